Source: an optimization exercise on an open RTL-to-GDS flow (aim: small area and few clock cycles). Production flows keep margins and buffers that such runs may drop. In this exercise RTL edits were held to simulation tests only and were not proved equivalent to the original. The runs stand in the order in which they began. Some may have run side by side, so a run need not build on the results above it, and the first need not be the original design. Not every run is shown, and edits may drop behaviour that the tests do not exercise. No activity file was given, so power comes from the tool's default toggle rates.

==> flow/run.sh <==
#!/bin/bash
# synth_recipe.tcl (not shown) runs the flow's synth.tcl, then flattens the netlist and writes it again
# the make line also repeats each setting of config.mk as NAME=value (left out here)
make -C /OpenROAD-flow-scripts/flow DESIGN_CONFIG=/design/flow/config.mk WORK_HOME=/design/flow/orfs CLKGATE_MAP_FILE= SYNTH_SCRIPT=/design/flow/synth_recipe.tcl finish
==> flow/config.mk <==
export PLATFORM = sky130hd
export DESIGN_NAME = rgb_led_serial_transmitter
export DESIGN_NICKNAME = rgb_led_serial_transmitter
export VERILOG_FILES = /design/flow/design.v
export SDC_FILE = /design/flow/constraint.sdc
export NUM_CORES = 4
export LEC_CHECK = 0
export CAP_MARGIN = 20
export CORE_MARGIN = 2
export CORE_UTILIZATION = 40
export SLEW_MARGIN = 20
==> flow/constraint.sdc <==
create_clock -name core_clock -period 8.0 [get_ports {clk}]
set_input_delay 1.6000 -clock core_clock [delete_from_list [all_inputs] [get_ports {clk}]]
set_output_delay 1.6000 -clock core_clock [all_outputs]
set_load 0.01 [all_outputs]
==> flow/design.v <==
package rgbled_pkg;
  localparam int TICK_BITS_DEFAULT   = 10;
  localparam int QUEUE_DEPTH_DEFAULT = 2;
  localparam int CHAN_W     = 8;
  localparam int WORD_W     = 24;
  localparam int GAIN_W     = 16;
  localparam int SUM_W      = 10;
  localparam int HIGH_W     = 10;
  localparam int LOW_W      = 16;
  localparam int CFG_IDX_W  = 3;
  localparam int CFG_DATA_W = 16;
  localparam logic [CFG_IDX_W-1:0] REG_NORMALIZE = 3'd0;
  localparam logic [CFG_IDX_W-1:0] REG_GAIN      = 3'd1;
  localparam logic [CFG_IDX_W-1:0] REG_ONE_HIGH  = 3'd2;
  localparam logic [CFG_IDX_W-1:0] REG_ONE_LOW   = 3'd3;
  localparam logic [CFG_IDX_W-1:0] REG_ZERO_HIGH = 3'd4;
  localparam logic [CFG_IDX_W-1:0] REG_ZERO_LOW  = 3'd5;
  localparam logic [CFG_IDX_W-1:0] REG_LATCH_GAP = 3'd6;
  typedef struct packed {
    logic [WORD_W-1:0] word;
    logic              gap;
  } entry_t;
endpackage
import rgbled_pkg::*;
module rgbled_front
(
  input  logic              clk,
  input  logic              rst,
  input  logic              push,
  output logic              full,
  input  logic [CHAN_W-1:0] red,
  input  logic [CHAN_W-1:0] green,
  input  logic [CHAN_W-1:0] blue,
  input  logic              end_of_frame,
  input  logic              latch_request,
  input  logic              normalize_enable,
  input  logic [GAIN_W-1:0] global_gain,
  output logic              q_push,
  output rgbled_pkg::entry_t            q_entry,
  input  logic              q_full
);
  typedef enum logic [4:0] {
    S_IDLE  = 5'b00001,
    S_SCALE = 5'b00010,
    S_SETUP = 5'b00100,
    S_DIV   = 5'b01000,
    S_PUSH  = 5'b10000
  } state_t;
  state_t state, state_next;
  logic                          hold_valid;
  logic [2:0][CHAN_W-1:0]        hold_ch;     
  logic                          hold_gap;
  logic                          accept, take;
  logic [2:0][CHAN_W+GAIN_W-1:0] prod;
  logic [2:0][WORD_W-1:0]        num;
  logic [2:0][SUM_W-1:0]         rem;
  logic [2:0][CHAN_W-1:0]        dbits;
  logic [2:0][CHAN_W-1:0]        val;
  logic [2:0]                    satf;
  logic [SUM_W-1:0]              sum;
  logic                          gap;
  logic [2:0]                    step;
  assign take   = hold_valid && (state == S_IDLE);
  assign full   = hold_valid && !take;
  assign accept = push && !full;
  always_ff @(posedge clk) begin
    if (rst) begin
      hold_valid <= 1'b0;
    end else if (accept) begin
      hold_valid <= 1'b1;
    end else if (take) begin
      hold_valid <= 1'b0;
    end
  end
  always_ff @(posedge clk) begin
    if (accept) begin
      hold_ch[0] <= green;
      hold_ch[1] <= red;
      hold_ch[2] <= blue;
      hold_gap   <= end_of_frame && latch_request;
    end
  end
  always_comb begin
    state_next = state;
    unique case (state)
      S_IDLE:  if (hold_valid) state_next = S_SCALE;
      S_SCALE: state_next = normalize_enable ? S_SETUP : S_PUSH;
      S_SETUP: state_next = S_DIV;
      S_DIV:   if (step == 3'd7) state_next = S_PUSH;
      S_PUSH:  if (!q_full) state_next = S_IDLE;
      default: state_next = S_IDLE;
    endcase
  end
  always_ff @(posedge clk) begin
    if (rst) begin
      state <= S_IDLE;
    end else begin
      state <= state_next;
    end
  end
  always_ff @(posedge clk) begin
    logic [31:0]   n32;
    logic [SUM_W:0] rsh;
    case (state)
      S_IDLE: begin
        for (int c = 0; c < 3; c++) begin
          prod[c] <= (CHAN_W+GAIN_W)'(hold_ch[c]) * (CHAN_W+GAIN_W)'(global_gain);
        end
        sum  <= SUM_W'(hold_ch[0]) + SUM_W'(hold_ch[1]) + SUM_W'(hold_ch[2]);
        gap  <= hold_gap;
        step <= 3'd0;
      end
      S_SCALE: begin
        for (int c = 0; c < 3; c++) begin
          n32    = {prod[c], 8'h00} - {8'h00, prod[c]};
          num[c] <= n32[31:8];
          satf[c] <= 1'b0;
          val[c]  <= (prod[c][23:16] != 8'h00) ? 8'hFF : prod[c][15:8];
        end
      end
      S_SETUP: begin
        for (int c = 0; c < 3; c++) begin
          satf[c]  <= num[c] >= WORD_W'({sum, 8'h00});
          rem[c]   <= num[c][17:8];
          dbits[c] <= num[c][7:0];
          val[c]   <= 8'h00;
        end
      end
      S_DIV: begin
        for (int c = 0; c < 3; c++) begin
          rsh = {rem[c], dbits[c][7]};
          if (rsh >= {1'b0, sum}) begin
            rem[c] <= SUM_W'(rsh - {1'b0, sum});
            val[c] <= {val[c][6:0], 1'b1};
          end else begin
            rem[c] <= rsh[SUM_W-1:0];
            val[c] <= {val[c][6:0], 1'b0};
          end
          dbits[c] <= {dbits[c][6:0], 1'b0};
        end
        step <= step + 3'd1;
      end
      default: begin
      end
    endcase
  end
  always_comb begin
    logic zero_sum;
    zero_sum = normalize_enable && (sum == '0);
    for (int c = 0; c < 3; c++) begin
      q_entry.word[WORD_W-1-CHAN_W*c -: CHAN_W] =
        zero_sum ? 8'h00 : (satf[c] ? 8'hFF : val[c]);
    end
    q_entry.gap = gap;
  end
  assign q_push = (state == S_PUSH) && !q_full;
endmodule
import rgbled_pkg::*;
module rgbled_queue
#(
  parameter int DEPTH = QUEUE_DEPTH_DEFAULT
) (
  input  logic   clk,
  input  logic   rst,
  input  logic   wr_en,
  input  rgbled_pkg::entry_t wr_data,
  output logic   full,
  input  logic   rd_en,
  output rgbled_pkg::entry_t rd_data,
  output logic   empty
);
  localparam int PTR_W = (DEPTH > 1) ? $clog2(DEPTH) : 1;
  localparam int CNT_W = $clog2(DEPTH + 1);
  logic [WORD_W:0]  mem [DEPTH];   
  logic [PTR_W-1:0] wr_ptr, rd_ptr;
  logic [CNT_W-1:0] count;
  assign full    = (count == CNT_W'(DEPTH));
  assign empty   = (count == '0);
  assign rd_data = mem[rd_ptr];
  always_ff @(posedge clk) begin
    if (wr_en) begin
      mem[wr_ptr] <= wr_data;
    end
  end
  always_ff @(posedge clk) begin
    if (rst) begin
      wr_ptr <= '0;
      rd_ptr <= '0;
      count  <= '0;
    end else begin
      if (wr_en) begin
        wr_ptr <= (wr_ptr == PTR_W'(DEPTH - 1)) ? '0 : wr_ptr + 1'b1;
      end
      if (rd_en) begin
        rd_ptr <= (rd_ptr == PTR_W'(DEPTH - 1)) ? '0 : rd_ptr + 1'b1;
      end
      if (wr_en && !rd_en) begin
        count <= count + 1'b1;
      end else if (rd_en && !wr_en) begin
        count <= count - 1'b1;
      end
    end
  end
endmodule
import rgbled_pkg::*;
module rgbled_back
#(
  parameter int TICK_BITS = TICK_BITS_DEFAULT
) (
  input  logic                 clk,
  input  logic                 rst,
  input  rgbled_pkg::entry_t               q_data,
  input  logic                 q_empty,
  output logic                 q_pop,
  input  logic [TICK_BITS-1:0] one_high_ticks,
  input  logic [TICK_BITS-1:0] one_low_ticks,
  input  logic [TICK_BITS-1:0] zero_high_ticks,
  input  logic [TICK_BITS-1:0] zero_low_ticks,
  input  logic [LOW_W-1:0]     latch_gap_ticks,
  output logic                 empty,
  input  logic                 pop,
  output logic                 bit_value,
  output logic [HIGH_W-1:0]    high_time,
  output logic [LOW_W-1:0]     low_time,
  output logic                 is_gap,
  output logic                 last_pulse
);
  localparam int EXT_W = TICK_BITS + LOW_W;
  logic              cur_valid;
  logic [WORD_W-1:0] cur_word;
  logic              cur_gap;
  logic [4:0]        cur_idx;
  logic              cur_is_gap, cur_last;
  logic              out_valid, out_load;
  logic [EXT_W-1:0]  hi_ext, lo_ext;
  assign cur_is_gap = (cur_idx == 5'd24);
  assign cur_last   = cur_is_gap || (!cur_gap && cur_idx == 5'd23);
  assign out_load   = cur_valid && (!out_valid || pop);
  assign q_pop      = !q_empty && (!cur_valid || (out_load && cur_last));
  assign empty      = !out_valid;
  assign hi_ext = cur_word[WORD_W-1] ? EXT_W'(one_high_ticks) : EXT_W'(zero_high_ticks);
  assign lo_ext = cur_word[WORD_W-1] ? EXT_W'(one_low_ticks)  : EXT_W'(zero_low_ticks);
  always_ff @(posedge clk) begin
    if (rst) begin
      cur_valid <= 1'b0;
    end else if (q_pop) begin
      cur_valid <= 1'b1;
    end else if (out_load && cur_last) begin
      cur_valid <= 1'b0;
    end
  end
  always_ff @(posedge clk) begin
    if (q_pop) begin
      cur_word <= q_data.word;
      cur_gap  <= q_data.gap;
      cur_idx  <= 5'd0;
    end else if (out_load) begin
      cur_word <= {cur_word[WORD_W-2:0], 1'b0};
      cur_idx  <= cur_idx + 5'd1;
    end
  end
  always_ff @(posedge clk) begin
    if (rst) begin
      out_valid <= 1'b0;
    end else if (out_load) begin
      out_valid <= 1'b1;
    end else if (pop) begin
      out_valid <= 1'b0;
    end
  end
  always_ff @(posedge clk) begin
    if (out_load) begin
      is_gap     <= cur_is_gap;
      last_pulse <= cur_last;
      if (cur_is_gap) begin
        bit_value <= 1'b0;
        high_time <= '0;
        low_time  <= latch_gap_ticks;
      end else begin
        bit_value <= cur_word[WORD_W-1];
        high_time <= hi_ext[HIGH_W-1:0];
        low_time  <= lo_ext[LOW_W-1:0];
      end
    end
  end
endmodule
import rgbled_pkg::*;
module rgb_led_serial_transmitter
#(
  parameter int TICK_BITS   = TICK_BITS_DEFAULT,
  parameter int QUEUE_DEPTH = QUEUE_DEPTH_DEFAULT
) (
  input  logic                  clk,
  input  logic                  rst,
  input  logic                  push,
  output logic                  full,
  input  logic [CHAN_W-1:0]     red,
  input  logic [CHAN_W-1:0]     green,
  input  logic [CHAN_W-1:0]     blue,
  input  logic                  end_of_frame,
  input  logic                  latch_request,
  output logic                  empty,
  input  logic                  pop,
  output logic                  bit_value,
  output logic [HIGH_W-1:0]     high_time,
  output logic [LOW_W-1:0]      low_time,
  output logic                  is_gap,
  output logic                  last_pulse,
  input  logic                  cfg_valid,
  output logic                  cfg_ready,
  input  logic [CFG_IDX_W-1:0]  cfg_index,
  input  logic [CFG_DATA_W-1:0] cfg_data
);
  logic                 normalize_enable;
  logic [GAIN_W-1:0]    global_gain;
  logic [TICK_BITS-1:0] one_high_ticks;
  logic [TICK_BITS-1:0] one_low_ticks;
  logic [TICK_BITS-1:0] zero_high_ticks;
  logic [TICK_BITS-1:0] zero_low_ticks;
  logic [LOW_W-1:0]     latch_gap_ticks;
  logic   q_push, q_full, q_pop, q_empty;
  rgbled_pkg::entry_t q_wdata, q_rdata;
  assign cfg_ready = 1'b1;
  always_ff @(posedge clk) begin
    if (rst) begin
      normalize_enable <= 1'b0;
      global_gain      <= GAIN_W'(256);
      one_high_ticks   <= TICK_BITS'(80);
      one_low_ticks    <= TICK_BITS'(30);
      zero_high_ticks  <= TICK_BITS'(30);
      zero_low_ticks   <= TICK_BITS'(80);
      latch_gap_ticks  <= LOW_W'(5000);
    end else if (cfg_valid && cfg_ready) begin
      unique case (cfg_index)
        REG_NORMALIZE: normalize_enable <= cfg_data[0];
        REG_GAIN:      global_gain      <= cfg_data[GAIN_W-1:0];
        REG_ONE_HIGH:  one_high_ticks   <= cfg_data[TICK_BITS-1:0];
        REG_ONE_LOW:   one_low_ticks    <= cfg_data[TICK_BITS-1:0];
        REG_ZERO_HIGH: zero_high_ticks  <= cfg_data[TICK_BITS-1:0];
        REG_ZERO_LOW:  zero_low_ticks   <= cfg_data[TICK_BITS-1:0];
        REG_LATCH_GAP: latch_gap_ticks  <= cfg_data[LOW_W-1:0];
        default: begin
        end
      endcase
    end
  end
  rgbled_front u_front (
    .clk              (clk),
    .rst              (rst),
    .push             (push),
    .full             (full),
    .red              (red),
    .green            (green),
    .blue             (blue),
    .end_of_frame     (end_of_frame),
    .latch_request    (latch_request),
    .normalize_enable (normalize_enable),
    .global_gain      (global_gain),
    .q_push           (q_push),
    .q_entry          (q_wdata),
    .q_full           (q_full)
  );
  rgbled_queue #(
    .DEPTH (QUEUE_DEPTH)
  ) u_queue (
    .clk     (clk),
    .rst     (rst),
    .wr_en   (q_push),
    .wr_data (q_wdata),
    .full    (q_full),
    .rd_en   (q_pop),
    .rd_data (q_rdata),
    .empty   (q_empty)
  );
  rgbled_back #(
    .TICK_BITS (TICK_BITS)
  ) u_back (
    .clk             (clk),
    .rst             (rst),
    .q_data          (q_rdata),
    .q_empty         (q_empty),
    .q_pop           (q_pop),
    .one_high_ticks  (one_high_ticks),
    .one_low_ticks   (one_low_ticks),
    .zero_high_ticks (zero_high_ticks),
    .zero_low_ticks  (zero_low_ticks),
    .latch_gap_ticks (latch_gap_ticks),
    .empty           (empty),
    .pop             (pop),
    .bit_value       (bit_value),
    .high_time       (high_time),
    .low_time        (low_time),
    .is_gap          (is_gap),
    .last_pulse      (last_pulse)
  );
endmodule
==> results of run 1 <==
registers in the layout, indices dropped and copies added, names as in the netlist, 16 cells and up, named ones only:
name / flops
u_front.hold_ch: 24
u_queue.mem: 50
global_gain: 16
u_front.dbits: 24
u_back.low_time: 16
latch_gap_ticks: 16
u_front.prod: 72
u_back.cur_word: 24
u_front.num: 72
u_front.val: 24
u_front.rem: 30
area by class of cell:
class                           instances  share of cell area (%)
Multi-Input combinational cell       2419                   51.58
Inverter                              387                   3.835
Clock buffer                           64                   3.531
Tap cell                             1144                   3.776
Sequential cell                       459                   33.95
Clock inverter                         28                  0.7954
Timing Repair Buffer                  100                   2.528
cells by family (layout without fill, tap and decap cells):
group           after synthesis  after routing
fa+ha+maj                   518            518
mux                          81             81
simple gates               1121           1121
flops                       459            459
other cells                   1              1
buf+inv                     505            579
xor+xnor                    146            146
compound gates              552            552
worst max-delay path, delay by kind of cell, from the launching register on:
family          cells  cell delay, ns
xor+xnor            1            0.14
fa+ha+maj           5            2.35
simple gates        3            0.68
buf+inv             2            0.09
compound gates      4            1.05
flops               1            0.92
where the power goes:
part / internal (mW) / leakage [nW] / switching, mW / total (mW)
logic: 1.10 / 11.4 / 1.50 / 2.59
clock network: 1.32 / 0.790 / 0.995 / 2.32
registers: 3.00 / 4.19 / 0.223 / 3.22
total: 5.42 / 16.4 / 2.72 / 8.13
per-layer routing:
| layer | vias to the layer above | track usage, % | share of wire, % |
|---|---|---|---|
| met1 | 11390 | 25.43 | 48 |
| li1 | 11450 | - | - |
| met5 | - | 0 | 0 |
| met2 | 415 | 28.61 | 46 |
| met3 | 104 | 2.282 | 4.6 |
| met4 | 0 | 4.448 | 2.1 |
through the flow:
step / instances / worst slack, ns
6_report: 4601 / 2.493
3_5_place_dp: 4508 / 2.526
4_1_cts: 4600 / 2.512
5_1_grt: 4601 / 2.116
3_3_place_gp: 4508 / 2.541
2_1_floorplan: 3383 / 3.024
worst paths after layout:
check / startpoint / endpoint / slack, ns / depth (start not counted)
worst max-delay path: global_gain[3] / u_front.prod[65] / 2.49 / 15
worst min-delay path: u_front.hold_gap / u_front.gap / 0.42 / 0
worst max register to register: global_gain[3] / u_front.prod[65] / 2.49 / 15
worst min register to register: u_front.hold_gap / u_front.gap / 0.42 / 0
cell usage in the layout, fill, tap and decap left out, types with 42 or more instances in the layout:
master           Yosys  routed
nand2_1            374     373
nor2_1             176     175
clkdlybuf4s50_1      0      79
o21ai_0            125     125
and2_1             335     335
inv_1              386     384
a21oi_1            215     215
dfxtp_1             91      91
xnor2_1            112     112
o21a_1              51      51
nor3_1              44      43
ha_1               261     261
mux2i_1             72      72
a21o_1              42      42
clkbuf_16            0      51
edfxtp_1           368     368
fa_1               257     257
==> run_results.csv, run 1 <==
group,metric,value,unit
synthesis,yosysTopAreaCell,"edfxtp_1",
synthesis,synth_commonest_cells,"inv_1 (386), nand2_1 (374), edfxtp_1 (368)",
synthesis,synth_comb_area_leader,"adder cells",
route,drt_iter0_drc,1361,
placement,io_buffer_count,80,
synthesis,synth_cells,3383,
cts,clockBufferDepth,3,
worst_setup_path,worstPathRequired,8.35,ns
grt,grt_max_degree,94,
grt,grt_pass1_vias,23470,
final_layout,nets,3986,
final_layout,multi_input_area,0.01956,mm²
worst_setup_path,endpoint_kind,"register",
pwr,totalPowerFinal,8.134,mW
timing,hold_viol,0,
die,die_w,296.8,µm
die,num_rows,107,
die,pin_count,82,
route,wire_per_inst,16.95,µm
grt,grt_pass1_wl,127300,µm
timing,final-setup-viol-count,0,
synthesis,netlist_area,0.03429,mm²
grt,grt-ovfl-total,0,
cts,post-cts-setup-buffers,0,
worst_setup_path,path_cells,"and2_1 -> fa_1 -> fa_1 -> fa_1 -> inv_1 -> fa_1 -> inv_1 -> ha_1 -> or2_2 -> o311a_1 -> o211ai_1 -> nand2_1 -> a311o_1 -> a41o_1 -> xor2_1",
timing,tns,0,ns
timing,min_period,5.507,ns
route,wl,77970,µm
cts,holdBufCountCts,0,
timing,max_freq,181.6,MHz
die,core-area,0.08501,mm²
worst_setup_path,cpPeakStageDelay,0.92,ns
cts,h-tree-depth,2,
synthesis,ys_top_cells_by_area,"edfxtp_1 (32%), fa_1 (15%), ha_1 (9.5%)",
job,maxCapViolations,0,
outcome,status,"complete, no violations",
synthesis,synth.most_common_cell,"inv_1",
worst_setup_path,critPathKind,"register to register",
worst_setup_path,cp.arrival,5.86,ns
timing,finalCritPeriodShare,68.84,%
die,initial_utilization,40.34,%
final_layout,syn2layout_area_growth,10.55,%
route,drc_errors,0,
route,dr.pass1.iters,5,
synthesis,yosysTopAreaCellShare,32.22,%
route,via_per_inst,5.076,
cts,path_clk_slew,0.06,ns
synthesis,synth_area_per_cell,10.14,µm²
timing,hold_ws,0.4248,ns
cts,clk_latency,0.61,ns
synthesis,synth_cell_types,78,
synthesis,async_flop_share,0,%
worst_setup_path,worst_path_max_delay_cell,"dfxtp_1",
timing,rsz0062_at_grt,"false",
synthesis,syn_nets,3951,
timing,maxSlewHeadroom,28.15,%
worst_setup_path,worst-path-max-fanout,25,
final_layout,final_cell_area,0.03791,mm²
synthesis,ys.flop_type,"edfxtp_1",
synthesis,synth_compound_area_share,9.840,%
pwr,power_density,214.6,mW/mm²
final_layout,utilization,44.59,%
placement,gp_congestion,0.8615,
placement,dpl.hpwl,58270,µm
worst_setup_path,critPathMostFrequentCell,"fa_1",
final_layout,regArea,0.01287,mm²
synthesis,ys_warn_count,4,
synthesis,ys_ff_latch,459,
final_layout,nFillCells,8138,
cts,cts_root_buf,"clkbuf_16",
synthesis,yosysSeqAreaShare,37.54,%
route,ant_nets,0,
timing,tightest_slew,1.078,ns
cts,cts_resized,0,
cts,cts_buffers,51,
timing,clock_skew,0.03317,ns
cts,cts_tree,"done",
synthesis,synthMuxAreaShare,2.397,%
die,dieArea,0.08809,mm²
synthesis,synth-edff-count,368,
timing,maxSlewViolCount,0,
synthesis,synthAdderAreaFrac,24.52,%
grt,antenna_found_initial,1,
die,die_h,296.8,µm
pwr,leakagePower,16.38,nW
grt,grtUsageTotal,17.80,%
final_layout,drive_gt1_share,3.847,%
synthesis,synth_simple_gate_area_share,16.41,%
min_path,holdCritPathClass,"register to register",
worst_setup_path,critPathLaunchType,"register",
route,vias,23360,
final_layout,diodes,0,
pwr,irDropWorstVdd,0.1499,mV
placement,placed_cell_area,0.03625,mm²
synthesis,synth_xor_area_share,3.729,%
cts,cts_sinks,459,
Testbench counts, summed over its fixed seeds: cycles 30,920.
==> run 2, diff against run 1 <==
==> flow/design.v (replaced) <==
package rgbled_pkg;
  localparam int TICK_BITS_DEFAULT   = 10;
  localparam int QUEUE_DEPTH_DEFAULT = 2;
  localparam int CHAN_W     = 8;
  localparam int WORD_W     = 24;
  localparam int GAIN_W     = 16;
  localparam int SUM_W      = 10;
  localparam int HIGH_W     = 10;
  localparam int LOW_W      = 16;
  localparam int CFG_IDX_W  = 3;
  localparam int CFG_DATA_W = 16;
  localparam logic [CFG_IDX_W-1:0] REG_NORMALIZE = 3'd0;
  localparam logic [CFG_IDX_W-1:0] REG_GAIN      = 3'd1;
  localparam logic [CFG_IDX_W-1:0] REG_ONE_HIGH  = 3'd2;
  localparam logic [CFG_IDX_W-1:0] REG_ONE_LOW   = 3'd3;
  localparam logic [CFG_IDX_W-1:0] REG_ZERO_HIGH = 3'd4;
  localparam logic [CFG_IDX_W-1:0] REG_ZERO_LOW  = 3'd5;
  localparam logic [CFG_IDX_W-1:0] REG_LATCH_GAP = 3'd6;
  typedef struct packed {
    logic [WORD_W-1:0] word;
    logic              gap;
  } entry_t;
endpackage
import rgbled_pkg::*;
module rgb_led_serial_transmitter
#(
  parameter int TICK_BITS   = TICK_BITS_DEFAULT,
  parameter int QUEUE_DEPTH = QUEUE_DEPTH_DEFAULT
) (
  input  logic                  clk,
  input  logic                  rst,
  input  logic                  push,
  output logic                  full,
  input  logic [CHAN_W-1:0]     red,
  input  logic [CHAN_W-1:0]     green,
  input  logic [CHAN_W-1:0]     blue,
  input  logic                  end_of_frame,
  input  logic                  latch_request,
  output logic                  empty,
  input  logic                  pop,
  output logic                  bit_value,
  output logic [HIGH_W-1:0]     high_time,
  output logic [LOW_W-1:0]      low_time,
  output logic                  is_gap,
  output logic                  last_pulse,
  input  logic                  cfg_valid,
  output logic                  cfg_ready,
  input  logic [CFG_IDX_W-1:0]  cfg_index,
  input  logic [CFG_DATA_W-1:0] cfg_data
);
  logic                 normalize_enable;
  logic [GAIN_W-1:0]    global_gain;
  logic [TICK_BITS-1:0] one_high_ticks;
  logic [TICK_BITS-1:0] one_low_ticks;
  logic [TICK_BITS-1:0] zero_high_ticks;
  logic [TICK_BITS-1:0] zero_low_ticks;
  logic [LOW_W-1:0]     latch_gap_ticks;
  assign cfg_ready = 1'b1;
  always_ff @(posedge clk) begin
    if (rst) begin
      normalize_enable <= 1'b0;
      global_gain      <= GAIN_W'(256);
      one_high_ticks   <= TICK_BITS'(80);
      one_low_ticks    <= TICK_BITS'(30);
      zero_high_ticks  <= TICK_BITS'(30);
      zero_low_ticks   <= TICK_BITS'(80);
      latch_gap_ticks  <= LOW_W'(5000);
    end else if (cfg_valid) begin
      case (cfg_index)
        REG_NORMALIZE: normalize_enable <= cfg_data[0];
        REG_GAIN:      global_gain      <= cfg_data[GAIN_W-1:0];
        REG_ONE_HIGH:  one_high_ticks   <= cfg_data[TICK_BITS-1:0];
        REG_ONE_LOW:   one_low_ticks    <= cfg_data[TICK_BITS-1:0];
        REG_ZERO_HIGH: zero_high_ticks  <= cfg_data[TICK_BITS-1:0];
        REG_ZERO_LOW:  zero_low_ticks   <= cfg_data[TICK_BITS-1:0];
        REG_LATCH_GAP: latch_gap_ticks  <= cfg_data[LOW_W-1:0];
        default: begin
        end
      endcase
    end
  end
  logic              raw_valid;
  logic [CHAN_W-1:0] raw_g, raw_r, raw_b;
  logic              raw_gap;
  logic              accept, raw_done;
  logic              m_run, m_done;
  logic [1:0]        m_ch;         
  logic [2:0]        m_step;
  logic [23:0]       prod;
  logic              m_start, m_act;
  logic [1:0]        m_ch_act;
  logic [2:0]        m_step_act;
  logic [CHAN_W-1:0] m_x;
  logic [16:0]       m_sum;
  logic              e_valid;
  logic [1:0]        e_ch;         
  logic [2:0]        e_bit;
  logic              e_gap;
  logic [SUM_W-1:0]  e_d;
  logic [SUM_W-1:0]  e_rem;
  logic [7:0]        e_dbits;
  logic              e_sat;
  logic              ld, e_adv, e_ch_end, e_pix_end;
  logic              q_bit, q_ge;
  logic [SUM_W:0]    q_rsh;
  assign raw_done = m_act && (m_ch_act == 2'd2) && (m_step_act == 3'd7);
  assign full     = raw_valid && !raw_done;
  assign accept   = push && !full;
  always_ff @(posedge clk) begin
    if (rst) begin
      raw_valid <= 1'b0;
    end else if (accept) begin
      raw_valid <= 1'b1;
    end else if (raw_done) begin
      raw_valid <= 1'b0;
    end
  end
  always_ff @(posedge clk) begin
    if (accept) begin
      raw_g   <= green;
      raw_r   <= red;
      raw_b   <= blue;
      raw_gap <= end_of_frame && latch_request;
    end
  end
  assign m_start    = raw_valid && !m_run && (!m_done || ld);
  assign m_act      = m_run || m_start;
  assign m_ch_act   = m_start ? ((m_done && m_ch != 2'd2) ? m_ch + 2'd1 : 2'd0) : m_ch;
  assign m_step_act = m_start ? 3'd0 : m_step;
  always_comb begin
    case (m_ch_act)
      2'd0:    m_x = raw_g;
      2'd1:    m_x = raw_r;
      default: m_x = raw_b;
    endcase
  end
  assign m_sum = {1'b0, (m_step_act == 3'd0) ? 16'd0 : prod[23:8]}
               + {1'b0, m_x[m_step_act] ? global_gain : 16'd0};
  always_ff @(posedge clk) begin
    if (rst) begin
      m_run  <= 1'b0;
      m_done <= 1'b0;
    end else begin
      if (m_act) begin
        m_run  <= (m_step_act != 3'd7);
        m_done <= (m_step_act == 3'd7);
      end else if (ld) begin
        m_done <= 1'b0;
      end
    end
  end
  always_ff @(posedge clk) begin
    if (m_act) begin
      m_ch   <= m_ch_act;
      m_step <= m_step_act + 3'd1;
      prod   <= {m_sum, prod[7:1]};
    end
  end
  logic [23:0] num;
  logic [SUM_W-1:0] pix_sum, pix_d;
  assign num     = prod - {8'd0, prod[23:8]} - {23'd0, prod[7:0] != 8'd0};
  assign pix_sum = SUM_W'(raw_g) + SUM_W'(raw_r) + SUM_W'(raw_b);
  assign pix_d   = normalize_enable ? pix_sum : SUM_W'(255);
  assign e_ch_end  = (e_ch == 2'd3) || (e_bit == 3'd7);
  assign e_pix_end = (e_ch == 2'd3) || (e_ch == 2'd2 && e_bit == 3'd7 && !e_gap);
  assign e_adv     = e_valid && pop;
  assign ld        = m_done && (e_valid ? (e_adv && e_ch_end && !(e_ch == 2'd2 && e_gap))
                                        : 1'b1);
  logic [SUM_W-1:0] d_use;
  assign d_use = (ld && (!e_valid || e_pix_end)) ? pix_d : e_d;
  always_ff @(posedge clk) begin
    if (rst) begin
      e_valid <= 1'b0;
    end else if (ld) begin
      e_valid <= 1'b1;
    end else if (e_adv && e_pix_end) begin
      e_valid <= 1'b0;
    end
  end
  assign q_rsh = {e_rem, e_dbits[7]};
  assign q_ge  = q_rsh >= {1'b0, e_d};
  assign q_bit = (e_d != '0) && (e_sat || q_ge);
  always_ff @(posedge clk) begin
    if (ld) begin
      if (!e_valid || e_pix_end) begin
        e_ch  <= 2'd0;
        e_gap <= raw_gap;
        e_d   <= pix_d;
      end else begin
        e_ch  <= e_ch + 2'd1;
      end
      e_bit   <= 3'd0;
      e_sat   <= num[23:8] >= {6'd0, d_use};
      e_rem   <= num[17:8];
      e_dbits <= num[7:0];
    end else if (e_adv) begin
      if (e_ch_end) begin
        e_ch  <= 2'd3;    
      end
      e_bit   <= e_bit + 3'd1;
      e_rem   <= q_ge ? SUM_W'(q_rsh - {1'b0, e_d}) : q_rsh[SUM_W-1:0];
      e_dbits <= {e_dbits[6:0], 1'b0};
    end
  end
  assign empty      = !e_valid;
  assign is_gap     = (e_ch == 2'd3);
  assign bit_value  = !is_gap && q_bit;
  assign high_time  = is_gap ? '0 : (q_bit ? one_high_ticks : zero_high_ticks);
  assign low_time   = is_gap ? latch_gap_ticks
                             : LOW_W'(q_bit ? one_low_ticks : zero_low_ticks);
  assign last_pulse = is_gap || (e_ch == 2'd2 && e_bit == 3'd7 && !e_gap);
endmodule
==> run 2 against run 1 <==
Net effect: largest power group unchanged; combinational power shrank 64%; critical path depth grew 4; flip-flop and latch count shrank 293; clock skew shrank 0.017 ns; critical endpoint is now prod[23]; routed wire length shrank 72%; synthesized cell count shrank 68%; die area shrank 70%; design area shrank 69%.
==> run_results.csv, run 2 <==
group,metric,value,unit
synthesis,synth_area_per_cell,9.236,µm²
route,drc_errors,0,
final_layout,regMostFlops,"prod",
timing,hold_ws,0.4508,ns
final_layout,nets,1287,
timing,maxSlewHeadroom,43.46,%
timing,layout_setup_ws,1.571,ns
synthesis,synth.most_common_cell,"nand2_1",
worst_setup_path,worstPathRequired,8.17,ns
cts,post-cts-setup-buffers,0,
timing,hold_viol,0,
timing,max_freq,155.5,MHz
synthesis,ys_ff_latch,166,
grt,grt.busiest_layer,"met2",
timing,tns,0,ns
synthesis,ys.flop_type,"edfxtp_1",
final_layout,layout_commonest_cell,"nand2_1",
grt,grtUsageMet1,25.21,%
timing,tightest_slew,0.8460,ns
route,wire_per_inst,14.94,µm
pwr,p_comb_share,33.9,%
pwr,internal-power,1.792,mW
synthesis,yosysSeqAreaShare,42.30,%
synthesis,yosysTopAreaCellShare,26.11,%
die,pin_count,82,
synthesis,syn_nets,1216,
worst_setup_path,path_cells,"clkdlybuf4s50_1 -> inv_1 -> o211ai_2 -> a21boi_2 -> mux4_4 -> mux2i_1 -> mux2i_1 -> a21oi_2 -> nor2b_1 -> ha_1 -> fa_1 -> a21o_1 -> nand3_1 -> a31oi_1 -> a211o_1 -> a21o_1 -> a21oi_1 -> o21a_1 -> o21ai_0",
timing,final-setup-viol-count,0,
synthesis,synth-edff-count,86,
cts,clk_latency,0.43,ns
die,core-area,0.02432,mm²
grt,grt_pass1_wl,36510,µm
timing,min_period,6.429,ns
job,maxCapViolations,0,
route,via_per_inst,5.048,
cts,cts_sinks,166,
synthesis,synth_commonest_cells,"nand2_1 (205), a21oi_1 (109), edfxtp_1 (86)",
synthesis,synth_cell_types,63,
final_layout,layout_common_cells,"nand2_1 (205), a21oi_1 (108), edfxtp_1 (86)",
die,initial_utilization,40.68,%
grt,grt_use_met3,2.209,%
cts,cts_resized,0,
cts,holdBufCountCts,0,
placement,gp_congestion,0.8130,
pwr,p_sw,0.9674,mW
pwr,leakagePower,4.694,nW
cts,cts_root_buf,"clkbuf_16",
route,vias,7466,
final_layout,diodes,0,
pwr,switching_share,35.06,%
grt,grt_pass1_vias,7052,
outcome,status,"complete, no violations",
synthesis,netlist_area,0.009892,mm²
grt,antenna_found_initial,0,
grt,grtUsageMet2,27.99,%
final_layout,drive_gt1_share,5.801,%
final_layout,largest_reg_flops,24,
worst_setup_path,endpoint_kind,"register",
worst_setup_path,critPathKind,"input pin to register",
placement,io_buffer_count,80,
cts,clockBufferDepth,2,
timing,clock_skew,0.01583,ns
route,ant_nets,0,
cts,path_clk_slew,0.07,ns
worst_setup_path,cpPeakStageDelay,0.70,ns
route,dr.pass1.iters,5,
synthesis,yosysTopAreaCell,"edfxtp_1",
synthesis,synth_cells,1071,
timing,finalCritPeriodShare,80.36,%
placement,dpl.hpwl,16410,µm
route,wl,22100,µm
cts,cts_tree,"done",
timing,maxSlewViolCount,0,
synthesis,ys_top_cells_by_area,"edfxtp_1 (26%), dfxtp_1 (16%), ha_1 (10%)",
worst_setup_path,cp.arrival,6.60,ns
grt,grtUsageTotal,17.44,%
min_path,holdCritPathClass,"register to register",
pwr,irDropWorstVdd,0.1530,mV
route,drt_iter0_drc,441,
synthesis,ys_warn_count,1,
worst_setup_path,critPathLaunchType,"input pin",
cts,h-tree-depth,4,
placement,pre_cts_ws,1.115,ns
final_layout,syn2layout_area_growth,17.27,%
pwr,power_frac_clock,29.7,%
pwr,seqPwrFrac,36.4,%
cts,cts_buffers,17,
final_layout,largestRegisters,"prod x24, global_gain x16, latch_gap_ticks x16",
die,die_h,161.3,µm
worst_setup_path,worst-path-max-fanout,16,
grt,grt_max_degree,78,
synthesis,async_flop_share,0,%
die,die_w,161.3,µm
worst_setup_path,worst_path_max_delay_cell,"mux4_4",
die,num_rows,57,
grt,grt-ovfl-total,0,
pwr,power_density,237.9,mW/mm²
die,dieArea,0.02600,mm²
timing,rsz0062_at_grt,"false",
-- run 2: changes by cell type after synthesis, sizes merged, moves of 128 or more --
cell / before / now
inv: 387 / 83
and2: 336 / 17
nand2: 374 / 205
fa: 257 / 13
ha: 261 / 82
nor2: 176 / 48
edfxtp: 368 / 86
-- run 2: final timing paths --
kind,startpoint,to,slack [ns],depth (start not counted)
worst max-delay path,pop,prod[23],1.57,19
worst min-delay path,global_gain[7],global_gain[7],0.45,2
worst max register to register,e_ch[0],prod[23],2.09,20
worst min register to register,global_gain[7],global_gain[7],0.45,2
-- run 2: cells by family after synthesis --
family                     after synthesis  synth area share, %
and+or+nand+nor                        389                18.35
AOI/OAI and AO/OA                      219                13.03
DFF                                    166                42.30
buffers and inverters                  120                4.908
adders and majority gates               95                13.00
xor gates and xnor gates                42                3.719
muxes                                   39                4.655
other                                    1              0.03791
-- run 2: through the flow --
stage	power [mW]	instances	area (µm²)	utilization, %
floorplan	1.716	1071	9892	-
detailed placement	1.960	1447	11000	45.23
finish	2.759	1479	11600	47.70
global route	2.948	1479	11600	47.70
CTS	2.787	1479	11590	47.67
global placement	1.949	1446	10990	45.17
-- run 2: worst max-delay path, delay by kind of cell --
kind / cells / cell delay (ns)
AOI/OAI and AO/OA: 10 / 2.54
and+or+nand+nor: 2 / 0.21
adders and majority gates: 2 / 0.67
muxes: 3 / 0.96
buffers and inverters: 2 / 0.60
-- run 2: power groups by stage --
stage | clock [mW] | sequential, mW | combinational (mW)
floorplan | 0 | 1.01 | 0.710
global placement | 0 | 1.02 | 0.925
detailed placement | 0 | 1.02 | 0.935
CTS | 0.838 | 1.01 | 0.943
global route | 0.874 | 1.01 | 1.06
finish | 0.820 | 1.00 | 0.934
-- run 2: layout make-up --
class	count	area, µm²
Fill cell	2291	12720
Sequential cell	166	4184
Multi-Input combinational cell	785	5240
Clock buffer	18	439.2
Clock inverter	14	152.6
Timing Repair Buffer	88	863.3
Tap cell	324	405.4
Inverter	84	315.3
-- run 2: per-layer routing --
| layer | share of wire, % | vias up | wire (µm) |
|---|---|---|---|
| met5 | 0 | - | 0 |
| met4 | 0.89 | 0 | 197 |
| met2 | 45 | 144 | 9915 |
| li1 | - | 3860 | - |
| met3 | 3.7 | 13 | 825 |
| met1 | 51 | 3449 | 11160 |
Testbench counts for the RTL of run 2, summed over its fixed seeds: cycles 30,912.
==> run 3, diff against run 2 <==
==> flow/design.v (replaced) <==
package rgbled_pkg;
  localparam int TICK_BITS_DEFAULT   = 10;
  localparam int QUEUE_DEPTH_DEFAULT = 2;
  localparam int CHAN_W     = 8;
  localparam int WORD_W     = 24;
  localparam int GAIN_W     = 16;
  localparam int SUM_W      = 10;
  localparam int HIGH_W     = 10;
  localparam int LOW_W      = 16;
  localparam int CFG_IDX_W  = 3;
  localparam int CFG_DATA_W = 16;
  localparam logic [CFG_IDX_W-1:0] REG_NORMALIZE = 3'd0;
  localparam logic [CFG_IDX_W-1:0] REG_GAIN      = 3'd1;
  localparam logic [CFG_IDX_W-1:0] REG_ONE_HIGH  = 3'd2;
  localparam logic [CFG_IDX_W-1:0] REG_ONE_LOW   = 3'd3;
  localparam logic [CFG_IDX_W-1:0] REG_ZERO_HIGH = 3'd4;
  localparam logic [CFG_IDX_W-1:0] REG_ZERO_LOW  = 3'd5;
  localparam logic [CFG_IDX_W-1:0] REG_LATCH_GAP = 3'd6;
  typedef struct packed {
    logic [WORD_W-1:0] word;
    logic              gap;
  } entry_t;
endpackage
import rgbled_pkg::*;
module rgb_led_serial_transmitter
#(
  parameter int TICK_BITS   = TICK_BITS_DEFAULT,
  parameter int QUEUE_DEPTH = QUEUE_DEPTH_DEFAULT
) (
  input  logic                  clk,
  input  logic                  rst,
  input  logic                  push,
  output logic                  full,
  input  logic [CHAN_W-1:0]     red,
  input  logic [CHAN_W-1:0]     green,
  input  logic [CHAN_W-1:0]     blue,
  input  logic                  end_of_frame,
  input  logic                  latch_request,
  output logic                  empty,
  input  logic                  pop,
  output logic                  bit_value,
  output logic [HIGH_W-1:0]     high_time,
  output logic [LOW_W-1:0]      low_time,
  output logic                  is_gap,
  output logic                  last_pulse,
  input  logic                  cfg_valid,
  output logic                  cfg_ready,
  input  logic [CFG_IDX_W-1:0]  cfg_index,
  input  logic [CFG_DATA_W-1:0] cfg_data
);
  logic                 normalize_enable;
  logic [GAIN_W-1:0]    global_gain;
  logic [TICK_BITS-1:0] one_high_ticks;
  logic [TICK_BITS-1:0] one_low_ticks;
  logic [TICK_BITS-1:0] zero_high_ticks;
  logic [TICK_BITS-1:0] zero_low_ticks;
  logic [LOW_W-1:0]     latch_gap_ticks;
  assign cfg_ready = 1'b1;
  logic [CFG_DATA_W-1:0] cfg_wd_lo, cfg_wd_gain, cfg_wd_oh, cfg_wd_ol, cfg_wd_zh,
                         cfg_wd_zl, cfg_wd_gap;
  logic [7:0]            cfg_we;
  assign cfg_wd_lo   = rst ? '0 : cfg_data;
  assign cfg_wd_gain = rst ? CFG_DATA_W'(256)  : cfg_data;
  assign cfg_wd_oh   = rst ? CFG_DATA_W'(80)   : cfg_data;
  assign cfg_wd_ol   = rst ? CFG_DATA_W'(30)   : cfg_data;
  assign cfg_wd_zh   = rst ? CFG_DATA_W'(30)   : cfg_data;
  assign cfg_wd_zl   = rst ? CFG_DATA_W'(80)   : cfg_data;
  assign cfg_wd_gap  = rst ? CFG_DATA_W'(5000) : cfg_data;
  for (genvar i = 0; i < 8; i++) begin : g_we
    assign cfg_we[i] = rst || (cfg_valid && cfg_index == CFG_IDX_W'(i));
  end
  always_ff @(posedge clk) begin
    if (cfg_we[REG_NORMALIZE]) normalize_enable <= cfg_wd_lo[0];
    if (cfg_we[REG_GAIN])      global_gain      <= cfg_wd_gain[GAIN_W-1:0];
    if (cfg_we[REG_ONE_HIGH])  one_high_ticks   <= cfg_wd_oh[TICK_BITS-1:0];
    if (cfg_we[REG_ONE_LOW])   one_low_ticks    <= cfg_wd_ol[TICK_BITS-1:0];
    if (cfg_we[REG_ZERO_HIGH]) zero_high_ticks  <= cfg_wd_zh[TICK_BITS-1:0];
    if (cfg_we[REG_ZERO_LOW])  zero_low_ticks   <= cfg_wd_zl[TICK_BITS-1:0];
    if (cfg_we[REG_LATCH_GAP]) latch_gap_ticks  <= cfg_wd_gap[LOW_W-1:0];
  end
  logic              raw_valid;
  logic [CHAN_W-1:0] raw_g, raw_r, raw_b;
  logic              raw_gap;
  logic              e_valid;      
  logic [1:0]        e_ch;         
  logic [2:0]        cnt;          
  logic              e_gap;        
  logic              m_nx;         
  logic              m_done;       
  logic [23:0]       prod;
  logic [SUM_W-1:0]  e_d;
  logic [SUM_W-1:0]  e_rem;
  logic [7:0]        e_dlo;
  logic e_adv, c_zero, blue_end, pix_end, lock_nx, ld, ld_pix;
  logic free_step, step, accept, raw_done;
  assign e_adv    = e_valid && pop;
  assign c_zero   = (cnt == 3'd0);
  assign blue_end = (e_ch == 2'd2) && c_zero;
  assign pix_end  = (e_ch == 2'd3) || (blue_end && !e_gap);
  assign lock_nx  = e_ch[1] ? m_nx : 1'b1;
  assign ld       = e_valid ? (e_adv && c_zero && !(blue_end && e_gap) && lock_nx)
                            : m_done;
  assign ld_pix   = ld && (!e_valid || pix_end);
  assign free_step = !e_valid && raw_valid && !m_done;
  always_comb begin
    if (ld) begin
      step = (!ld_pix && e_ch == 2'd1) ? raw_valid : 1'b1;
    end else if (!e_valid) begin
      step = free_step;
    end else begin
      step = e_adv && !c_zero && (e_ch != 2'd3) && lock_nx;
    end
  end
  assign raw_done = e_adv && (e_ch == 2'd1) && (cnt == 3'd7);
  assign full     = raw_valid && !raw_done;
  assign accept   = push && !full;
  always_ff @(posedge clk) begin
    if (rst) begin
      raw_valid <= 1'b0;
    end else if (accept) begin
      raw_valid <= 1'b1;
    end else if (raw_done) begin
      raw_valid <= 1'b0;
    end
  end
  always_ff @(posedge clk) begin
    if (accept) begin
      raw_g   <= green;
      raw_r   <= red;
      raw_b   <= blue;
      raw_gap <= end_of_frame && latch_request;
    end
  end
  logic [CHAN_W-1:0] m_x;
  logic              m_xb;
  always_comb begin
    logic [1:0] sel;    
    if (ld) begin
      sel = ld_pix ? 2'd1 : (e_ch == 2'd0) ? 2'd2 : 2'd0;
    end else if (!e_valid) begin
      sel = 2'd0;                                
    end else begin
      sel = (e_ch == 2'd0) ? 2'd1 : (e_ch == 2'd1) ? 2'd2 : 2'd0;
    end
    case (sel)
      2'd0:    m_x = raw_g;
      2'd1:    m_x = raw_r;
      default: m_x = raw_b;
    endcase
  end
  assign m_xb = m_x[cnt];
  logic [16:0] mc;
  logic [16:0] msum;
  assign mc[0] = 1'b0;
  for (genvar i = 0; i < 16; i++) begin : g_mul
    logic a, b;
    assign a        = prod[8+i] && !c_zero;
    assign b        = global_gain[i] && m_xb;
    assign msum[i]  = a ^ b ^ mc[i];
    assign mc[i+1]  = (a & b) | (a & mc[i]) | (b & mc[i]);
  end
  assign msum[16] = mc[16];
  always_ff @(posedge clk) begin
    if (step) begin
      prod <= {msum, prod[7:1]};
    end
  end
  always_ff @(posedge clk) begin
    if (rst) begin
      m_done <= 1'b0;
    end else if (free_step && cnt == 3'd7) begin
      m_done <= 1'b1;
    end else if (ld) begin
      m_done <= 1'b0;
    end
  end
  logic [23:0] num;
  logic [24:0] nb;       
  assign nb[0] = !(|prod[7:0]);
  for (genvar i = 0; i < 24; i++) begin : g_num
    logic a, bn;
    assign a       = prod[i];
    assign bn      = (i < 16) ? !prod[i+8] : 1'b1;
    assign num[i]  = a ^ bn ^ nb[i];
    assign nb[i+1] = (a & bn) | (a & nb[i]) | (bn & nb[i]);
  end
  logic num_big;
  assign num_big = |num[23:18];
  logic [7:0] s1, c1;
  logic [SUM_W-1:0] pix_sum, pix_d;
  logic [8:0] sc;
  for (genvar i = 0; i < 8; i++) begin : g_csa
    assign s1[i] = raw_g[i] ^ raw_r[i] ^ raw_b[i];
    assign c1[i] = (raw_g[i] & raw_r[i]) | (raw_g[i] & raw_b[i]) | (raw_r[i] & raw_b[i]);
  end
  assign pix_sum[0] = s1[0];
  assign sc[1]      = 1'b0;
  for (genvar i = 1; i < 8; i++) begin : g_sum
    assign pix_sum[i] = s1[i] ^ c1[i-1] ^ sc[i];
    assign sc[i+1]    = (s1[i] & c1[i-1]) | (s1[i] & sc[i]) | (c1[i-1] & sc[i]);
  end
  assign pix_sum[8] = c1[7] ^ sc[8];
  assign pix_sum[9] = c1[7] & sc[8];
  assign pix_d      = normalize_enable ? pix_sum : SUM_W'(255);
  logic [2:0]  didx;
  logic        dbit;
  logic [10:0] rsh, dif;
  logic [11:0] dnb;
  logic        q_ge, q_bit;
  assign didx = 3'd0 - cnt;              
  assign dbit = e_dlo[didx];
  assign rsh  = {e_rem, dbit};
  assign dnb[0] = 1'b1;
  for (genvar i = 0; i < 11; i++) begin : g_div
    logic a, bn;
    assign a        = rsh[i];
    assign bn       = (i < 10) ? !e_d[i] : 1'b1;
    assign dif[i]   = a ^ bn ^ dnb[i];
    assign dnb[i+1] = (a & bn) | (a & dnb[i]) | (bn & dnb[i]);
  end
  assign q_ge  = dnb[11];
  assign q_bit = q_ge && (e_d != '0);
  always_ff @(posedge clk) begin
    if (rst) begin
      e_valid <= 1'b0;
      cnt     <= 3'd0;
    end else begin
      if (ld) begin
        e_valid <= 1'b1;
      end else if (e_adv && pix_end) begin
        e_valid <= 1'b0;
      end
      if (ld) begin
        cnt <= 3'd1;
      end else if (free_step || (e_adv && !c_zero)) begin
        cnt <= cnt + 3'd1;
      end
    end
  end
  always_ff @(posedge clk) begin
    if (ld_pix) begin
      e_gap <= raw_gap;
      e_d   <= pix_d;
    end
    if (ld) begin
      e_ch  <= ld_pix ? 2'd0 : e_ch + 2'd1;
      m_nx  <= raw_valid;      
    end else if (e_adv && blue_end) begin
      e_ch  <= 2'd3;           
    end
    if (ld) begin
      e_rem <= num_big ? '1 : num[17:8];
      e_dlo <= num[7:0];
    end else if (e_adv) begin
      e_rem <= q_ge ? (dif[SUM_W-1:0] | {SUM_W{dif[SUM_W]}}) : rsh[SUM_W-1:0];
    end
  end
  assign empty      = !e_valid;
  assign is_gap     = (e_ch == 2'd3);
  assign bit_value  = !is_gap && q_bit;
  assign high_time  = is_gap ? '0 : (q_bit ? one_high_ticks : zero_high_ticks);
  assign low_time   = is_gap ? latch_gap_ticks
                             : LOW_W'(q_bit ? one_low_ticks : zero_low_ticks);
  assign last_pulse = is_gap || (blue_end && !e_gap);
endmodule
==> run 3 against run 2 <==
Net effect: now fails the layout checks on setup timing; sequential power about the same; largest power group unchanged; register-to-register slack worse by 2.5 ns; synthesized area down 16%; clock power down 2%; synthesized cell count down 44%; via count down 33%; largest cell class is now registers.
==> run_results.csv, run 3 <==
group,metric,value,unit
outcome,status,"failed layout checks",
outcome,so_faults,"setup timing",
die,dieArea,0.02184,mm²
cts,clockBufferDepth,2,
die,pin_count,82,
worst_setup_path,critPathMostFrequentCell,"fa_2",
grt,grtUsageTotal,17.06,%
grt,grt_pass1_vias,5315,
placement,io_buffer_count,80,
cts,clk_latency,0.44,ns
pwr,power_density,194.1,mW/mm²
timing,rsz0062_at_grt,"true",
timing,hold_ws,0.4259,ns
synthesis,ys_warn_count,1,
worst_setup_path,timing.rr.start,"prod[3]",
synthesis,syn_nets,720,
route,drt_iter0_drc,327,
final_layout,syn2layout_area_growth,29.89,%
worst_setup_path,endpoint_kind,"register",
timing,maxSlewViolCount,0,
synthesis,netlist_area,0.008270,mm²
final_layout,diodes,0,
pwr,leakagePower,4.086,nW
worst_setup_path,cp.arrival,8.82,ns
synthesis,synth_cell_types,52,
route,vias,5019,
cts,cts_tree,"done",
route,ant_nets,0,
die,core-area,0.02023,mm²
die,initial_utilization,40.87,%
final_layout,layout_common_cells,"edfxtp_1 (154), clkdlybuf4s50_1 (58), inv_1 (57)",
placement,gp_congestion,0.8851,
cts,cts_root_buf,"clkbuf_16",
cts,cts_buffers,17,
worst_setup_path,worst-path-max-fanout,4,
final_layout,layout_commonest_cell,"edfxtp_1",
cts,path_clk_slew,0.07,ns
synthesis,synth_cells,596,
worst_setup_path,cpPeakStageDelay,0.43,ns
min_path,holdCritPathClass,"register to register",
final_layout,utilization,53.09,%
worst_setup_path,critPathKind,"input pin to register",
placement,dpl.hpwl,12650,µm
timing,clock_skew,0.01810,ns
final_layout,drive_gt1_share,27.63,%
job,maxCapViolations,0,
grt,grt_pass1_wl,28590,µm
cts,h-tree-depth,4,
final_layout,nets,853,
route,drc_errors,0,
synthesis,async_flop_share,0,%
pwr,internal-power,1.538,mW
grt,antenna_found_initial,0,
synthesis,yosysTopAreaCellShare,55.92,%
die,num_rows,52,
route,wl,17560,µm
route,via_per_inst,4.959,
synthesis,ys_top_cells_by_area,"edfxtp_1 (56%), fa_1 (13%), mux2i_1 (4.1%)",
final_layout,regMostFlops,"prod",
timing,hold_viol,0,
pwr,switching_share,26.26,%
grt,grt_max_degree,48,
synthesis,ys.flop_type,"edfxtp_1",
grt,grt-ovfl-total,0,
route,dr.pass1.iters,5,
synthesis,synth_area_per_cell,13.88,µm²
worst_setup_path,worstPathRequired,8.31,ns
pwr,power_frac_clock,38.6,%
timing,maxSlewHeadroom,53.59,%
worst_setup_path,worst-r2r-cell-count,31,
pwr,seqPwrFrac,48.4,%
timing,min_period,8.506,ns
pwr,irDropWorstVdd,0.1273,mV
timing,tightest_slew,0.6945,ns
synthesis,synth-edff-count,154,
timing,final-setup-viol-count,13,
worst_setup_path,critPathLaunchType,"input pin",
die,die_w,147.8,µm
placement,pre_cts_ws,-1.513,ns
die,die_h,147.8,µm
timing,finalCritPeriodShare,106.3,%
route,wire_per_inst,17.35,µm
pwr,p_sw,0.5478,mW
min_path,min_path_cells,0,
worst_setup_path,timing.critical_path.to,"prod[22]",
final_layout,final_cells,1012,
placement,dp.cells,958,
synthesis,yosysTopAreaCell,"edfxtp_1",
synthesis,ys_ff_latch,160,
timing,max_freq,117.6,MHz
final_layout,largestRegisters,"prod x24, global_gain x16, latch_gap_ticks x16",
synthesis,synth_commonest_cells,"edfxtp_1 (154), inv_1 (61), fa_1 (54)",
worst_setup_path,worstReg2RegEnd,"e_rem[0]",
synthesis,yosysSeqAreaShare,57.37,%
worst_setup_path,worstSetupStartpoint,"pop",
final_layout,largest_reg_flops,24,
cts,cts_sinks,160,
pwr,p_comb_share,13.1,%
timing,layout_setup_ws,-0.5058,ns
synthesis,synth.most_common_cell,"edfxtp_1",
worst_setup_path,worst_path_max_delay_cell,"fa_2",
worst_setup_path,reg2reg_slack,-0.41,ns
==> run 3: final cells by class <==
cell class	count	area (µm²)
multi-input combinational	352	3593
clock inverter	14	160.2
inverter	62	232.7
clock buffer	18	429.2
timing repair buffer	136	1245
sequential	160	4745
tap	270	337.8
fill	1670	9492
==> run 3: layer usage <==
layer  wire length, µm  part of all wire [%]  vias up  global-route usage (%)
met2              8368                    48      126                   27.33
met1              8165                    47     2520                   23.63
met3               867                   4.9       15                   3.704
met4               157                  0.89        0                   4.952
li1                  -                     -     2358                       -
met5                 0                     0        -                       0
==> run 3: through the flow <==
step	setup TNS (ns)	power, mW	cell area [µm²]
after floorplan	-3.999	1.179	8466
after global placement	-8.133	1.284	9776
after detailed placement	-9.269	1.293	9776
after CTS	-4.487	2.105	10590
after global routing	-7.912	2.180	10740
final	-4.786	2.086	10740
==> run 3: power by group through the flow <==
stage	logic (mW)	registers, mW	clock network, mW
6_report	0.273	1.01	0.805
3_5_place_dp	0.266	1.03	0
2_1_floorplan	0.162	1.02	0
5_1_grt	0.308	1.01	0.858
3_3_place_gp	0.258	1.03	0
4_1_cts	0.271	1.01	0.825
==> run 3: worst min path at each step <==
stage               endpoint     from  slack (ns)
finish                 e_gap  raw_gap        0.43
global route           e_gap  raw_gap        0.46
CTS                    e_gap  raw_gap        0.43
detailed placement     e_gap  raw_gap        0.42
global placement       e_gap  raw_gap        0.41
floorplan              e_gap  raw_gap        0.40
==> run 3: repair_timing <==
action	CTS	global route
pin swaps	9	4
hold buffers	0	0
setup buffers	11	9
endpoints found under the setup margin	36	34
gates cloned	2	0
gates resized for setup	64	19
==> run 3: logic make-up (layout without fill, tap and decap cells) <==
logic type / count (synthesis) / count (layout) / share of synthesized area [%]
AO/OA/AOI/OAI: 70 / 70 / 5.840
XOR/XNOR: 2 / 2 / 0.2118
adder cells (fa/ha/maj): 74 / 74 / 16.10
buffers and inverters: 84 / 230 / 4.009
flip-flops: 160 / 160 / 57.37
multiplexers: 38 / 38 / 4.977
other: 1 / 1 / 0.04534
AND/OR/NAND/NOR: 167 / 167 / 11.45
==> run 3: worst max-delay path: cells and delay by family <==
| family | cells | cell delay, ns |
|---|---|---|
| AOI/OAI and AO/OA | 4 | 0.78 |
| buffers and inverters | 4 | 0.39 |
| and+or+nand+nor | 3 | 0.59 |
| adders and majority gates | 16 | 5.44 |
Testbench counts for the RTL of run 3, summed over its fixed seeds: cycles 30,912.
==> run 4, diff against run 3 <==
--- a/flow/design.v
+++ b/flow/design.v
@@ -86,2 +86,3 @@
   logic [2:0]        cnt;          
+  logic              cnt_z;        
   logic              e_gap;        
@@ -92,3 +93,3 @@
   logic [SUM_W-1:0]  e_rem;
-  logic [7:0]        e_dlo;
+  logic              e_d0;         
   logic e_adv, c_zero, blue_end, pix_end, lock_nx, ld, ld_pix;
@@ -96,3 +97,3 @@
   assign e_adv    = e_valid && pop;
-  assign c_zero   = (cnt == 3'd0);
+  assign c_zero   = cnt_z;
   assign blue_end = (e_ch == 2'd2) && c_zero;
@@ -137,6 +138,6 @@
     logic [1:0] sel;    
-    if (ld) begin
-      sel = ld_pix ? 2'd1 : (e_ch == 2'd0) ? 2'd2 : 2'd0;
-    end else if (!e_valid) begin
-      sel = 2'd0;                                
+    if (!e_valid) begin
+      sel = m_done ? 2'd1 : 2'd0;                
+    end else if (c_zero) begin
+      sel = (e_ch == 2'd0) ? 2'd2 : (e_ch == 2'd1) ? 2'd0 : 2'd1;
     end else begin
@@ -152,15 +153,21 @@
   logic [16:0] mc;
-  logic [16:0] msum;
+  logic [16:0] madd, msum;
   assign mc[0] = 1'b0;
   for (genvar i = 0; i < 16; i++) begin : g_mul
-    logic a, b;
-    assign a        = prod[8+i] && !c_zero;
-    assign b        = global_gain[i] && m_xb;
-    assign msum[i]  = a ^ b ^ mc[i];
-    assign mc[i+1]  = (a & b) | (a & mc[i]) | (b & mc[i]);
-  end
-  assign msum[16] = mc[16];
+    assign madd[i]  = prod[8+i] ^ global_gain[i] ^ mc[i];
+    assign mc[i+1]  = (prod[8+i] & global_gain[i]) | (prod[8+i] & mc[i]) | (global_gain[i] & mc[i]);
+  end
+  assign madd[16] = mc[16];
+  assign msum     = m_xb ? (c_zero ? {1'b0, global_gain} : madd)
+                         : (c_zero ? 17'd0 : {1'b0, prod[23:8]});
+  logic lo_en;
+  assign lo_en = step || ld || (e_adv && !c_zero);
   always_ff @(posedge clk) begin
     if (step) begin
-      prod <= {msum, prod[7:1]};
+      prod[23:8] <= msum[16:1];
+    end
+    if (lo_en) begin
+      prod[7]    <= msum[0];
+      prod[6:0]  <= ld ? {num[1], num[2], num[3], num[4], num[5], num[6], num[7]}
+                       : prod[7:1];
     end
@@ -176,14 +183,17 @@
   end
-  logic [23:0] num;
-  logic [24:0] nb;       
+  logic [17:0] num;
+  logic [18:0] nb;       
   assign nb[0] = !(|prod[7:0]);
-  for (genvar i = 0; i < 24; i++) begin : g_num
-    logic a, bn;
-    assign a       = prod[i];
-    assign bn      = (i < 16) ? !prod[i+8] : 1'b1;
-    assign num[i]  = a ^ bn ^ nb[i];
-    assign nb[i+1] = (a & bn) | (a & nb[i]) | (bn & nb[i]);
-  end
+  for (genvar i = 0; i < 16; i++) begin : g_num
+    logic bn;
+    assign bn      = !prod[i+8];
+    assign num[i]  = prod[i] ^ bn ^ nb[i];
+    assign nb[i+1] = (prod[i] & bn) | (prod[i] & nb[i]) | (bn & nb[i]);
+  end
+  assign num[16] = prod[16] ^ !nb[16];
+  assign nb[17]  = prod[16] | nb[16];
+  assign num[17] = prod[17] ^ !nb[17];
+  assign nb[18]  = prod[17] | nb[17];
   logic num_big;
-  assign num_big = |num[23:18];
+  assign num_big = (|prod[23:19]) || (prod[18] && (nb[16] || prod[17] || prod[16]));
   logic [7:0] s1, c1;
@@ -204,3 +214,2 @@
   assign pix_d      = normalize_enable ? pix_sum : SUM_W'(255);
-  logic [2:0]  didx;
   logic        dbit;
@@ -209,4 +218,3 @@
   logic        q_ge, q_bit;
-  assign didx = 3'd0 - cnt;              
-  assign dbit = e_dlo[didx];
+  assign dbit = c_zero ? e_d0 : prod[0];   
   assign rsh  = {e_rem, dbit};
@@ -226,2 +234,3 @@
       cnt     <= 3'd0;
+      cnt_z   <= 1'b1;
     end else begin
@@ -233,5 +242,7 @@
       if (ld) begin
-        cnt <= 3'd1;
+        cnt   <= 3'd1;
+        cnt_z <= 1'b0;
       end else if (free_step || (e_adv && !c_zero)) begin
-        cnt <= cnt + 3'd1;
+        cnt   <= {cnt[2] ^ (cnt[1] & cnt[0]), cnt[1] ^ cnt[0], !cnt[0]};
+        cnt_z <= (cnt == 3'd7);
       end
@@ -252,3 +263,3 @@
       e_rem <= num_big ? '1 : num[17:8];
-      e_dlo <= num[7:0];
+      e_d0  <= num[0];
     end else if (e_adv) begin
==> run 4 against run 3 <==
Net effect: the run now finishes clean; flip-flop and latch count decreased by 6; highest routed layer unchanged; routed wire length decreased by 6.9%; first-iteration DRC count increased by 15%; register-to-register slack improved by 0.71 ns; final cell count decreased by 5.9%; power decreased by 3.1%; synthesized cell count decreased by 0.34%; utilization decreased by 2.8 points; setup slack improved by 0.79 ns; via count decreased by 3.5%; sequential power about the same; sequential share of layout area increased by 2.1 points.
==> run_results.csv, run 4 <==
group,metric,value,unit
outcome,status,"complete, no violations",
pwr,p_sw,0.5309,mW
die,dieArea,0.02122,mm²
final_layout,diodes,0,
die,die_h,145.7,µm
synthesis,synth-edff-count,147,
worst_setup_path,endpoint_kind,"output port",
final_layout,layout_commonest_cell,"edfxtp_1",
cts,cts_tree,"done",
synthesis,synth_area_per_cell,13.51,µm²
synthesis,synth_cells,594,
synthesis,yosysTopAreaCellShare,54.99,%
timing,rsz0062_at_grt,"true",
placement,io_buffer_count,80,
die,pin_count,82,
worst_setup_path,timing.rr.start,"prod[6]",
cts,clockBufferDepth,2,
route,wire_per_inst,17.16,µm
synthesis,ys_top_cells_by_area,"edfxtp_1 (55%), fa_1 (13%), mux2i_1 (5.9%)",
worst_setup_path,reg2reg_slack,0.30,ns
placement,gp_congestion,0.8152,
final_layout,largest_reg_flops,24,
route,ant_nets,0,
timing,clock_skew,0.007604,ns
route,drt_iter0_drc,376,
route,drc_errors,0,
die,die_w,145.7,µm
synthesis,yosysSeqAreaShare,56.73,%
synthesis,synth_commonest_cells,"edfxtp_1 (147), fa_1 (54), mux2i_1 (47)",
worst_setup_path,worstPathRequired,6.40,ns
cts,clk_latency,0.42,ns
pwr,internal-power,1.490,mW
timing,hold_viol,0,
cts,cts_sinks,154,
final_layout,syn2layout_area_growth,22.74,%
final_layout,nets,790,
die,initial_utilization,40.98,%
route,vias,4843,
synthesis,syn_nets,710,
worst_setup_path,worstReg2RegEnd,"e_rem[9]",
pwr,switching_share,26.28,%
min_path,worstHoldEndpoint,"e_gap",
final_layout,largestRegisters,"prod x24, global_gain x16, latch_gap_ticks x16",
final_layout,regMostFlops,"prod",
min_path,hp-start,"raw_gap",
pwr,power_density,205.1,mW/mm²
grt,grtUsageMet2,25.94,%
pwr,leakagePower,3.775,nW
grt,grt_use_met3,3.730,%
cts,cts_root_buf,"clkbuf_16",
cts,h-tree-depth,4,
cts,path_clk_slew,0.07,ns
synthesis,netlist_area,0.008028,mm²
cts,cts_buffers,17,
synthesis,ys.flop_type,"edfxtp_1",
final_layout,drive_gt1_share,10.48,%
grt,grt-ovfl-total,0,
grt,grt_max_degree,49,
synthesis,synth.most_common_cell,"edfxtp_1",
die,core-area,0.01959,mm²
worst_setup_path,worst-path-max-fanout,12,
pwr,irDropWorstVdd,0.1492,mV
final_layout,nFillCells,1690,
placement,dp.cells,916,
grt,grtUsageTotal,16.07,%
grt,grtUsageMet1,22.16,%
worst_setup_path,critPathLaunchType,"register",
job,maxCapViolations,0,
synthesis,ys_warn_count,1,
route,wl,16340,µm
grt,grt_pass1_vias,5114,
worst_setup_path,worst-r2r-cell-count,23,
route,via_per_inst,5.087,
final_layout,utilization,50.30,%
timing,tightest_slew,0.7752,ns
synthesis,ys_ff_latch,154,
die,num_rows,51,
timing,min_period,7.712,ns
timing,maxSlewHeadroom,48.32,%
timing,max_freq,129.7,MHz
timing,maxSlewViolCount,0,
timing,finalCritPeriodShare,96.40,%
synthesis,yosysTopAreaCell,"edfxtp_1",
pwr,power_frac_clock,39.4,%
grt,antenna_found_initial,0,
grt,grt_pass1_wl,26760,µm
min_path,min_path_cells,0,
worst_setup_path,cp.arrival,6.11,ns
pwr,seqPwrFrac,48.5,%
timing,final-setup-viol-count,0,
pwr,p_comb_share,12.1,%
final_layout,final_cells,952,
synthesis,async_flop_share,0,%
final_layout,layout_common_cells,"edfxtp_1 (147), clkdlybuf4s50_1 (65), fa_1 (54)",
placement,dpl.hpwl,11800,µm
min_path,holdCritPathClass,"register to register",
worst_setup_path,critPathKind,"register to output port",
route,dr.pass1.iters,5,
synthesis,synth_cell_types,51,
grt,grt.busiest_layer,"met2",
==> run 4: changes by cell type in the layout (fill, tap and decap cells not counted), sizes merged, moves of 6 or more <==
| cell | previous run | this run |
|---|---|---|
| a31oi | 7 | 13 |
| o21ai | 18 | 30 |
| buf | 58 | 10 |
| edfxtp | 154 | 147 |
| nand3 | 2 | 15 |
| dlymetal6s2s | 0 | 15 |
| ha | 20 | 12 |
| a21oi | 6 | 12 |
| clkdlybuf4s50 | 58 | 65 |
| nor3b | 16 | 2 |
| dlygate4sd2 | 15 | 0 |
| mux2i | 34 | 47 |
| nand2 | 39 | 22 |
| inv | 70 | 53 |
==> run 4: critical path, cell delays in order (launching register included) <==
cell	delay [ns]
dfxtp_1	0.32
mux2i_1	0.15
ha_1	0.20
fa_1	0.37
fa_1	0.38
fa_1	0.38
fa_1	0.38
fa_1	0.39
fa_1	0.39
fa_1	0.39
fa_1	0.40
fa_1	0.42
ha_4	0.23
a31oi_4	0.17
buf_12	0.14
buf_12	0.13
mux2i_1	0.08
o21ai_1	0.17
clkdlybuf4s50_1	0.56
==> run 4: through the flow <==
step | setup WS [ns] | area [µm²] | power [mW] | TNS (ns) | hold slack [ns]
after CTS | 0.1143 | 9709 | 2.043 | 0 | 0.4813
final | 0.2881 | 9853 | 2.021 | 0 | 0.4764
after global placement | 0.5047 | 9109 | 1.234 | 0 | 0.4410
after detailed placement | 0.2691 | 9109 | 1.243 | 0 | 0.4405
after global routing | -0.01753 | 9853 | 2.107 | -0.02291 | 0.4864
after floorplan | 0.6368 | 8028 | 1.140 | 0 | 0.4003
==> run 4: cell type report <==
cell class	instances	area (µm²)	area share [%]
clock buffer	17	425.4	4.317
clock inverter	15	172.7	1.752
inverter	44	165.2	1.676
multi-input combinational	365	3216	32.63
sequential	154	4554	46.22
tap	265	331.6	3.365
timing repair buffer	92	988.4	10.03
==> run 4: power groups by stage <==
| stage | logic, mW | registers [mW] | clock network, mW |
|---|---|---|---|
| after floorplan | 0.157 | 0.983 | 0 |
| after global placement | 0.239 | 0.995 | 0 |
| after detailed placement | 0.246 | 0.997 | 0 |
| after CTS | 0.249 | 0.979 | 0.815 |
| after global routing | 0.275 | 0.986 | 0.846 |
| final | 0.245 | 0.979 | 0.796 |
==> run 4: cells by family (layout without fill, tap and decap cells) <==
logic type               count (synthesis)  count (layout)  share of synthesized area [%]
other                                    1               1                        0.04671
buffers and inverters                   75             168                          3.850
XOR/XNOR                                 2               2                         0.2182
multiplexers                            51              51                          6.562
AO/OA/AOI/OAI                           86              86                          6.842
flip-flops                             154             154                          56.73
AND/OR/NAND/NOR                        159             159                          10.41
adder cells (fa/ha/maj)                 66              66                          15.34
==> run 4: metal layers <==
metal	routed length, µm	vias to the layer above
met1	7418	2423
met4	128	0
li1	-	2285
met2	8045	126
met3	746	9
met5	0	-
==> run 4: how the worst max path moves through the flow <==
stage / cells after the start / from / slack (ns) / to
6_report: 18 / cnt_z / 0.29 / low_time[4]
5_1_grt: 18 / prod[0] / -0.02 / high_time[4]
4_1_cts: 17 / prod[0] / 0.11 / low_time[1]
3_5_place_dp: 22 / prod[6] / 0.27 / e_rem[7]
3_3_place_gp: 23 / prod[6] / 0.50 / e_rem[9]
2_1_floorplan: 23 / prod[6] / 0.64 / e_rem[0]
==> run 4: what timing repair did <==
| item | 4_1_cts | 5_1_grt |
|---|---|---|
| setup buffers | 0 | 2 |
| resized for setup | 1 | 21 |
| hold buffers | 0 | 0 |
| pin swaps | 0 | 0 |
| setup endpoints to repair | 1 | 29 |
| cloned | 0 | 2 |
Testbench counts for the RTL of run 4, summed over its fixed seeds: cycles 30,912.
==> run 5, diff against run 4 <==
--- a/flow/config.mk
+++ b/flow/config.mk
@@ -10,2 +10,3 @@
 export CORE_UTILIZATION = 40
+export CTS_BUF_LIST = sky130_fd_sc_hd__clkbuf_8
 export SLEW_MARGIN = 20
==> run 5 against run 4 <==
Net effect: synthesized area stayed put; sequential share of layout area increased by 0.62 points; largest cell class unchanged; via count up 1.1%; combinational power barely moved; global-route usage shrank 0.11 points; final cell count grew 0.84%; routed wire length rose by 0.48%; clock-buffer cell count stayed put; setup slack lost 0.0076 ns; register-to-register slack is essentially flat; non-clock buffer count rose by 8.
==> run_results.csv, run 5 <==
group,metric,value,unit
outcome,status,"complete, no violations",
synthesis,ys_top_cells_by_area,"edfxtp_1 (55%), fa_1 (13%), mux2i_1 (5.9%)",
route,wire_per_inst,17.10,µm
cts,h-tree-depth,4,
grt,grt_use_met3,3.448,%
grt,grt_pass1_vias,5115,
min_path,min_path_cells,0,
final_layout,syn2layout_area_growth,21.12,%
synthesis,synth_cell_types,51,
pwr,leakagePower,3.739,nW
synthesis,synth.most_common_cell,"edfxtp_1",
timing,maxSlewViolCount,0,
synthesis,netlist_area,0.008028,mm²
timing,final-setup-viol-count,0,
synthesis,ys_ff_latch,154,
synthesis,ys.flop_type,"edfxtp_1",
timing,maxSlewHeadroom,48.99,%
final_layout,diodes,0,
pwr,power_density,186.3,mW/mm²
worst_setup_path,endpoint_kind,"output port",
worst_setup_path,worst-r2r-cell-count,23,
final_layout,final_cell_area,0.009723,mm²
route,drc_errors,0,
timing,layout_setup_ws,0.2805,ns
final_layout,layout_common_cells,"edfxtp_1 (147), clkdlybuf4s50_1 (62), fa_1 (54)",
worst_setup_path,worstReg2RegEnd,"e_rem[9]",
grt,grt_max_degree,49,
grt,antenna_found_initial,0,
worst_setup_path,worstPathRequired,6.40,ns
synthesis,yosysTopAreaCellShare,54.99,%
worst_setup_path,critPathKind,"register to output port",
min_path,hp-start,"raw_gap",
synthesis,yosysTopAreaCell,"edfxtp_1",
die,initial_utilization,40.98,%
worst_setup_path,worst-path-max-fanout,12,
pwr,p_sw,0.5051,mW
timing,clock_skew,0.01189,ns
pwr,irDropWorstVdd,0.1370,mV
timing,max_freq,129.5,MHz
placement,pre_cts_ws,0.2691,ns
synthesis,yosysSeqAreaShare,56.73,%
route,via_per_inst,5.100,
timing,tightest_slew,0.7651,ns
synthesis,async_flop_share,0,%
worst_setup_path,timing.rr.start,"prod[3]",
min_path,worstHoldEndpoint,"e_gap",
die,dieArea,0.02122,mm²
cts,clockBufferDepth,2,
final_layout,layout_commonest_cell,"edfxtp_1",
cts,cts_sinks,154,
pwr,totalPowerFinal,1.812,mW
placement,io_buffer_count,80,
grt,grt_pass1_wl,26640,µm
worst_setup_path,reg2reg_slack,0.31,ns
worst_setup_path,cp.arrival,6.12,ns
final_layout,regMostFlops,"prod",
die,core-area,0.01959,mm²
timing,min_period,7.720,ns
synthesis,synth-edff-count,147,
route,ant_nets,0,
cts,cts_tree,"done",
job,maxCapViolations,0,
cts,cts_root_buf,"clkbuf_8",
pwr,seqPwrFrac,54.0,%
grt,grtUsageMet1,22.06,%
worst_setup_path,worstSetupStartpoint,"cnt_z",
worst_setup_path,critPathLaunchType,"register",
min_path,holdCritPathClass,"register to register",
cts,clk_latency,0.45,ns
timing,hold_ws,0.4748,ns
final_layout,drive_gt1_share,11.65,%
placement,dpl.hpwl,11800,µm
final_layout,largest_reg_flops,24,
pwr,power_frac_clock,32.4,%
grt,grt-ovfl-total,0,
die,die_h,145.7,µm
placement,placed_cell_area,0.009109,mm²
synthesis,synth_cells,594,
die,pin_count,82,
pwr,p_comb_share,13.6,%
synthesis,synth_commonest_cells,"edfxtp_1 (147), fa_1 (54), mux2i_1 (47)",
timing,finalCritPeriodShare,96.49,%
final_layout,largestRegisters,"prod x24, global_gain x16, latch_gap_ticks x16",
final_layout,nets,798,
final_layout,nFillCells,1719,
synthesis,ys_warn_count,1,
placement,gp_congestion,0.8152,
pwr,internal-power,1.307,mW
synthesis,synth_area_per_cell,13.51,µm²
route,wl,16420,µm
grt,grtUsageMet2,25.90,%
route,dr.pass1.iters,5,
die,num_rows,51,
timing,hold_viol,0,
pwr,switching_share,27.88,%
route,drt_iter0_drc,333,
die,die_w,145.7,µm
grt,grt.busiest_layer,"met2",
synthesis,syn_nets,710,
route,vias,4896,
cts,path_clk_slew,0.10,ns
cts,cts_buffers,17,
grt,grtUsageTotal,15.96,%
run 5: cell counts after synthesis:
Identical to the previous run, type by type.
run 5: worst max-delay path: stages (launching register included):
cell and delay (ns):
dfxtp_1 0.34, mux2i_1 0.15, ha_1 0.20, fa_1 0.37
fa_1 0.38, fa_1 0.38, fa_1 0.38, fa_1 0.39
fa_1 0.39, fa_1 0.39, fa_1 0.40, fa_1 0.43
ha_4 0.23, a31oi_4 0.18, buf_12 0.15, buf_6 0.14
mux2i_1 0.19, nor2_1 0.06, clkdlybuf4s50_1 0.49
run 5: metrics by stage:
stage | utilization (%) | TNS (ns) | instances
after floorplan | - | 0 | 594
after global placement | 46.50 | 0 | 916
after detailed placement | 46.50 | 0 | 916
after CTS | 48.59 | 0 | 948
after global routing | 49.63 | -0.02602 | 960
final | 49.63 | 0 | 960
run 5: how the worst max path moves through the flow:
stage,end,slack (ns),depth (start not counted)
after floorplan,e_rem[0],0.64,23
after CTS,low_time[1],0.06,17
final,high_time[2],0.28,18
after global placement,e_rem[9],0.50,23
after global routing,e_rem[9],-0.02,23
after detailed placement,e_rem[7],0.27,22
run 5: what timing repair did:
| item | 4_1_cts | 5_1_grt |
|---|---|---|
| setup buffers | 0 | 10 |
| endpoints found under the setup margin | 4 | 30 |
| hold buffers | 0 | 0 |
| endpoints found under the hold margin | 0 | 0 |
| cloned | 0 | 2 |
| resized for setup | 1 | 26 |
run 5: metal layers:
| metal | share of wire [%] | wire length (µm) |
|---|---|---|
| met4 | 0.78 | 128 |
| met1 | 46 | 7547 |
| met5 | 0 | 0 |
| met3 | 3.9 | 648 |
| met2 | 49 | 8092 |
run 5: layout make-up:
type                    count  area [µm²]  area share (%)
well taps                 265       331.6           3.410
multi-input cells         365        3223           33.15
clock buffers              17       234.0           2.406
clock inverters            15       172.7           1.776
repair buffers            100        1042           10.72
flip-flops and latches    154        4554           46.84
inverters                  44       165.2           1.699
run 5: logic make-up after synthesis:
logic type / synth area share (%)
flip-flops: 56.73
multiplexers: 6.562
other: 0.04671
buffers and inverters: 3.850
adder cells (fa/ha/maj): 15.34
AO/OA/AOI/OAI: 6.842
AND/OR/NAND/NOR: 10.41
XOR/XNOR: 0.2182
run 5: power by group through the flow:
| stage | registers, mW | clock network [mW] | logic [mW] |
|---|---|---|---|
| after floorplan | 0.983 | 0 | 0.157 |
| after global placement | 0.995 | 0 | 0.239 |
| after detailed placement | 0.997 | 0 | 0.246 |
| after CTS | 0.978 | 0.603 | 0.248 |
| after global routing | 0.985 | 0.636 | 0.277 |
| final | 0.978 | 0.588 | 0.246 |
==> run 6, diff against run 5 <==
==> flow/flow/run.sh (new file) <==
#!/bin/bash
# The standard layout, with the smallest buffer cell for the port buffers
# (every input and output port still gets its own buffer).
set -euo pipefail
bash standard.sh 'BUFFER_PORTS_ARGS=-buffer_cell sky130_fd_sc_hd__buf_1' finish > standard.log 2>&1
==> flow/standard.sh (new file) <==
#!/bin/bash
# synth_recipe.tcl (not shown) runs the flow's synth.tcl, then flattens the netlist and writes it again
# the make line also repeats each setting of config.mk as NAME=value (left out here)
make -C /OpenROAD-flow-scripts/flow DESIGN_CONFIG=/design/flow/config.mk WORK_HOME=/design/flow/orfs CLKGATE_MAP_FILE= SYNTH_SCRIPT=/design/flow/synth_recipe.tcl "${@:-finish}"
--- a/flow/config.mk
+++ b/flow/config.mk
@@ -10,3 +10,2 @@
 export CORE_UTILIZATION = 40
-export CTS_BUF_LIST = sky130_fd_sc_hd__clkbuf_8
 export SLEW_MARGIN = 20
removed: flow/run.sh
==> run 6 against run 5 <==
Net effect: still clean; first-iteration DRC count down 12%; worst hold slack worse by 0.035 ns; global-route usage down 0.27 points; clock skew decreased by 0.0018 ns; die area unchanged; combinational power decreased by 11%; utilization shrank 2.5 points; routed wire length is 2.6% lower; final cell count down 1.0%; setup slack better by 0.033 ns; power rose by 10%; critical path type is now register to register; largest cell class unchanged.
==> run_results.csv, run 6 <==
group,metric,value,unit
min_path,holdCritPathClass,"register to register",
grt,grt_pass1_vias,5084,
timing,rsz0062_at_grt,"false",
timing,min_period,7.686,ns
worst_setup_path,worstSetupStartpoint,"prod[6]",
timing,hold_ws,0.4398,ns
final_layout,diodes,0,
synthesis,ys_warn_count,1,
worst_setup_path,endpoint_kind,"register",
worst_setup_path,critPathBufInv,2,
worst_setup_path,crit_family,"adder cells",
route,drc_errors,0,
cts,h-tree-depth,4,
worst_setup_path,worstPathRequired,8.15,ns
worst_setup_path,cpPeakStageDelay,0.42,ns
synthesis,netlist_area,0.008028,mm²
cts,cts_root_buf,"clkbuf_16",
timing,tns,0,ns
final_layout,drive_gt1_share,10.22,%
grt,grt_max_degree,49,
final_layout,layout_commonest_cell,"edfxtp_1",
final_layout,largest_reg_flops,24,
die,die_w,145.7,µm
cts,cts_sinks,154,
final_layout,nFillCells,1786,
placement,dp.cells,915,
synthesis,async_flop_share,0,%
job,maxCapViolations,0,
timing,maxSlewHeadroom,34.22,%
final_layout,regMostFlops,"prod",
final_layout,utilization,47.13,%
worst_setup_path,reg2reg_slack,0.31,ns
cts,cts_buffers,17,
worst_setup_path,critPathKind,"register to register",
worst_setup_path,critPathMostFrequentCell,"fa_1",
synthesis,synth-edff-count,147,
cts,holdBufCountCts,0,
die,num_rows,51,
synthesis,synth_cells,594,
synthesis,synth_area_per_cell,13.51,µm²
synthesis,synth.most_common_cell,"edfxtp_1",
grt,antenna_found_initial,0,
worst_setup_path,timing.rr.start,"prod[6]",
worst_setup_path,timing.critical_path.to,"e_rem[9]",
synthesis,synth_cell_types,51,
timing,hold_viol,0,
route,wire_per_inst,16.82,µm
die,dieArea,0.02122,mm²
timing,tightest_slew,0.9866,ns
worst_setup_path,path_cells,"nor4_1 -> nand2_1 -> fa_1 -> fa_1 -> fa_1 -> fa_1 -> fa_1 -> fa_1 -> fa_1 -> fa_1 -> fa_1 -> fa_1 -> fa_1 -> fa_1 -> fa_1 -> fa_1 -> fa_1 -> inv_1 -> fa_1 -> inv_1 -> ha_1 -> xnor2_1 -> a31oi_1",
route,ant_nets,0,
synthesis,syn_nets,710,
final_layout,largestRegisters,"prod x24, global_gain x16, latch_gap_ticks x16",
pwr,leakagePower,3.388,nW
cts,clk_latency,0.42,ns
worst_setup_path,worst-r2r-cell-count,23,
placement,io_buffer_count,80,
pwr,totalPowerFinal,1.995,mW
synthesis,synth_commonest_cells,"edfxtp_1 (147), fa_1 (54), mux2i_1 (47)",
die,initial_utilization,40.98,%
worst_setup_path,worstReg2RegEnd,"e_rem[9]",
final_layout,final_cells,950,
final_layout,nets,788,
die,pin_count,82,
timing,final-setup-viol-count,0,
worst_setup_path,critPathLaunchType,"register",
cts,path_clk_slew,0.07,ns
placement,dpl.hpwl,11630,µm
route,drt_iter0_drc,292,
synthesis,ys_top_cells_by_area,"edfxtp_1 (55%), fa_1 (13%), mux2i_1 (5.9%)",
synthesis,yosysTopAreaCell,"edfxtp_1",
final_layout,syn2layout_area_growth,15.01,%
synthesis,ys_ff_latch,154,
placement,gp_congestion,0.8303,
cts,clockBufferDepth,2,
pwr,irDropWorstVdd,0.1359,mV
synthesis,yosysTopAreaCellShare,54.99,%
die,core-area,0.01959,mm²
worst_setup_path,worst_path_max_delay_cell,"edfxtp_1",
route,wl,15980,µm
route,vias,4821,
outcome,status,"complete, no violations",
timing,maxSlewViolCount,0,
route,via_per_inst,5.075,
synthesis,ys.flop_type,"edfxtp_1",
grt,grt_pass1_wl,26260,µm
grt,grt-ovfl-total,0,
timing,max_freq,130.1,MHz
timing,clock_skew,0.01013,ns
grt,grtUsageTotal,15.69,%
final_layout,layout_common_cells,"edfxtp_1 (147), buf_1 (79), fa_1 (54)",
route,dr.pass1.iters,5,
synthesis,yosysSeqAreaShare,56.73,%
worst_setup_path,cp_num_cells,23,
timing,finalCritPeriodShare,96.08,%
cts,cts_tree,"done",
worst_setup_path,worst-path-max-fanout,3,
die,die_h,145.7,µm
pwr,power_density,216.0,mW/mm²
worst_setup_path,cp.arrival,7.83,ns
[run 6: cell types whose count changed in the layout (fill, tap and decap cells not counted), sizes merged]
cell / before / now
buf: 19 / 89
clkdlybuf4s50: 62 / 0
clkinv: 5 / 8
clkinvlp: 1 / 0
dlymetal6s2s: 18 / 0
inv: 53 / 51
[run 6: layer usage]
layer	part of all wire, %	track usage, %	vias to the layer above
met4	1.1	5.294	0
met3	3.9	3.197	9
met5	0	0	-
met2	50	26.23	109
li1	-	-	2280
met1	45	20.52	2423
[run 6: how the worst min path moves through the flow]
stage | depth (start not counted) | slack, ns | endpoint | from
floorplan | 0 | 0.40 | e_gap | raw_gap
global placement | 0 | 0.41 | e_gap | raw_gap
detailed placement | 0 | 0.43 | e_gap | raw_gap
CTS | 0 | 0.45 | e_gap | raw_gap
global route | 0 | 0.46 | e_gap | raw_gap
finish | 0 | 0.44 | e_gap | raw_gap
[run 6: area by class of cell]
class | instances | area [µm²] | share of cell area [%]
well taps | 265 | 331.6 | 3.591
flip-flops and latches | 154 | 4554 | 49.33
clock buffers | 17 | 425.4 | 4.608
inverters | 44 | 165.2 | 1.789
clock inverters | 15 | 176.4 | 1.911
multi-input cells | 365 | 3199 | 34.65
repair buffers | 90 | 380.4 | 4.120
[run 6: timing repair]
| item | 4_1_cts | 5_1_grt |
|---|---|---|
| setup buffers | 0 | 3 |
| endpoints found under the setup margin | 0 | 14 |
| resized for setup | 0 | 4 |
[run 6: kinds of logic after synthesis]
kind of cell    Yosys count  synth area share [%]
mux                      51                 6.562
compound gates           86                 6.842
fa+ha+maj                66                 15.34
simple gates            159                 10.41
xor+xnor                  2                0.2182
buf+inv                  75                 3.850
flops                   154                 56.73
other cells               1               0.04671
[run 6: where the power goes]
part / switching [mW] / internal [mW] / leakage (nW)
combinational: 0.123 / 0.0958 / 1.63
sequential: 0.0334 / 0.945 / 1.46
clock: 0.375 / 0.422 / 0.294
total: 0.531 / 1.46 / 3.39
[run 6: per-stage QoR]
stage                     area (µm²)  setup WS (ns)
after floorplan                 8028         0.6368
after global placement          8589         0.5107
after detailed placement        8589         0.2701
after CTS                       9191         0.1561
after global routing            9233        0.02437
final                           9233         0.3139
==> run 7, diff against run 6 <==
==> flow/run.sh (new file) <==
#!/bin/bash
# synth_recipe.tcl (not shown) runs the flow's synth.tcl, then flattens the netlist and writes it again
# the make line also repeats each setting of config.mk as NAME=value (left out here)
make -C /OpenROAD-flow-scripts/flow DESIGN_CONFIG=/design/flow/config.mk WORK_HOME=/design/flow/orfs CLKGATE_MAP_FILE= SYNTH_SCRIPT=/design/flow/synth_recipe.tcl finish
--- a/flow/config.mk
+++ b/flow/config.mk
@@ -10,2 +10,3 @@
 export CORE_UTILIZATION = 40
+export CTS_BUF_LIST = sky130_fd_sc_hd__clkbuf_4 sky130_fd_sc_hd__clkbuf_8
 export SLEW_MARGIN = 20
removed: flow/flow/run.sh
removed: flow/standard.sh
==> run 7 against run 6 <==
Net effect: still clean; non-clock buffer count grew 10; critical path depth is 5 lower; final cell count grew 1.1%; sequential power about the same; fmax down 0.43%; die area is the same; critical endpoint is now high_time[2].
==> run_results.csv, run 7 <==
group,metric,value,unit
synthesis,synth_commonest_cells,"edfxtp_1 (147), fa_1 (54), mux2i_1 (47)",
synthesis,ys_warn_count,1,
timing,clock_skew,0.01189,ns
route,wl,16420,µm
grt,grt_max_degree,49,
route,via_per_inst,5.100,
cts,cts_sinks,154,
synthesis,synth-edff-count,147,
placement,placed_cell_area,0.009109,mm²
grt,antenna_found_initial,0,
min_path,holdCritPathClass,"register to register",
final_layout,syn2layout_area_growth,21.12,%
route,ant_nets,0,
die,die_w,145.7,µm
worst_setup_path,worst-path-max-fanout,12,
cts,holdBufCountCts,0,
route,dr.pass1.iters,5,
final_layout,final_cell_area,0.009723,mm²
route,vias,4896,
synthesis,synth_area_per_cell,13.51,µm²
timing,layout_setup_ws,0.2805,ns
worst_setup_path,critPathKind,"register to output port",
grt,grtUsageMet1,22.06,%
route,drt_iter0_drc,333,
grt,grtUsageMet2,25.90,%
timing,tightest_slew,0.7651,ns
cts,clockBufferDepth,2,
cts,cts_tree,"done",
placement,pre_cts_ws,0.2691,ns
final_layout,utilization,49.63,%
final_layout,nets,798,
outcome,status,"complete, no violations",
timing,max_freq,129.5,MHz
grt,grt_pass1_wl,26640,µm
worst_setup_path,worst_path_max_delay_cell,"clkdlybuf4s50_1",
synthesis,synth_cells,594,
grt,grt_use_met3,3.448,%
final_layout,regArea,0.004554,mm²
synthesis,async_flop_share,0,%
synthesis,yosysSeqAreaShare,56.73,%
final_layout,largest_reg_flops,24,
final_layout,layout_common_cells,"edfxtp_1 (147), clkdlybuf4s50_1 (62), fa_1 (54)",
worst_setup_path,cpPeakStageDelay,0.49,ns
die,core-area,0.01959,mm²
timing,tns,0,ns
pwr,power_density,186.3,mW/mm²
timing,min_period,7.720,ns
route,drc_errors,0,
synthesis,yosysTopAreaCell,"edfxtp_1",
die,initial_utilization,40.98,%
die,num_rows,51,
pwr,irDropWorstVdd,0.1370,mV
synthesis,synth.most_common_cell,"edfxtp_1",
synthesis,synth_cell_types,51,
synthesis,syn_nets,710,
final_layout,regMostFlops,"prod",
grt,grt-ovfl-total,0,
worst_setup_path,critPathBufInv,3,
timing,finalCritPeriodShare,96.49,%
synthesis,yosysTopAreaCellShare,54.99,%
grt,grt_pass1_vias,5115,
worst_setup_path,cp.arrival,6.12,ns
timing,hold_viol,0,
die,dieArea,0.02122,mm²
cts,cts_buffers,17,
final_layout,layout_commonest_cell,"edfxtp_1",
route,wire_per_inst,17.10,µm
worst_setup_path,critPathMostFrequentCell,"fa_1",
worst_setup_path,path_cells,"mux2i_1 -> ha_1 -> fa_1 -> fa_1 -> fa_1 -> fa_1 -> fa_1 -> fa_1 -> fa_1 -> fa_1 -> fa_1 -> ha_4 -> a31oi_4 -> buf_12 -> buf_6 -> mux2i_1 -> nor2_1 -> clkdlybuf4s50_1",
timing,final-setup-viol-count,0,
worst_setup_path,worstPathRequired,6.40,ns
synthesis,ys.flop_type,"edfxtp_1",
final_layout,diodes,0,
die,pin_count,82,
die,die_h,145.7,µm
cts,clk_latency,0.45,ns
cts,path_clk_slew,0.10,ns
cts,h-tree-depth,4,
synthesis,ys_ff_latch,154,
cts,cts_root_buf,"clkbuf_8",
final_layout,drive_gt1_share,11.65,%
placement,io_buffer_count,80,
placement,gp_congestion,0.8152,
grt,grtUsageTotal,15.96,%
final_layout,nFillCells,1719,
timing,maxSlewViolCount,0,
timing,maxSlewHeadroom,48.99,%
pwr,leakagePower,3.739,nW
worst_setup_path,endpoint_kind,"output port",
synthesis,ys_top_cells_by_area,"edfxtp_1 (55%), fa_1 (13%), mux2i_1 (5.9%)",
synthesis,netlist_area,0.008028,mm²
grt,grt.busiest_layer,"met2",
placement,dpl.hpwl,11800,µm
worst_setup_path,critPathLaunchType,"register",
final_layout,multi_input_area,0.003223,mm²
job,maxCapViolations,0,
worst_setup_path,crit_family,"adder cells",
final_layout,largestRegisters,"prod x24, global_gain x16, latch_gap_ticks x16",
run 7: kinds of logic after synthesis:
kind of cell	synth area share (%)
other	0.04671
adder cells (fa/ha/maj)	15.34
XOR/XNOR	0.2182
AND/OR/NAND/NOR	10.41
multiplexers	6.562
buffers and inverters	3.850
AO/OA/AOI/OAI	6.842
flip-flops	56.73
run 7: power breakdown:
part           total, mW  switching [mW]  internal [mW]
Clock              0.588           0.347          0.240
Sequential         0.978          0.0339          0.944
Combinational      0.246           0.124          0.122
Total               1.81           0.505           1.31
run 7: layout make-up:
type	instances	share of cell area, %
clock buffer	17	2.406
clock inverter	15	1.776
inverter	44	1.699
multi-input combinational	365	33.15
sequential	154	46.84
tap	265	3.410
timing repair buffer	100	10.72
run 7: worst paths after layout:
check	startpoint	to	slack, ns	depth (start not counted)
worst min register to register	raw_gap	e_gap	0.47	0
worst max-delay path	cnt_z	high_time[2]	0.28	18
worst max register to register	prod[3]	e_rem[9]	0.31	23
worst min-delay path	raw_gap	e_gap	0.47	0
run 7: through the flow:
stage                     total power, mW  std cells  hold slack [ns]
final                               1.812        960           0.4748
after global routing                1.898        960           0.4912
after CTS                           1.830        948           0.4873
after detailed placement            1.243        916           0.4405
after global placement              1.234        916           0.4410
after floorplan                     1.140        594           0.4003
run 7: layer usage:
metal  vias up  routed length (µm)
met1      2475                7547
li1       2292                   -
met3        10                 648
met5         -                   0
met4         0                 128
met2       119                8092
run 7: repair_timing:
action,CTS,global route
gates resized for setup,1,26
endpoints found under the hold margin,0,0
endpoints found under the setup margin,4,30
pin swaps,0,0
cloned,0,2
setup buffers,0,10
==> run 8, diff against run 7 <==
==> flow/flow/run.sh (new file) <==
#!/bin/bash
# The standard layout, with the smallest buffer cell for the port buffers
# (every input and output port still gets its own buffer).
set -euo pipefail
bash standard.sh 'BUFFER_PORTS_ARGS=-buffer_cell sky130_fd_sc_hd__buf_1' finish > standard.log 2>&1
==> flow/standard.sh (new file) <==
#!/bin/bash
# synth_recipe.tcl (not shown) runs the flow's synth.tcl, then flattens the netlist and writes it again
# the make line also repeats each setting of config.mk as NAME=value (left out here)
make -C /OpenROAD-flow-scripts/flow DESIGN_CONFIG=/design/flow/config.mk WORK_HOME=/design/flow/orfs CLKGATE_MAP_FILE= SYNTH_SCRIPT=/design/flow/synth_recipe.tcl "${@:-finish}"
--- a/flow/config.mk
+++ b/flow/config.mk
@@ -10,3 +10,3 @@
 export CORE_UTILIZATION = 40
-export CTS_BUF_LIST = sky130_fd_sc_hd__clkbuf_4 sky130_fd_sc_hd__clkbuf_8
+export CTS_BUF_LIST = sky130_fd_sc_hd__clkbuf_8
 export SLEW_MARGIN = 20
removed: flow/run.sh
==> run 8 against run 7 <==
Net effect: critical path depth did not move; clock skew rose by 0.0019 ns; utilization down 3.5 points; highest routed layer unchanged; power is 1.3% lower; synthesized cell count is the same; design area decreased by 7.1%; die area stayed put; largest cell class unchanged.
==> run_results.csv, run 8 <==
group,metric,value,unit
pwr,irDropWorstVdd,0.1252,mV
placement,dp.cells,915,
die,initial_utilization,40.98,%
die,die_w,145.7,µm
grt,grt_pass1_vias,5093,
synthesis,ys_ff_latch,154,
job,maxCapViolations,0,
placement,pre_cts_ws,0.2701,ns
cts,clockBufferDepth,2,
grt,grtUsageTotal,15.67,%
route,via_per_inst,5.124,
final_layout,layout_common_cells,"edfxtp_1 (147), buf_1 (79), fa_1 (54)",
worst_setup_path,worst-path-max-fanout,21,
final_layout,nets,787,
synthesis,synth_area_per_cell,13.51,µm²
cts,h-tree-depth,4,
timing,max_freq,129.8,MHz
timing,rsz0062_at_grt,"false",
final_layout,largestRegisters,"prod x24, global_gain x16, latch_gap_ticks x16",
cts,cts_sinks,154,
final_layout,regMostFlops,"prod",
placement,gp_congestion,0.8303,
die,core-area,0.01959,mm²
route,drt_iter0_drc,245,
grt,grt_pass1_wl,26160,µm
grt,grt-ovfl-total,0,
timing,hold_viol,0,
placement,dpl.hpwl,11630,µm
final_layout,final_cells,949,
worst_setup_path,worstPathRequired,6.40,ns
die,die_h,145.7,µm
cts,cts_root_buf,"clkbuf_8",
timing,hold_ws,0.4443,ns
route,vias,4863,
synthesis,syn_nets,710,
die,pin_count,82,
timing,maxSlewHeadroom,34.19,%
timing,min_period,7.706,ns
synthesis,yosysSeqAreaShare,56.73,%
route,dr.pass1.iters,5,
die,num_rows,51,
final_layout,final_cell_area,0.009037,mm²
timing,clock_skew,0.01379,ns
min_path,holdCritPathClass,"register to register",
placement,placed_cell_area,0.008589,mm²
synthesis,yosysTopAreaCellShare,54.99,%
synthesis,synth_cell_types,51,
synthesis,yosysTopAreaCell,"edfxtp_1",
cts,clk_latency,0.46,ns
timing,layout_setup_ws,0.2939,ns
worst_setup_path,critPathLaunchType,"register",
timing,tns,0,ns
synthesis,netlist_area,0.008028,mm²
synthesis,synth_cells,594,
synthesis,synth_commonest_cells,"edfxtp_1 (147), fa_1 (54), mux2i_1 (47)",
synthesis,ys_top_cells_by_area,"edfxtp_1 (55%), fa_1 (13%), mux2i_1 (5.9%)",
route,wl,16000,µm
final_layout,syn2layout_area_growth,12.58,%
die,dieArea,0.02122,mm²
cts,cts_buffers,17,
grt,grtUsageMet2,26.08,%
pwr,power_density,197.8,mW/mm²
worst_setup_path,endpoint_kind,"output port",
synthesis,synth.most_common_cell,"edfxtp_1",
timing,finalCritPeriodShare,96.33,%
synthesis,async_flop_share,0,%
route,drc_errors,0,
placement,io_buffer_count,80,
grt,grt_use_met3,3.511,%
final_layout,diodes,0,
final_layout,layout_commonest_cell,"edfxtp_1",
worst_setup_path,cp.arrival,6.11,ns
cts,cts_tree,"done",
timing,maxSlewViolCount,0,
pwr,leakagePower,3.297,nW
synthesis,synth-edff-count,147,
grt,grtUsageMet1,20.39,%
grt,grt.busiest_layer,"met2",
grt,antenna_found_initial,0,
cts,path_clk_slew,0.10,ns
timing,tightest_slew,0.9871,ns
grt,grt_max_degree,49,
outcome,status,"complete, no violations",
timing,final-setup-viol-count,0,
final_layout,drive_gt1_share,10.09,%
final_layout,largest_reg_flops,24,
worst_setup_path,critPathKind,"register to output port",
route,ant_nets,0,
route,wire_per_inst,16.86,µm
synthesis,ys.flop_type,"edfxtp_1",
synthesis,ys_warn_count,1,
[run 8: cell counts after synthesis]
Identical to the previous run, type by type.
[run 8: final timing paths]
path                 from           to  slack [ns]  cells after the start
setup / recovery  prod[0]  low_time[1]        0.29                     18
hold / removal    raw_gap        e_gap        0.44                      0
setup reg to reg  prod[0]     e_rem[9]        0.31                     23
hold reg to reg   raw_gap        e_gap        0.44                      0
[run 8: logic make-up after synthesis]
family	synth area share [%]
AO/OA/AOI/OAI	6.842
XOR/XNOR	0.2182
adder cells (fa/ha/maj)	15.34
buffers and inverters	3.850
flip-flops	56.73
multiplexers	6.562
other	0.04671
AND/OR/NAND/NOR	10.41
[run 8: worst max-delay path, stage by stage (launching register included)]
cell and delay (ns):
edfxtp_1 0.39, buf_4 0.12, mux2i_1 0.09, ha_1 0.21, fa_1 0.38, fa_1 0.39
fa_1 0.39, fa_1 0.39, fa_1 0.40, fa_1 0.40, fa_1 0.39, fa_1 0.40
fa_1 0.38, ha_2 0.28, a31oi_4 0.22, buf_8 0.25, mux2i_1 0.10, o21ai_0 0.25
buf_1 0.21
[run 8: per-stage QoR]
step | power, mW | utilization (%)
finish | 1.787 | 46.13
global route | 1.868 | 46.13
CTS | 1.805 | 45.94
detailed placement | 1.214 | 43.85
global placement | 1.205 | 43.85
floorplan | 1.140 | -
[run 8: cell type report]
type / count / area (µm²)
inverter: 44 / 165.2
clock buffer: 17 / 234.0
sequential: 154 / 4554
timing repair buffer: 89 / 376.6
multi-input combinational: 365 / 3199
clock inverter: 15 / 176.4
fill: 1795 / 10550
tap: 265 / 331.6
[run 8: layer usage]
layer | vias up | part of all wire (%)
li1 | 2275 | -
met1 | 2434 | 44
met2 | 134 | 49
met3 | 20 | 4.8
met4 | 0 | 1.3
met5 | - | 0
[run 8: timing repair]
action / in CTS / in global routing
setup buffers: 0 / 2
hold buffers: 0 / 0
gates resized for setup: 0 / 5
endpoints found under the setup margin: 0 / 19
[run 8: report_power, final]
group | leakage [nW] | internal [mW] | switching [mW]
Combinational | 1.63 | 0.0960 | 0.123
Clock | 0.207 | 0.239 | 0.351
Sequential | 1.46 | 0.944 | 0.0333
==> run 9, diff against run 8 <==
==> flow/flow/run.sh (replaced) <==
#!/bin/bash
# The standard layout, with the smallest buffer cell for the port buffers
# (every input and output port still gets its own buffer), and a clock tree
# of clkbuf_8 without dummy load cells.
set -euo pipefail
bash standard.sh 'BUFFER_PORTS_ARGS=-buffer_cell sky130_fd_sc_hd__buf_1' \
  'CTS_ARGS=-sink_clustering_enable -repair_clock_nets -dont_use_dummy_load -buf_list sky130_fd_sc_hd__clkbuf_8' \
  finish > standard.log 2>&1
--- a/flow/config.mk
+++ b/flow/config.mk
@@ -9,4 +9,3 @@
 export CORE_MARGIN = 2
-export CORE_UTILIZATION = 40
-export CTS_BUF_LIST = sky130_fd_sc_hd__clkbuf_8
+export CORE_UTILIZATION = 70
 export SLEW_MARGIN = 20
==> run 9 against run 8 <==
Net effect: global-route usage rose by 11 points; critical path depth fell by 1; sequential share of layout area rose by 1.9 points; via count fell by 0.68%; worst hold slack got worse by 0.0060 ns; clock skew rose by 0.0082 ns; design area fell by 3.6%; critical endpoint is now low_time[8]; final cell count fell by 14%; utilization rose by 31 points; flip-flop and latch count did not move.
==> run_results.csv, run 9 <==
group,metric,value,unit
synthesis,yosysSeqAreaShare,56.73,%
cts,holdBufCountCts,0,
synthesis,yosysTopAreaCell,"edfxtp_1",
synthesis,synth_area_per_cell,13.51,µm²
grt,grtUsageMet1,39.58,%
synthesis,synthAdderAreaFrac,15.34,%
final_layout,layout_commonest_cell,"edfxtp_1",
synthesis,synth_commonest_cells,"edfxtp_1 (147), fa_1 (54), mux2i_1 (47)",
timing,min_period,7.727,ns
grt,grt-ovfl-total,0,
pwr,p_comb_share,13.5,%
placement,io_buffer_count,80,
synthesis,synth.most_common_cell,"edfxtp_1",
grt,grt_pass1_wl,25400,µm
timing,tightest_slew,0.9351,ns
route,vias,4830,
grt,grt.busiest_layer,"met2",
synthesis,syn_nets,710,
worst_setup_path,endpoint_kind,"output port",
synthesis,async_flop_share,0,%
route,dr.pass1.iters,6,
grt,grtUsageTotal,27.00,%
final_layout,multi_input_area,0.003211,mm²
cts,clockBufferDepth,2,
timing,hold_viol,0,
die,dieArea,0.01234,mm²
synthesis,ys_ff_latch,154,
die,die_w,111.1,µm
synthesis,netlist_area,0.008028,mm²
synthesis,ys_top_cells_by_area,"edfxtp_1 (55%), fa_1 (13%), mux2i_1 (5.9%)",
pwr,power_frac_clock,26.2,%
route,ant_nets,0,
timing,maxSlewHeadroom,37.66,%
synthesis,ys.flop_type,"edfxtp_1",
pwr,internal-power,1.229,mW
synthesis,synth_compound_area_share,6.842,%
die,num_rows,39,
cts,path_clk_slew,0.07,ns
final_layout,regArea,0.004554,mm²
final_layout,diodes,0,
placement,dpl.hpwl,11180,µm
final_layout,regMostFlops,"prod",
die,pin_count,82,
synthesis,synth_cell_types,51,
pwr,irDropWorstVdd,0.1637,mV
route,drc_errors,0,
die,initial_utilization,70.91,%
die,die_h,111.1,µm
route,via_per_inst,5.948,
timing,layout_setup_ws,0.2730,ns
cts,h-tree-depth,4,
final_layout,syn2layout_area_growth,8.572,%
worst_setup_path,cp.arrival,6.13,ns
timing,maxSlewViolCount,0,
worst_setup_path,critPathLaunchType,"register",
pwr,seqPwrFrac,60.3,%
final_layout,nFillCells,718,
min_path,holdCritPathClass,"register to register",
cts,cts_tree,"done",
final_layout,largest_reg_flops,24,
pwr,switching_share,24.30,%
route,wire_per_inst,19.10,µm
cts,clk_latency,0.45,ns
worst_setup_path,critPathKind,"register to output port",
final_layout,nets,787,
synthesis,yosysTopAreaCellShare,54.99,%
job,maxCapViolations,0,
route,wl,15510,µm
synthesis,ys_warn_count,1,
pwr,p_sw,0.3943,mW
timing,finalCritPeriodShare,96.59,%
grt,antenna_found_initial,0,
die,core-area,0.01132,mm²
synthesis,synth_xor_area_share,0.2182,%
grt,grtUsageMet2,40.41,%
synthesis,synth_comb_area_leader,"adder cells",
final_layout,largestRegisters,"prod x24, global_gain x16, latch_gap_ticks x16",
pwr,leakagePower,3.210,nW
placement,pre_cts_ws,0.2519,ns
timing,clock_skew,0.02199,ns
timing,max_freq,129.4,MHz
final_layout,utilization,76.99,%
timing,final-setup-viol-count,0,
timing,tns,0,ns
pwr,power_density,186.2,mW/mm²
final_layout,drive_gt1_share,8.520,%
grt,grt_max_degree,49,
final_layout,layout_common_cells,"edfxtp_1 (147), buf_1 (79), fa_1 (52)",
synthesis,synthMuxAreaShare,6.562,%
worst_setup_path,worstPathRequired,6.40,ns
synthesis,synth_cells,594,
synthesis,synth_simple_gate_area_share,10.41,%
synthesis,synth-edff-count,147,
route,drt_iter0_drc,452,
timing,rsz0062_at_grt,"false",
placement,gp_congestion,0.8714,
cts,cts_sinks,154,
outcome,status,"complete, no violations",
worst_setup_path,worst-path-max-fanout,19,
grt,grt_pass1_vias,4970,
grt,grt_use_met3,5.194,%
cts,cts_buffers,17,
cts,cts_root_buf,"clkbuf_8",
timing,hold_ws,0.4384,ns
-- run 9: metrics by stage --
stage                     instance area (µm²)  power, mW  std cells
final                                    8716      1.623        812
after global placement                   8437      1.198        793
after global routing                     8716      1.694        812
after detailed placement                 8437      1.212        793
after CTS                                8671      1.627        810
after floorplan                          8028      1.140        594
-- run 9: cells by family (layout without fill, tap and decap cells) --
group,Yosys count,count (layout)
and+or+nand+nor,159,159
DFF,154,154
AOI/OAI and AO/OA,86,86
buffers and inverters,75,150
adders and majority gates,66,66
muxes,51,51
xor gates and xnor gates,2,2
other,1,1
-- run 9: worst max-delay path, cell delays in order (launching register included) --
cell	delay (ns)
edfxtp_1	0.40
mux2i_1	0.16
ha_1	0.24
fa_1	0.39
fa_1	0.40
fa_1	0.39
fa_1	0.39
fa_1	0.39
fa_1	0.40
fa_1	0.41
fa_1	0.41
fa_1	0.39
ha_2	0.27
a31oi_4	0.23
buf_6	0.28
mux2i_1	0.10
o21ai_0	0.22
buf_1	0.19
-- run 9: layer usage --
metal	part of all wire, %	up-vias
met5	0	-
met4	3.1	0
met3	5.6	38
met1	44	2361
li1	-	2251
met2	47	180
-- run 9: area by class of cell --
cell class / count / share of cell area, %
sequential: 154 / 52.25
multi-input combinational: 365 / 36.84
timing repair buffer: 89 / 4.278
clock buffer: 17 / 2.684
tap: 143 / 2.053
inverter: 44 / 1.895
-- run 9: power by group through the flow --
stage / Clock (mW) / Combinational (mW) / Sequential, mW
detailed placement: 0 / 0.216 / 0.996
finish: 0.425 / 0.219 / 0.979
CTS: 0.431 / 0.218 / 0.978
global placement: 0 / 0.206 / 0.992
global route: 0.461 / 0.248 / 0.984
floorplan: 0 / 0.157 / 0.983
-- run 9: path summary, 6_finish.rpt --
check / start / endpoint / slack (ns) / depth (start not counted)
worst max-delay path: prod[0] / low_time[8] / 0.27 / 17
worst min-delay path: raw_gap / e_gap / 0.44 / 0
worst max register to register: prod[4] / e_rem[9] / 0.30 / 23
worst min register to register: raw_gap / e_gap / 0.44 / 0
-- run 9: what timing repair did --
item                       in CTS  in global routing
setup buffers                   0                  2
resized for setup               0                  7
setup endpoints to repair       0                 28
==> run 10, diff against run 9 <==
==> flow/flow/run.sh (replaced) <==
#!/bin/bash
# The standard layout, with the smallest buffer cell for the port buffers
# (every input and output port still gets its own buffer), and a clock tree
# of clkbuf_4 without dummy load cells.
set -euo pipefail
bash standard.sh 'BUFFER_PORTS_ARGS=-buffer_cell sky130_fd_sc_hd__buf_1' \
  'CTS_ARGS=-sink_clustering_enable -repair_clock_nets -dont_use_dummy_load -buf_list sky130_fd_sc_hd__clkbuf_4' \
  finish > standard.log 2>&1
==> run 10 against run 9 <==
Net effect: clock-buffer cell count stayed put; critical path depth is 6 higher; combinational power hardly changed; routed wire length is 0.17% higher; critical endpoint is now e_rem[9]; clock skew is 0.010 ns higher; via count is 0.93% higher; global-route usage is 0.10 points higher; utilization is 0.67 points lower; flip-flop and latch count stayed put; power is 6.4% lower; sequential share of layout area is 0.46 points higher.
==> run_results.csv, run 10 <==
group,metric,value,unit
pwr,irDropWorstVdd,0.1862,mV
timing,clock_skew,0.03231,ns
route,vias,4875,
grt,grtUsageTotal,27.10,%
route,via_per_inst,5.996,
cts,cts_root_buf,"clkbuf_4",
final_layout,nFillCells,725,
timing,final-setup-viol-count,0,
synthesis,synth_cell_types,51,
placement,placed_cell_area,0.008437,mm²
die,die_h,111.1,µm
pwr,switching_share,25.12,%
grt,grt_pass1_vias,4980,
cts,h-tree-depth,4,
die,pin_count,82,
synthesis,yosysSeqAreaShare,56.73,%
timing,finalCritPeriodShare,96.59,%
worst_setup_path,endpoint_kind,"register",
placement,io_buffer_count,80,
cts,clk_latency,0.56,ns
min_path,hp-start,"raw_gap",
final_layout,regMostFlops,"prod",
final_layout,drive_gt1_share,8.955,%
worst_setup_path,worstReg2RegEnd,"e_rem[9]",
min_path,holdCritPathClass,"register to register",
synthesis,synth-edff-count,147,
job,maxCapViolations,0,
synthesis,synth_area_per_cell,13.51,µm²
die,die_w,111.1,µm
timing,hold_viol,0,
synthesis,ys_warn_count,1,
cts,cts_buffers,17,
final_layout,layout_commonest_cell,"edfxtp_1",
worst_setup_path,critPathLaunchType,"register",
timing,maxSlewHeadroom,37.08,%
timing,tightest_slew,0.9437,ns
synthesis,yosysTopAreaCell,"edfxtp_1",
cts,cts_tree,"done",
synthesis,yosysTopAreaCellShare,54.99,%
timing,rsz0062_at_grt,"false",
grt,grt_max_degree,49,
worst_setup_path,critPathKind,"register to register",
timing,maxSlewViolCount,0,
worst_setup_path,reg2reg_slack,0.27,ns
die,dieArea,0.01234,mm²
synthesis,ys_ff_latch,154,
worst_setup_path,worstSetupStartpoint,"prod[4]",
final_layout,syn2layout_area_growth,7.622,%
synthesis,synth.most_common_cell,"edfxtp_1",
route,dr.pass1.iters,5,
min_path,worstHoldEndpoint,"e_gap",
final_layout,layout_common_cells,"edfxtp_1 (147), buf_1 (79), fa_1 (52)",
pwr,p_comb_share,14.5,%
pwr,p_sw,0.3817,mW
die,core-area,0.01132,mm²
grt,antenna_found_initial,0,
timing,tns,0,ns
grt,grt_pass1_wl,25410,µm
final_layout,largestRegisters,"prod x24, global_gain x16, latch_gap_ticks x16",
final_layout,diodes,0,
final_layout,largest_reg_flops,24,
synthesis,synth_cells,594,
final_layout,final_cell_area,0.008640,mm²
route,wl,15530,µm
pwr,power_frac_clock,21.2,%
pwr,leakagePower,3.181,nW
cts,cts_sinks,154,
pwr,power_density,175.9,mW/mm²
synthesis,ys_top_cells_by_area,"edfxtp_1 (55%), fa_1 (13%), mux2i_1 (5.9%)",
route,ant_nets,0,
pwr,seqPwrFrac,64.3,%
synthesis,ys.flop_type,"edfxtp_1",
timing,min_period,7.727,ns
grt,grt-ovfl-total,0,
cts,clockBufferDepth,2,
final_layout,nets,788,
route,wire_per_inst,19.11,µm
worst_setup_path,cp.arrival,8.01,ns
worst_setup_path,worstPathRequired,8.28,ns
placement,gp_congestion,0.8714,
pwr,internal-power,1.138,mW
timing,max_freq,129.4,MHz
synthesis,syn_nets,710,
cts,path_clk_slew,0.11,ns
synthesis,async_flop_share,0,%
worst_setup_path,timing.rr.start,"prod[4]",
worst_setup_path,worst-path-max-fanout,2,
outcome,status,"complete, no violations",
worst_setup_path,worst-r2r-cell-count,23,
min_path,min_path_cells,0,
synthesis,synth_commonest_cells,"edfxtp_1 (147), fa_1 (54), mux2i_1 (47)",
die,initial_utilization,70.91,%
placement,dpl.hpwl,11180,µm
die,num_rows,39,
timing,hold_ws,0.4463,ns
synthesis,netlist_area,0.008028,mm²
route,drc_errors,0,
route,drt_iter0_drc,465,
-- run 10: cell count changes in the layout (fill, tap and decap cells not counted) --
cell | previous run | this run
clkbuf_4 | 0 | 17
xnor2_1 | 1 | 0
o21ai_1 | 12 | 13
buf_4 | 8 | 9
o21ai_0 | 18 | 17
clkbuf_8 | 17 | 0
buf_6 | 1 | 0
a31oi_1 | 11 | 10
buf_12 | 0 | 1
xnor2_2 | 0 | 1
a31oi_2 | 0 | 1
-- run 10: worst max path at each step --
| stage | cells past startpoint | to |
|---|---|---|
| CTS | 17 | low_time[8] |
| global route | 17 | high_time[8] |
| global placement | 23 | e_rem[9] |
| detailed placement | 23 | e_rem[9] |
| floorplan | 23 | e_rem[0] |
| finish | 23 | e_rem[9] |
-- run 10: cell type report --
cell class | count | area (µm²) | share of cell area, %
Tap cell | 143 | 178.9 | 2.071
Clock buffer | 17 | 127.6 | 1.477
Sequential cell | 154 | 4554 | 52.72
Timing Repair Buffer | 90 | 389.1 | 4.504
Multi-Input combinational cell | 365 | 3224 | 37.32
Inverter | 44 | 165.2 | 1.912
-- run 10: layer usage --
layer	up-vias	track usage, %	wire length (µm)
li1	2259	-	-
met1	2384	39.68	6851
met2	190	40.16	7248
met3	42	5.686	855
met4	0	12.26	578
met5	-	0	0
-- run 10: through the flow --
| stage | std cells | power (mW) | util [%] | worst slack [ns] |
|---|---|---|---|---|
| 2_1_floorplan | 594 | 1.140 | - | 0.6368 |
| 3_3_place_gp | 793 | 1.198 | 74.52 | 0.4798 |
| 3_5_place_dp | 793 | 1.212 | 74.52 | 0.2519 |
| 4_1_cts | 810 | 1.523 | 75.69 | 0.07962 |
| 5_1_grt | 813 | 1.593 | 76.32 | 0.004918 |
| 6_report | 813 | 1.519 | 76.32 | 0.2731 |
-- run 10: power groups by stage --
stage | logic [mW] | clock network, mW | registers [mW]
floorplan | 0.157 | 0 | 0.983
global placement | 0.206 | 0 | 0.992
detailed placement | 0.216 | 0 | 0.996
CTS | 0.218 | 0.328 | 0.977
global route | 0.249 | 0.360 | 0.984
finish | 0.220 | 0.322 | 0.977
-- run 10: critical path, cell delays in order (launching register included) --
cell	delay, ns
edfxtp_1	0.46
nor4_2	0.30
nand2_1	0.11
fa_2	0.35
fa_1	0.39
fa_1	0.38
fa_1	0.40
fa_1	0.39
fa_1	0.38
fa_1	0.40
fa_1	0.39
fa_1	0.40
fa_2	0.37
fa_1	0.38
fa_1	0.40
fa_1	0.39
fa_1	0.40
fa_1	0.37
inv_1	0.08
fa_1	0.18
inv_1	0.05
ha_1	0.20
xnor2_2	0.15
a31oi_2	0.11
-- run 10: cell families after synthesis --
| family | after synthesis | share of synthesized area [%] |
|---|---|---|
| AO/OA/AOI/OAI | 86 | 6.842 |
| AND/OR/NAND/NOR | 159 | 10.41 |
| XOR/XNOR | 2 | 0.2182 |
| flip-flops | 154 | 56.73 |
| other | 1 | 0.04671 |
| buffers and inverters | 75 | 3.850 |
| adder cells (fa/ha/maj) | 66 | 15.34 |
| multiplexers | 51 | 6.562 |
-- run 10: repair_timing --
action / in CTS / in global routing
setup buffers: 0 / 3
gates resized for setup: 1 / 11
setup endpoints to repair: 1 / 28
pin swaps: 0 / 2
hold buffers: 0 / 0
cloned: 0 / 0

re-timing with driven ports:
Ports are ideal in the flow. The routed layouts listed here were re-timed in OpenROAD.
Step 1, drivers: a clkbuf_16 drives clk and a buf_2 each remaining input, both assumed.
Step 2 also shifts input and output timing later by t, the mid clock arrival at the registers, as if the neighbouring blocks saw the same clock.
Slacks: no drivers / after step 1 / after step 2; pairs: no drivers / after step 1.
run | t (ns) | slack for setup (ns) | cell pins on the clock port's net
run 1 | 0.657 | 2.493 / 2.493 / 2.493 | 1
run 2 | 0.471 | 1.571 / 1.599 / 1.129 | 1
run 3 | 0.472 | -0.506 / -0.502 / -0.974 | 1
run 4 | 0.467 | 0.288 / 0.242 / 0.304 | 1
run 5 | 0.486 | 0.280 / 0.244 / 0.314 | 1
run 6 | 0.464 | 0.314 / 0.314 / 0.314 | 1
run 7 | 0.486 | 0.280 / 0.244 / 0.314 | 1
run 8 | 0.494 | 0.294 / 0.254 / 0.308 | 1
run 9 | 0.474 | 0.273 / 0.238 / 0.304 | 1
run 10 | 0.579 | 0.273 / 0.242 / 0.273 | 1
For run 3, which loses most, drivers alone change the setup slack by +0.004 ns; drivers and shift together by -0.468 ns.
